Source: an optimization exercise on an open RTL-to-GDS flow (aim: small area and few clock cycles). Production flows keep margins and buffers that such runs may drop. Function was checked by simulation only, so behaviour that the tests miss may differ from the original. Runs are listed by start time; runs that overlapped did not see each other's results, and the first one shown may already differ from the original design. Some runs may be left out. An edit can pass the tests and still lose a function that they never use. Power figures rest on the tool's default switching activity, not on a simulated workload.

## run.sh

```bash
#!/bin/bash
# synth_recipe.tcl (not shown) runs the flow's synth.tcl, then flattens the netlist and writes it again
# the make line also repeats each setting of config.mk as NAME=value (left out here)
make -C /OpenROAD-flow-scripts/flow DESIGN_CONFIG=/design/flow/config.mk WORK_HOME=/design/flow/orfs CLKGATE_MAP_FILE= SYNTH_SCRIPT=/design/flow/synth_recipe.tcl finish
```

## config.mk

```make
export PLATFORM = sky130hd
export DESIGN_NAME = rda_top
export DESIGN_NICKNAME = rda_top
export VERILOG_FILES = /design/flow/design.v
export SDC_FILE = /design/flow/constraint.sdc
export NUM_CORES = 4
export LEC_CHECK = 0
export CAP_MARGIN = 20
export CORE_MARGIN = 2
export CORE_UTILIZATION = 40
export SLEW_MARGIN = 20
```

## constraint.sdc

```tcl
create_clock -name core_clock -period 5.0 [get_ports {clock}]
set_input_delay 1.0000 -clock core_clock [delete_from_list [all_inputs] [get_ports {clock}]]
set_output_delay 1.0000 -clock core_clock [all_outputs]
set_load 0.01 [all_outputs]
```

## design.v

```verilog
`default_nettype none
package rda_cfg_pkg;
    localparam int DEF_MEM_BYTES  = 8;     
    localparam int DEF_KER_BYTES  = 4;     
    localparam int DEF_ALIGN_BITS = 0;     
    localparam int DEF_INTRA_W = $clog2(DEF_MEM_BYTES);
    localparam int DEF_SHIFT_W = DEF_INTRA_W - DEF_ALIGN_BITS;
    localparam int DEF_MEM_FIFO_DEPTH = 32;     
    localparam int DEF_CMD_FIFO_DEPTH = 16;
    localparam int DEF_OUT_FIFO_DEPTH = 16;
    localparam int CMD_AF_CUTOFF      = 2;      
endpackage
`default_nettype wire
`default_nettype none
package rda_types_pkg;
    typedef enum logic [1:0] {
        BEAT_SOLE = 2'd0,     
        BEAT_HEAD = 2'd1,     
        BEAT_TAIL = 2'd2      
    } beat_e;
    typedef logic [7:0] byte_t;
endpackage
`default_nettype wire
`timescale 1ns/1ps
`default_nettype none
module rda_fifo #(
    parameter int  WIDTH     = 8,
    parameter int  DEPTH     = 16,
    parameter int  AF_CUTOFF = 2
) (
    input  wire              clock,
    input  wire              aclrn,
    input  wire              i_wr,
    input  wire  [WIDTH-1:0] i_wr_data,
    input  wire              i_rd,
    output logic [WIDTH-1:0] o_rd_data,
    output logic             o_empty,
    output logic             o_almost_full
);
    localparam int PTR_W = (DEPTH > 1) ? $clog2(DEPTH) : 1;
    localparam int CNT_W = $clog2(DEPTH + 1);     
    logic [WIDTH-1:0] mem [DEPTH];     
    logic [PTR_W-1:0] wr_ptr;
    logic [PTR_W-1:0] rd_ptr;
    logic [CNT_W-1:0] count;           
    logic [PTR_W-1:0] wr_ptr_nx;
    logic [PTR_W-1:0] rd_ptr_nx;
    assign wr_ptr_nx = (wr_ptr == PTR_W'(DEPTH - 1)) ? '0 : wr_ptr + 1'b1;
    assign rd_ptr_nx = (rd_ptr == PTR_W'(DEPTH - 1)) ? '0 : rd_ptr + 1'b1;
    always_ff @(posedge clock) begin
        if (i_wr) mem[wr_ptr] <= i_wr_data;
    end
    always_ff @(posedge clock or negedge aclrn) begin
        if (!aclrn) begin
            wr_ptr <= '0;
            rd_ptr <= '0;
            count  <= '0;
        end else begin
            if (i_wr) wr_ptr <= wr_ptr_nx;
            if (i_rd) rd_ptr <= rd_ptr_nx;
            case ({i_wr, i_rd})
                2'b10:   count <= count + 1'b1;
                2'b01:   count <= count - 1'b1;
                default: count <= count;     
            endcase
        end
    end
    assign o_rd_data     = mem[rd_ptr];                           
    assign o_empty       = (count == '0);
    assign o_almost_full = ((DEPTH - int'(count)) <= AF_CUTOFF);   
endmodule
`default_nettype wire
`timescale 1ns/1ps
`default_nettype none
module rda_word_sequencer #(
    parameter int KER_BYTES  = 4,
    parameter int MEM_BYTES  = 8,
    parameter int ALIGN_BITS = 0,
    parameter int INTRA_W    = 3,
    parameter int SHIFT_W    = 3
) (
    input  wire                    clock,
    input  wire                    aclrn,
    input  wire                    i_cmd_empty,
    input  wire  [INTRA_W-1:0]     i_cmd_addr,
    output logic                   o_cmd_pop,
    input  wire                    i_mem_empty,
    input  wire  [8*MEM_BYTES-1:0] i_mem_data,
    output logic                   o_mem_pop,
    input  wire                    i_out_almost_full,
    output logic                   o_beat_valid,
    output logic [8*MEM_BYTES-1:0] o_beat_data,
    output logic [SHIFT_W-1:0]     o_beat_shift,
    output logic [INTRA_W:0]       o_beat_lo_limit,
    output logic [1:0]             o_beat_kind
);
    logic [INTRA_W-1:0] addr_al;       
    logic [SHIFT_W-1:0] addr_shift;    
    logic               spans_two;     
    logic               beat_go;       
    logic               at_second;     
    always_comb begin
        for (int b = 0; b < INTRA_W; b++) addr_al[b] = (b < ALIGN_BITS) ? 1'b0 : i_cmd_addr[b];
    end
    assign addr_shift = addr_al[INTRA_W-1:ALIGN_BITS];
    assign spans_two  = ({1'b0, addr_al} + (INTRA_W+1)'(KER_BYTES)) > (INTRA_W+1)'(MEM_BYTES);
    assign beat_go   = ~i_cmd_empty & ~i_mem_empty & ~i_out_almost_full;
    assign o_mem_pop = beat_go;
    assign o_cmd_pop = beat_go & (~spans_two | at_second);     
    always_ff @(posedge clock or negedge aclrn) begin
        if (!aclrn) begin
            at_second    <= 1'b0;
            o_beat_valid <= 1'b0;
        end else begin
            o_beat_valid <= beat_go;
            if (beat_go) at_second <= spans_two & ~at_second;
        end
    end
    always_ff @(posedge clock) begin
        o_beat_data  <= i_mem_data;
        o_beat_shift <= addr_shift;     
        if (at_second) begin
            o_beat_lo_limit <= (INTRA_W+1)'(MEM_BYTES) - {1'b0, addr_al};
            o_beat_kind     <= rda_types_pkg::BEAT_TAIL;
        end else begin
            o_beat_lo_limit <= '0;
            o_beat_kind     <= spans_two ? rda_types_pkg::BEAT_HEAD : rda_types_pkg::BEAT_SOLE;
        end
    end
endmodule
`default_nettype wire
`timescale 1ns/1ps
`default_nettype none
module rda_shift_stage #(
    parameter int STAGE      = 0,
    parameter int MEM_BYTES  = 8,
    parameter int INTRA_W    = 3,
    parameter int SHIFT_W    = 3,
    parameter int ALIGN_BITS = 0
) (
    input  wire                    clock,
    input  wire                    aclrn,
    input  wire                    i_beat_valid,
    input  wire  [8*MEM_BYTES-1:0] i_beat_data,
    input  wire  [SHIFT_W-1:0]     i_beat_shift,
    input  wire  [INTRA_W:0]       i_beat_lo_limit,
    input  wire  [1:0]             i_beat_kind,
    output logic                   o_beat_valid,
    output logic [8*MEM_BYTES-1:0] o_beat_data,
    output logic [SHIFT_W-1:0]     o_beat_shift,
    output logic [INTRA_W:0]       o_beat_lo_limit,
    output logic [1:0]             o_beat_kind
);
    localparam int AMT = 2 ** (STAGE + ALIGN_BITS);     
    logic [8*MEM_BYTES-1:0] rot_bytes;
    always_comb begin
        for (int j = 0; j < MEM_BYTES; j++) begin
            rot_bytes[8*j +: 8] = i_beat_shift[STAGE] ? i_beat_data[8*((j + AMT) % MEM_BYTES) +: 8]
                                                      : i_beat_data[8*j +: 8];
        end
    end
    always_ff @(posedge clock or negedge aclrn) begin
        if (!aclrn) o_beat_valid <= 1'b0;
        else        o_beat_valid <= i_beat_valid;
    end
    always_ff @(posedge clock) begin
        o_beat_data     <= rot_bytes;
        for (int b = 0; b < SHIFT_W; b++) begin
            o_beat_shift[b] <= (b == STAGE) ? 1'b0 : i_beat_shift[b];     
        end
        o_beat_lo_limit <= i_beat_lo_limit;
        o_beat_kind     <= i_beat_kind;
    end
endmodule
`default_nettype wire
`timescale 1ns/1ps
`default_nettype none
module rda_word_assembler #(
    parameter int KER_BYTES = 4,
    parameter int MEM_BYTES = 8,
    parameter int INTRA_W   = 3,
    parameter int SHIFT_W   = 3
) (
    input  wire                    clock,
    input  wire                    aclrn,
    input  wire                    i_beat_valid,
    input  wire  [8*MEM_BYTES-1:0] i_beat_data,
    input  wire  [INTRA_W:0]       i_beat_lo_limit,
    input  wire  [1:0]             i_beat_kind,
    output logic                   o_wr,
    output logic [8*KER_BYTES-1:0] o_wr_data
);
    localparam int GRAN = 2 ** (INTRA_W - SHIFT_W);     
    logic [8*KER_BYTES-1:0] acc_q;       
    logic [KER_BYTES-1:0]   byte_en;
    always_comb begin
        for (int i = 0; i < KER_BYTES; i++) begin
            byte_en[i] = (INTRA_W+1)'(i & ~(GRAN - 1)) >= i_beat_lo_limit;
        end
    end
    always_ff @(posedge clock) begin
        if (i_beat_valid) begin
            for (int i = 0; i < KER_BYTES; i++) begin
                if (byte_en[i]) acc_q[8*i +: 8] <= i_beat_data[8*i +: 8];     
            end
        end
    end
    always_ff @(posedge clock or negedge aclrn) begin
        if (!aclrn) o_wr <= 1'b0;
        else        o_wr <= i_beat_valid && (i_beat_kind != rda_types_pkg::BEAT_HEAD);
    end
    assign o_wr_data = acc_q;
endmodule
`default_nettype wire
`timescale 1ns/1ps
`default_nettype none
module rda_top #(
    parameter  int MEM_BYTES      = rda_cfg_pkg::DEF_MEM_BYTES,
    parameter  int KER_BYTES      = rda_cfg_pkg::DEF_KER_BYTES,
    parameter  int ALIGN_BITS     = rda_cfg_pkg::DEF_ALIGN_BITS,
    parameter  int MEM_FIFO_DEPTH = rda_cfg_pkg::DEF_MEM_FIFO_DEPTH,
    parameter  int CMD_FIFO_DEPTH = rda_cfg_pkg::DEF_CMD_FIFO_DEPTH,
    parameter  int OUT_FIFO_DEPTH = rda_cfg_pkg::DEF_OUT_FIFO_DEPTH,
    localparam int INTRA_W        = $clog2(MEM_BYTES)
) (
    input  wire                    clock,
    input  wire                    aclrn,
    input  wire                    i_mem_valid,
    input  wire  [8*MEM_BYTES-1:0] i_mem_data,
    input  wire                    i_cmd_valid,
    input  wire  [INTRA_W-1:0]     i_cmd_addr,
    output logic                   o_cmd_almost_full,
    output logic                   o_valid,
    output logic [8*KER_BYTES-1:0] o_data,
    input  wire                    i_stall
);
    localparam int SHIFT_W = INTRA_W - ALIGN_BITS;     
    localparam int OUT_AF_CUTOFF = SHIFT_W + 3;
    logic                   mem_empty, mem_pop;
    logic [8*MEM_BYTES-1:0] mem_head;
    logic                   cmd_empty, cmd_pop;
    logic [INTRA_W-1:0]     cmd_head;
    logic                   out_wr, out_empty, out_almost_full;
    logic [8*KER_BYTES-1:0] out_wr_data;
    logic                   mem_almost_full_unused;
    logic [SHIFT_W:0]                        beat_valid;
    logic [SHIFT_W:0][8*MEM_BYTES-1:0]       beat_data;
    logic [SHIFT_W:0][SHIFT_W-1:0]           beat_shift;
    logic [SHIFT_W:0][INTRA_W:0]             beat_lo_limit;
    logic [SHIFT_W:0][1:0]                   beat_kind;
    rda_fifo #(.WIDTH(8*MEM_BYTES), .DEPTH(MEM_FIFO_DEPTH), .AF_CUTOFF(0)) u_mem_fifo (
        .clock(clock), .aclrn(aclrn),
        .i_wr(i_mem_valid), .i_wr_data(i_mem_data),
        .i_rd(mem_pop), .o_rd_data(mem_head),
        .o_empty(mem_empty), .o_almost_full(mem_almost_full_unused)     
    );
    rda_fifo #(.WIDTH(INTRA_W), .DEPTH(CMD_FIFO_DEPTH), .AF_CUTOFF(rda_cfg_pkg::CMD_AF_CUTOFF)) u_cmd_fifo (
        .clock(clock), .aclrn(aclrn),
        .i_wr(i_cmd_valid), .i_wr_data(i_cmd_addr),
        .i_rd(cmd_pop), .o_rd_data(cmd_head),
        .o_empty(cmd_empty), .o_almost_full(o_cmd_almost_full)
    );
    rda_word_sequencer #(
        .KER_BYTES(KER_BYTES), .MEM_BYTES(MEM_BYTES), .ALIGN_BITS(ALIGN_BITS),
        .INTRA_W(INTRA_W), .SHIFT_W(SHIFT_W)
    ) u_sequencer (
        .clock(clock), .aclrn(aclrn),
        .i_cmd_empty(cmd_empty), .i_cmd_addr(cmd_head), .o_cmd_pop(cmd_pop),
        .i_mem_empty(mem_empty), .i_mem_data(mem_head), .o_mem_pop(mem_pop),
        .i_out_almost_full(out_almost_full),
        .o_beat_valid(beat_valid[0]), .o_beat_data(beat_data[0]), .o_beat_shift(beat_shift[0]),
        .o_beat_lo_limit(beat_lo_limit[0]), .o_beat_kind(beat_kind[0])
    );
    for (genvar k = 0; k < SHIFT_W; k++) begin : g_stage
        rda_shift_stage #(
            .STAGE(k), .MEM_BYTES(MEM_BYTES), .INTRA_W(INTRA_W),
            .SHIFT_W(SHIFT_W), .ALIGN_BITS(ALIGN_BITS)
        ) u_stage (
            .clock(clock), .aclrn(aclrn),
            .i_beat_valid(beat_valid[k]), .i_beat_data(beat_data[k]), .i_beat_shift(beat_shift[k]),
            .i_beat_lo_limit(beat_lo_limit[k]), .i_beat_kind(beat_kind[k]),
            .o_beat_valid(beat_valid[k+1]), .o_beat_data(beat_data[k+1]), .o_beat_shift(beat_shift[k+1]),
            .o_beat_lo_limit(beat_lo_limit[k+1]), .o_beat_kind(beat_kind[k+1])
        );
    end
    rda_word_assembler #(
        .KER_BYTES(KER_BYTES), .MEM_BYTES(MEM_BYTES), .INTRA_W(INTRA_W), .SHIFT_W(SHIFT_W)
    ) u_assembler (
        .clock(clock), .aclrn(aclrn),
        .i_beat_valid(beat_valid[SHIFT_W]), .i_beat_data(beat_data[SHIFT_W]),
        .i_beat_lo_limit(beat_lo_limit[SHIFT_W]), .i_beat_kind(beat_kind[SHIFT_W]),
        .o_wr(out_wr), .o_wr_data(out_wr_data)
    );
    rda_fifo #(.WIDTH(8*KER_BYTES), .DEPTH(OUT_FIFO_DEPTH), .AF_CUTOFF(OUT_AF_CUTOFF)) u_out_fifo (
        .clock(clock), .aclrn(aclrn),
        .i_wr(out_wr), .i_wr_data(out_wr_data),
        .i_rd(o_valid & ~i_stall), .o_rd_data(o_data),     
        .o_empty(out_empty), .o_almost_full(out_almost_full)
    );
    assign o_valid = ~out_empty;
endmodule
`default_nettype wire
```

==> notes.md, run 1 <==
number of global-route vias before repair=51480; Crit Path Max Fanout=55; complex-gate fraction of the synthesized area=1.318%; Synth area leaders=edfxtp_1 72%, mux4_2 15%, dfxtp_1 4.6%; sequential cell fraction of total power=43.3%; RSZ-0062 raised after global routing=false; initial antenna violation count=32; TritonCTS Buffers=308; Post-CTS Resized=0; Post-synth ARST share=1.632%; Register-to-Register Path Depth=18; Max Cap Viol=0; critical path data required time=4000 ps; CTS HTree Levels=5; r2r startpoint=u_cmd_fifo.rd_ptr[0]$_DFFE_PN0N_; drt wl/cell=28.48 um; Area Growth Syn to Fin=15.27%; via count=49940; Top FF cell, synth=edfxtp_1; Netlist cell types=53; post-route minimum period=4712 ps; CTS Sinks=2942; Initial Utilization=40.28%; register bit total from synthesis=2942; static leakage=39.76 nW; GRT overflow=0; CP Data Arrival Time=3710 ps; final worst path period share=94.23%; Startpoint Class=register; Syn Area/Cell=22.96 um2; XOR/XNOR Fraction of Synth Area=0.1602%; post-synthesis mux area share=17.48%; Port-buffer cells=105; RR Endpoint=u_cmd_fifo.count[4]$_DFFE_PN0P_; Die Y=526.9 um; CTS hold repair buffers=0; DR DRC count=0; P per Cell Area=600.6 nW/um2; worst skew pair latency=880 ps; Tot GR Track Use=18.16%; width of the die=526.9 um; maximum vdd ir drop=0.0003691 V; post-route ant nets=0; Yosys warning count=8; Max clock buf depth=4; Placer Congestion=0.7501; Post-Syn Nets=4875; TritonCTS clock tree=built; Fmax=212.2 MHz; adder-cell share of the synthesized area=0.4897%; sequential fraction of the synthesis area=78.24%; Post-synth EDFFs=2640; crit path kind=register to output pin; setup bufs post-CTS=0; share of layout cells above drive strength 1=31.37%; Worst-Margin Slew=1079 ps; global-route wire length before repair=365900 um; total core area=271500 um2; cell taking the most area after synthesis=edfxtp_1; clock root buffer master=clkbuf_16; setup violators final=0; post-DR vias/cell=5.595; combinational power share=27.1%; I/O Pins=106; synthesized area=109400 um2; Final Hold Vio Count=0; top-area cell type share of the netlist area=72.49%; nets=5222; Place WS=896.4 ps; clk slew on worst S/H paths=60 ps; post-route setup TNS=0 ps; fin worst setup slack=288.4 ps; FP Rows=191; register-to-register setup slack=920 ps; P_int=53.49 mW; final wirelength=254200 um; Layout Skew=70.46 ps; status=no timing/DRC/antenna violations; Util after Layout=46.43%; Clk pwr share=29.6%; Worst Setup End Kind=output pin; largest net degree at the start of global routing=83; sw frac=29.36%; fin. max-slew vios=0; Final HPWL DP=138800 um; largest family of logic cells by synthesized area=multiplexers; worst hold path class=input pin to async pin; fillers=22140; switching pwr=22.23 mW; Cells after Synth=4762; drt pass-1 iters=5; Simple-Gate Fraction of Synth Area=1.231%; Die Area=277600 um2; DRT iter0 DRCs=5309; Slew HR=27.87%
cell type report:
cell class                      instances  area, um2  area share (%)
Antenna cell                           11      27.53         0.02184
Clock buffer                          415       8564           6.794
Clock inverter                        132       1306           1.036
Inverter                               31      118.9         0.09429
Multi-Input combinational cell       1545      22990           18.24
Sequential cell                      2942      85590           67.90
Tap cell                             3570       4467           3.543
Timing Repair Buffer                  281       2988           2.370
worst max-delay path, cell delays in order, from the launching register on:
cell and delay (ps):
dfrtp_4 680, buf_12 410, mux4_2 570, mux4_2 560, clkdlybuf4s50_1 520
registers in the layout, indices dropped and copies added, names as in the netlist, 6 cells and up:
signal and count:
g_stage.u_stage.o_beat_lo_limit 12, u_mem_fifo.mem 2048, g_stage.u_stage.o_beat_data 160, u_out_fifo.mem 512, u_mem_fifo.count 6, g_stage.u_stage.o_beat_kind 6, u_sequencer.o_beat_data 64, u_cmd_fifo.mem 48
u_assembler.acc_q 32
routing by layer:
layer	GRT usage (%)	vias to the layer above	share of wire [%]	wire, um
met3	3.603	442	7.1	17950
met2	29.64	1733	49	124100
li1	-	20720	-	-
met5	0	-	0.043	109
met4	5.114	14	2.7	6932
met1	24.86	27030	41	105100
metrics by stage:
stage	power, mW	cell area, um2	hold WS (ps)	instances
floorplan	45.82	109400	309.6	4762
global placement	53.85	116300	311.7	8367
detailed placement	54.08	116300	312.1	8368
CTS	76.48	126200	217.9	8915
global route	78.78	126000	250.9	8918
finish	75.71	126100	226.5	8927
kinds of logic after synthesis:
logic type	after synthesis
AND/OR/NAND/NOR	279
multiplexers	981
AO/OA/AOI/OAI	224
flip-flops	2942
buffers and inverters	275
XOR/XNOR	20
adder cells (fa/ha/maj)	41
cells in the final DEF, fill, tap and decap left out, types with 5 or more instances in the layout:
cell             count
clkinv_8             5
diode_2             11
inv_6                5
buf_4              112
o21ai_0             27
a21o_1               6
clkdlybuf4s50_1     69
ha_1                38
clkinv_1            60
nand2_1             49
a211oi_1            33
clkbuf_8            15
nand2b_1            10
clkbuf_16          322
o22ai_1            124
mux4_2             717
clkbuf_1            74
xor2_1               9
dfxtp_1            252
nor2_4              39
edfxtp_1          2640
nor3_1              36
a21oi_1             12
inv_1               30
mux2_2             262
clkinvlp_4           5
dfrtp_4              6
dfrtp_1             39
buf_2               36
nand3_1              6
bufinv_16           22
nor2_1              55
clkinv_2            29
buf_12              63
a22oi_1              6
xnor2_1             11
nor2b_1             38
how the worst max path moves through the flow:
stage	from	to	slack (ps)	cells past startpoint
2_1_floorplan	i_mem_valid	u_mem_fifo.mem[15][0]$_DFFE_PP_	350	3
3_3_place_gp	u_cmd_fifo.rd_ptr[0]$_DFFE_PN0N_	u_cmd_fifo.count[4]$_DFFE_PN0P_	750	18
3_5_place_dp	u_cmd_fifo.rd_ptr[0]$_DFFE_PN0N_	u_cmd_fifo.count[4]$_DFFE_PN0P_	900	18
4_1_cts	u_out_fifo.rd_ptr[0]$_DFFE_PN0P_	o_data[12]	190	4
5_1_grt	u_out_fifo.rd_ptr[0]$_DFFE_PN0P_	o_data[12]	100	4
6_report	u_out_fifo.rd_ptr[0]$_DFFE_PN0P_	o_data[12]	290	4
cell usage after synthesis, types with 3 or more instances:
cell type and instances:
edfxtp_1 2640, mux4_2 717, mux2_2 262, dfxtp_1 254, clkbuf_1 132, o22ai_1 124, nor2_1 94, buf_2 70
nand2_1 52, dfrtp_1 48, nor3_1 40, ha_1 38, nor2b_1 38, a211oi_1 33, inv_1 30, buf_1 27
o21ai_0 27, buf_4 15, a21oi_1 12, nand2b_1 11, xnor2_1 11, xor2_1 9, and2_1 7, nor3b_1 7
a21o_1 6, a22oi_1 6, nand3_1 6, and3_1 4, nand3b_1 4, fa_1 3, nor4_1 3, o31ai_1 3
or2_2 3, or3_1 3
power groups by stage:
stage	Combinational, mW	Sequential, mW	Clock [mW]
after floorplan	13.9	31.9	0
after global placement	20.7	33.2	0
after detailed placement	20.7	33.3	0
after CTS	20.8	32.8	22.8
after global routing	21.8	33.2	23.8
final	20.5	32.8	22.4
Testbench counts, summed over its fixed seeds: cycles 5,799.
==> run 2, diff against run 1 <==
--- a/design.v
+++ b/design.v
@@ -10,4 +10,5 @@
     localparam int DEF_OUT_FIFO_DEPTH = 16;
     localparam int CMD_AF_CUTOFF      = 2;      
+    localparam int CMD_AF_LEVEL       = 4;      
 endpackage
 `default_nettype wire
@@ -235,68 +236,90 @@
     input  wire                    i_stall
 );
-    localparam int SHIFT_W = INTRA_W - ALIGN_BITS;     
-    localparam int OUT_AF_CUTOFF = SHIFT_W + 3;
-    logic                   mem_empty, mem_pop;
-    logic [8*MEM_BYTES-1:0] mem_head;
-    logic                   cmd_empty, cmd_pop;
-    logic [INTRA_W-1:0]     cmd_head;
-    logic                   out_wr, out_empty, out_almost_full;
-    logic [8*KER_BYTES-1:0] out_wr_data;
-    logic                   mem_almost_full_unused;
-    logic [SHIFT_W:0]                        beat_valid;
-    logic [SHIFT_W:0][8*MEM_BYTES-1:0]       beat_data;
-    logic [SHIFT_W:0][SHIFT_W-1:0]           beat_shift;
-    logic [SHIFT_W:0][INTRA_W:0]             beat_lo_limit;
-    logic [SHIFT_W:0][1:0]                   beat_kind;
-    rda_fifo #(.WIDTH(8*MEM_BYTES), .DEPTH(MEM_FIFO_DEPTH), .AF_CUTOFF(0)) u_mem_fifo (
-        .clock(clock), .aclrn(aclrn),
-        .i_wr(i_mem_valid), .i_wr_data(i_mem_data),
-        .i_rd(mem_pop), .o_rd_data(mem_head),
-        .o_empty(mem_empty), .o_almost_full(mem_almost_full_unused)     
-    );
-    rda_fifo #(.WIDTH(INTRA_W), .DEPTH(CMD_FIFO_DEPTH), .AF_CUTOFF(rda_cfg_pkg::CMD_AF_CUTOFF)) u_cmd_fifo (
-        .clock(clock), .aclrn(aclrn),
-        .i_wr(i_cmd_valid), .i_wr_data(i_cmd_addr),
-        .i_rd(cmd_pop), .o_rd_data(cmd_head),
-        .o_empty(cmd_empty), .o_almost_full(o_cmd_almost_full)
-    );
-    rda_word_sequencer #(
-        .KER_BYTES(KER_BYTES), .MEM_BYTES(MEM_BYTES), .ALIGN_BITS(ALIGN_BITS),
-        .INTRA_W(INTRA_W), .SHIFT_W(SHIFT_W)
-    ) u_sequencer (
-        .clock(clock), .aclrn(aclrn),
-        .i_cmd_empty(cmd_empty), .i_cmd_addr(cmd_head), .o_cmd_pop(cmd_pop),
-        .i_mem_empty(mem_empty), .i_mem_data(mem_head), .o_mem_pop(mem_pop),
-        .i_out_almost_full(out_almost_full),
-        .o_beat_valid(beat_valid[0]), .o_beat_data(beat_data[0]), .o_beat_shift(beat_shift[0]),
-        .o_beat_lo_limit(beat_lo_limit[0]), .o_beat_kind(beat_kind[0])
-    );
-    for (genvar k = 0; k < SHIFT_W; k++) begin : g_stage
-        rda_shift_stage #(
-            .STAGE(k), .MEM_BYTES(MEM_BYTES), .INTRA_W(INTRA_W),
-            .SHIFT_W(SHIFT_W), .ALIGN_BITS(ALIGN_BITS)
-        ) u_stage (
-            .clock(clock), .aclrn(aclrn),
-            .i_beat_valid(beat_valid[k]), .i_beat_data(beat_data[k]), .i_beat_shift(beat_shift[k]),
-            .i_beat_lo_limit(beat_lo_limit[k]), .i_beat_kind(beat_kind[k]),
-            .o_beat_valid(beat_valid[k+1]), .o_beat_data(beat_data[k+1]), .o_beat_shift(beat_shift[k+1]),
-            .o_beat_lo_limit(beat_lo_limit[k+1]), .o_beat_kind(beat_kind[k+1])
-        );
-    end
-    rda_word_assembler #(
-        .KER_BYTES(KER_BYTES), .MEM_BYTES(MEM_BYTES), .INTRA_W(INTRA_W), .SHIFT_W(SHIFT_W)
-    ) u_assembler (
-        .clock(clock), .aclrn(aclrn),
-        .i_beat_valid(beat_valid[SHIFT_W]), .i_beat_data(beat_data[SHIFT_W]),
-        .i_beat_lo_limit(beat_lo_limit[SHIFT_W]), .i_beat_kind(beat_kind[SHIFT_W]),
-        .o_wr(out_wr), .o_wr_data(out_wr_data)
-    );
-    rda_fifo #(.WIDTH(8*KER_BYTES), .DEPTH(OUT_FIFO_DEPTH), .AF_CUTOFF(OUT_AF_CUTOFF)) u_out_fifo (
-        .clock(clock), .aclrn(aclrn),
-        .i_wr(out_wr), .i_wr_data(out_wr_data),
-        .i_rd(o_valid & ~i_stall), .o_rd_data(o_data),     
-        .o_empty(out_empty), .o_almost_full(out_almost_full)
-    );
-    assign o_valid = ~out_empty;
+    localparam int NB     = 16;                         
+    localparam int CMD_AF = rda_cfg_pkg::CMD_AF_LEVEL;   
+    localparam int CMD_D  = CMD_AF + rda_cfg_pkg::CMD_AF_CUTOFF;   
+    logic [NB-1:0][63:0] bank0;     
+    logic [NB-1:0][63:0] bank1;     
+    logic [4:0]          wr_ptr;    
+    logic [3:0]          p0, p1;    
+    logic                h;         
+    logic [5:0]          wcount;    
+    always_ff @(posedge clock) begin
+        for (int e = 0; e < NB; e++) begin
+            if (i_mem_valid && !wr_ptr[0] && wr_ptr[4:1] == 4'(e)) bank0[e] <= i_mem_data;
+            if (i_mem_valid &&  wr_ptr[0] && wr_ptr[4:1] == 4'(e)) bank1[e] <= i_mem_data;
+        end
+    end
+    logic [63:0] r0, r1;
+    always_comb begin
+        r0 = '0;
+        r1 = '0;
+        for (int e = 0; e < NB; e++) begin
+            r0 = r0 | ({64{p0 == 4'(e)}} & bank0[e]);
+            r1 = r1 | ({64{p1 == 4'(e)}} & bank1[e]);
+        end
+    end
+    localparam int CP_W = $clog2(CMD_D);
+    logic [CMD_D-1:0][2:0] cmem;
+    logic [CP_W-1:0]       cwr, crd;
+    logic [CP_W:0]         ccount;
+    logic [2:0]            a;
+    always_ff @(posedge clock) begin
+        for (int e = 0; e < CMD_D; e++) begin
+            if (i_cmd_valid && cwr == CP_W'(e)) cmem[e] <= i_cmd_addr;
+        end
+    end
+    always_comb begin
+        a = '0;
+        for (int e = 0; e < CMD_D; e++) a = a | ({3{crd == CP_W'(e)}} & cmem[e]);
+    end
+    logic         split;
+    logic         deliver;
+    assign split = a[2] & (a[1] | a[0]);
+    assign o_valid = (ccount != '0) && (wcount != '0) && (!split || wcount[5:1] != '0);
+    assign deliver = o_valid && !i_stall;
+    logic [63:0] w0;
+    logic [23:0] w1;
+    logic [87:0] st;      
+    logic [7:0]  ah;      
+    assign w0 = h ? r1 : r0;
+    assign w1 = h ? r0[23:0] : r1[23:0];
+    assign st = {w1, w0};
+    always_comb begin
+        for (int k = 0; k < 8; k++) ah[k] = (a == 3'(k));
+        o_data = '0;
+        for (int k = 0; k < 8; k++) o_data = o_data | ({32{ah[k]}} & st[8*k +: 32]);
+    end
+    assign o_cmd_almost_full = (ccount >= (CP_W+1)'(CMD_AF));
+    always_ff @(posedge clock or negedge aclrn) begin
+        if (!aclrn) begin
+            wr_ptr <= '0;
+            p0     <= '0;
+            p1     <= '0;
+            h      <= 1'b0;
+            wcount <= '0;
+            cwr    <= '0;
+            crd    <= '0;
+            ccount <= '0;
+        end else begin
+            if (i_mem_valid) wr_ptr <= wr_ptr + 1'b1;
+            if (i_cmd_valid) cwr <= (cwr == CP_W'(CMD_D - 1)) ? '0 : cwr + 1'b1;
+            if (deliver) begin
+                crd <= (crd == CP_W'(CMD_D - 1)) ? '0 : crd + 1'b1;
+                if (split) begin
+                    p0 <= p0 + 1'b1;
+                    p1 <= p1 + 1'b1;
+                end else if (h) begin
+                    p1 <= p1 + 1'b1;
+                    h  <= 1'b0;
+                end else begin
+                    p0 <= p0 + 1'b1;
+                    h  <= 1'b1;
+                end
+            end
+            wcount <= wcount + 6'(i_mem_valid) - (deliver ? (split ? 6'd2 : 6'd1) : 6'd0);
+            ccount <= ccount + (CP_W+1)'(i_cmd_valid) - (CP_W+1)'(deliver);
+        end
+    end
 endmodule
 `default_nettype wire
==> run 2 against run 1 <==
The layout now fails its checks (negative setup slack); fmax down 9.1%; synthesized cell count up 3.0%; clock skew up 17 ps; sequential cell count down 846; critical path depth up 10; sequential power down 36%; critical endpoint is now o_data[18].
==> notes.md, run 2 <==
Final Hold Vio Count=0; sequential cell area=62810 um2; crit-path max cell delay=400 ps; CP max stage cell=dfrtp_1; busiest grt layer=met2; nets=5694; final wirelength=333500 um; FP Rows=166; maximum vdd ir drop=0.0004748 V; DR DRC count=0; synthesized area=82260 um2; Area Growth Syn to Fin=24.67%; sw frac=41.00%; most frequent cells in the layout=2066 x edfxtp_1, 459 x buf_4, 252 x a22oi_1; CP Data Arrival Time=4180 ps; register bit total from synthesis=2096; Post-DP Area=90930 um2; Worst Setup End Kind=output pin; sequential fraction of the synthesis area=76.34%; RSZ-0062 raised after global routing=true; fin worst setup slack=-183.2 ps; count leader, synth=edfxtp_1; Port-buffer cells=105; Tot GR Track Use=30.76%; critical path data required time=4000 ps; Largest regs=bank0 (1024), bank1 (1024), cmem (18); CTS Sinks=2096; Cells after Synth=4906; global routing usage on met1=40.63%; cell taking the most area after synthesis=edfxtp_1; combinational power share=49.8%; Synth area leaders=edfxtp_1 75%, a22oi_1 2.7%, mux2i_1 1.8%; Post-Syn Nets=5006; width of the die=457.5 um; total core area=204600 um2; clock root buffer master=clkbuf_16; Final HPWL DP=193900 um; Die Y=457.5 um; Clk pwr share=21.1%; initial antenna violation count=31; post-route setup TNS=-2427 ps; Slew HR=24.76%; worst hold path class=register to register; Worst-Margin Slew=1125 ps; Startpoint Class=register; CTS HTree Levels=4; Fmax=192.9 MHz; switching pwr=29.66 mW; fin. max-slew vios=0; global-route met3 utilization=7.995%; top-area cell type share of the netlist area=75.42%; Max Cap Viol=0; TritonCTS clock tree=built; critical-path cell list=buf_6, ha_4, buf_12, buf_16, buf_8, a222oi_1, o221ai_2, buf_4, a2111oi_4, a41oi_2, a22oi_1, o211ai_1, or3_1, buf_2; post-route ant nets=0; number of global-route vias before repair=53120; commonest non-fill, non-tap cell in the layout=edfxtp_1; GRT overflow=0; post-route minimum period=5183 ps; drt wl/cell=39.37 um; largest net degree at the start of global routing=65; SO Faults=negative setup slack; Die Area=209300 um2; TritonCTS Buffers=209; via count=56600; setup violators final=26; Syn Area/Cell=16.77 um2; commonest cells in the netlist=2066 x edfxtp_1, 292 x a22oi_1, 194 x nand2_1, 173 x clkbuf_1, 160 x a221oi_1; global-route wire length before repair=445500 um; Crit Path Max Fanout=8; worst skew pair latency=920 ps; Netlist cell types=93; P_int=42.69 mW; final worst path period share=103.7%; Layout Skew=87.61 ps; global-route met2 utilization=46.13%; Max clock buf depth=3; P per Cell Area=705.5 nW/um2; status=failed layout checks; Design Power=72.35 mW; Placer Congestion=0.9607; I/O Pins=106; design area=102500 um2; sequential cell fraction of total power=29.1%; Top FF cell, synth=edfxtp_1; CP Buf/Inv Count=6; Place WS=-228.9 ps; fillers=16490; share of layout cells above drive strength 1=27.29%; Yosys warning count=1; Post-synth EDFFs=2066; clk slew on worst S/H paths=60 ps; post-DR vias/cell=6.682; area of the multi-input gates=19940 um2; Initial Utilization=40.21%; drt pass-1 iters=9; crit path kind=register to output pin; cell family with most CP delay=compound AO/OA/AOI/OAI gates; Post-synth ARST share=1.431%; static leakage=33.52 nW; DRT iter0 DRCs=10090
run 2: cell types whose count changed in the layout (fill, tap and decap cells not counted), moves of 139 or more:
cell      delta
mux4_2     -707
nand2_1    +139
dfxtp_1    -252
a22oi_1    +246
mux2_2     -186
edfxtp_1   -574
buf_4      +347
mux2i_1    +139
run 2: worst paths after layout:
check	from	endpoint	slack, ps	cells past startpoint
max	p1[1]$_DFFE_PN0P_	o_data[18]	-180	14
min	wr_ptr[4]$_DFFE_PN0P_	wr_ptr[4]$_DFFE_PN0P_	550	1
max reg2reg	crd[0]$_DFFE_PN0P_	wcount[5]$_DFF_PN0_	930	16
min reg2reg	wr_ptr[4]$_DFFE_PN0P_	wr_ptr[4]$_DFFE_PN0P_	550	1
max in group asynchronous	aclrn	h$_DFFE_PN0P_	3980	2
min in group asynchronous	aclrn	p0[2]$_DFFE_PN0P_	560	2
run 2: power groups by stage:
| stage | combinational (mW) | clock (mW) | sequential, mW |
|---|---|---|---|
| 3_3_place_gp | 28.3 | 0 | 21.5 |
| 2_1_floorplan | 12.9 | 0 | 21.3 |
| 6_report | 36.0 | 15.2 | 21.1 |
| 4_1_cts | 32.5 | 15.3 | 21.1 |
| 3_5_place_dp | 28.4 | 0 | 21.5 |
| 5_1_grt | 36.4 | 15.9 | 21.1 |
run 2: cell families after synthesis:
logic type,Yosys count,synth area share (%)
xor+xnor,19,0.2023
simple gates,674,4.124
compound gates,1431,13.52
mux,238,3.170
flops,2096,76.34
fa+ha+maj,28,0.4442
buf+inv,420,2.204
run 2: layout make-up:
type | count | share of cell area (%)
timing repair buffer | 853 | 9.357
inverter | 43 | 0.1891
antenna | 15 | 0.03660
multi-input combinational | 2391 | 19.44
sequential | 2096 | 61.26
clock buffer | 262 | 5.294
tap | 2688 | 3.280
clock inverter | 123 | 1.147
run 2: timing repair:
| item | CTS | global route |
|---|---|---|
| setup buffers | 145 | 74 |
| endpoints found under the setup margin | 32 | 32 |
| hold buffers | 0 | 0 |
| gates resized for setup | 488 | 220 |
| gates cloned | 21 | 13 |
| pin swaps | 130 | 150 |
run 2: layer usage:
metal,share of wire [%],wire length [um],vias to the layer above
met5,0.060,199,-
met4,7.1,23660,24
li1,-,-,21930
met2,44,145500,4823
met1,35,118000,28780
met3,14,46130,1052
run 2: stage by stage:
step	hold slack (ps)	util [%]	cells
2_1_floorplan	491.8	-	4906
3_3_place_gp	518.4	44.46	7831
3_5_place_dp	537.7	44.45	7831
4_1_cts	544.6	49.32	8378
5_1_grt	586.4	50.11	8463
6_report	545.1	50.12	8471
Testbench counts for the RTL of run 2, summed over its fixed seeds: cycles 5,734.
==> run 3, diff against run 2 <==
--- a/design.v
+++ b/design.v
@@ -275,8 +275,10 @@
     end
     logic         split;
-    logic         deliver;
     assign split = a[2] & (a[1] | a[0]);
-    assign o_valid = (ccount != '0) && (wcount != '0) && (!split || wcount[5:1] != '0);
-    assign deliver = o_valid && !i_stall;
+    logic         ready;       
+    logic         load;        
+    logic [31:0]  kdata;
+    assign ready = (ccount != '0) && (wcount != '0) && (!split || wcount[5:1] != '0);
+    assign load  = ready && (!o_valid || !i_stall);
     logic [63:0] w0;
     logic [23:0] w1;
@@ -288,8 +290,15 @@
     always_comb begin
         for (int k = 0; k < 8; k++) ah[k] = (a == 3'(k));
-        o_data = '0;
-        for (int k = 0; k < 8; k++) o_data = o_data | ({32{ah[k]}} & st[8*k +: 32]);
+        kdata = '0;
+        for (int k = 0; k < 8; k++) kdata = kdata | ({32{ah[k]}} & st[8*k +: 32]);
     end
     assign o_cmd_almost_full = (ccount >= (CP_W+1)'(CMD_AF));
+    always_ff @(posedge clock) begin
+        if (load) o_data <= kdata;
+    end
+    always_ff @(posedge clock or negedge aclrn) begin
+        if (!aclrn) o_valid <= 1'b0;
+        else        o_valid <= load || (o_valid && i_stall);
+    end
     always_ff @(posedge clock or negedge aclrn) begin
         if (!aclrn) begin
@@ -305,5 +314,5 @@
             if (i_mem_valid) wr_ptr <= wr_ptr + 1'b1;
             if (i_cmd_valid) cwr <= (cwr == CP_W'(CMD_D - 1)) ? '0 : cwr + 1'b1;
-            if (deliver) begin
+            if (load) begin
                 crd <= (crd == CP_W'(CMD_D - 1)) ? '0 : crd + 1'b1;
                 if (split) begin
@@ -318,6 +327,6 @@
                 end
             end
-            wcount <= wcount + 6'(i_mem_valid) - (deliver ? (split ? 6'd2 : 6'd1) : 6'd0);
-            ccount <= ccount + (CP_W+1)'(i_cmd_valid) - (CP_W+1)'(deliver);
+            wcount <= wcount + 6'(i_mem_valid) - (load ? (split ? 6'd2 : 6'd1) : 6'd0);
+            ccount <= ccount + (CP_W+1)'(i_cmd_valid) - (CP_W+1)'(load);
         end
     end
==> flow/run.sh (new file) <==
#!/bin/bash
# Own layout flow: the standard ORFS flow with two changes.
#  - synthesis maps the logic with an area-oriented ABC script (flow/abc_area.script);
#    Yosys's register inference and naming are untouched
#  - clock tree synthesis inserts no dummy loads
# Each step's full output goes to ORFS's own logs under orfs/logs (copied to orfs_logs at the
# end), and make's output to flow_make.log in this folder.
set -euo pipefail
W=$(pwd)
trap 'cp -r "$W/orfs/logs" "$W/orfs_logs" 2>/dev/null || true' EXIT
{ cat "$W/flow/abc_override.tcl"; cat "$W/synth_recipe.tcl"; } > "$W/my_synth.tcl"
bash "$W/standard.sh" \
  SYNTH_SCRIPT="$W/my_synth.tcl" \
  MY_ABC_SCRIPT="$W/flow/abc_area.script" \
  CTS_ARGS="-sink_clustering_enable -repair_clock_nets -dont_use_dummy_load" \
  finish > "$W/flow_make.log" 2>&1
==> flow/abc_area.script (new file) <==
strash
dc2
strash
&get -n
&dch -f
&nf -R 1000
&put
==> flow/abc_override.tcl (new file) <==
# maps logic with flow/abc_area.script in place of ORFS's ABC script; everything else,
# registers included, is the standard synthesis
proc abc {args} {
  set i [lsearch $args -script]
  if {$i >= 0 && [info exists ::env(MY_ABC_SCRIPT)]} {
    lset args [expr {$i + 1}] $::env(MY_ABC_SCRIPT)
  }
  yosys abc {*}$args
}
==> standard.sh (new file) <==
#!/bin/bash
# synth_recipe.tcl (not shown) runs the flow's synth.tcl, then flattens the netlist and writes it again
# the make line also repeats each setting of config.mk as NAME=value (left out here)
make -C /OpenROAD-flow-scripts/flow DESIGN_CONFIG=/design/flow/config.mk WORK_HOME=/design/flow/orfs CLKGATE_MAP_FILE= SYNTH_SCRIPT=/design/flow/synth_recipe.tcl "${@:-finish}"
--- a/config.mk
+++ b/config.mk
@@ -8,4 +8,5 @@
 export CAP_MARGIN = 20
 export CORE_MARGIN = 2
-export CORE_UTILIZATION = 40
+export CORE_UTILIZATION = 50
+export GPL_TIMING_DRIVEN = 0
 export SLEW_MARGIN = 20
removed: run.sh
==> run 3 against run 2 <==
Register-to-register slack lost 610 ps; global-route usage grew 1.1 points; clock power shrank 13%; now clean on timing, DRC and antenna; total power shrank 29%; die area shrank 25%; largest cell class unchanged; critical path type is now register to register; sequential share of layout area grew 8.9 points; critical endpoint is now wcount[4]$_DFF_PN0_; sequential cell count grew 33; combinational power shrank 56%; routed wire length shrank 25%; highest routed layer unchanged; first-iteration DRC count shrank 7.7%.
==> notes.md, run 3 <==
Post-synth ARST share=1.456%; Crit Path Max Fanout=7; Slew HR=22.83%; critical-path cell list=clkinv_1, ha_1, a222oi_1, nand3_1, nor2_2, nor2_1, nand4_1, o311ai_0, a21oi_4, nor2b_1, ha_1, clkinv_1, ha_1, clkinv_1, fa_1, clkinv_1, a21oi_1, nor2_1, nor2_1, xor2_1; Worst-Margin Slew=1145 ps; static leakage=28.68 nW; CP Data Arrival Time=5410 ps; crit-path max cell delay=480 ps; width of the die=395.1 um; fin. max-slew vios=0; fin worst setup slack=318.0 ps; register bit total from synthesis=2129; drt pass-1 iters=10; Register-to-Register Path Depth=20; commonest cells in the netlist=2098 x edfxtp_1, 396 x a222oi_1, 249 x nand2_1, 209 x a22oi_1, 114 x nand4_1; status=no timing/DRC/antenna violations; post-route minimum period=4682 ps; post-route ant nets=0; cell taking the most area after synthesis=edfxtp_1; I/O Pins=106; Initial Utilization=50.35%; DR DRC count=0; fillers=10790; drt wl/cell=37.81 um; Worst Setup End Kind=register; initial antenna violation count=13; Placer Congestion=0.7981; Die Y=395.1 um; Syn Area/Cell=19.39 um2; Layout Skew=58.36 ps; Tot GR Track Use=31.83%; TritonCTS Buffers=208; Port-buffer cells=105; crit path kind=register to register; Fmax=213.6 MHz; most frequent cells in the layout=2098 x edfxtp_1, 396 x a222oi_1, 241 x nand2_1; final wirelength=250500 um; Cells after Synth=3944; Place WS=-91.64 ps; CP Buf/Inv Count=4; P per Cell Area=563.2 nW/um2; Final Hold Vio Count=0; critical path data required time=5730 ps; sequential cell area=63780 um2; RSZ-0062 raised after global routing=false; TritonCTS clock tree=built; RR Endpoint=wcount[4]$_DFF_PN0_; Yosys warning count=1; Startpoint Class=register; clk slew on worst S/H paths=50 ps; clock root buffer master=clkbuf_16; CP max stage cell=dfrtp_1; largest net degree at the start of global routing=49; final worst path period share=93.64%; synthesized area=76480 um2; worst hold path class=input pin to async pin; total core area=151900 um2; FP Rows=143; nets=4694; setup violators final=0; Die Area=156100 um2; Area Growth Syn to Fin=18.87%; global-route wire length before repair=348000 um; GRT overflow=0; top-area cell type share of the netlist area=82.37%; Worst path most repeated cell=clkinv_1; CTS HTree Levels=4; Synth area leaders=edfxtp_1 82%, a222oi_1 5.2%, a22oi_1 2.1%; Post-Syn Nets=4044; register-to-register setup slack=320 ps; Util after Layout=59.85%; cell family with most CP delay=simple AND/OR/NAND/NOR gates; Netlist cell types=45; Largest regs=bank0 (1024), bank1 (1024), o_data (32); DRT iter0 DRCs=9304; post-DR vias/cell=7.081; number of global-route vias before repair=44190; maximum vdd ir drop=0.0004225 V; via count=46910; commonest non-fill, non-tap cell in the layout=edfxtp_1; area of the multi-input gates=12980 um2; share of layout cells above drive strength 1=13.63%; post-route setup TNS=0 ps; Max Cap Viol=0; Final HPWL DP=161500 um; worst skew pair latency=850 ps; Top FF cell, synth=edfxtp_1; sequential fraction of the synthesis area=83.39%; count leader, synth=edfxtp_1; Post-synth EDFFs=2098; CTS Sinks=2129; r2r startpoint=crd[2]$_DFFE_PN0P_; Max clock buf depth=3
run 3: area by class of cell:
cell class                 count  share of cell area, %
timing repair buffer         440                  6.887
antenna                        2               0.005505
sequential                  2129                  70.16
tap                         2030                  2.794
clock buffer                 208                  5.725
inverter                      37                 0.1528
multi-input combinational   1778                  14.28
run 3: routing by layer:
layer,GRT usage [%],up-vias,wire (um)
met4,10.02,8,8432
met2,49.88,3533,116000
met1,45.09,24220,93700
met3,6.620,554,32280
li1,-,18590,-
met5,0,-,52
run 3: worst register-to-register path, delay by kind of cell, from the launching register on:
| kind | cells | cell delay (ps) |
|---|---|---|
| AND/OR/NAND/NOR | 7 | 1470 |
| adder cells (fa/ha/maj) | 4 | 1160 |
| AO/OA/AOI/OAI | 4 | 950 |
| flip-flops | 1 | 480 |
| buffers and inverters | 4 | 380 |
| XOR/XNOR | 1 | 130 |
run 3: worst max path at each step:
stage / cells after the start / endpoint / startpoint / slack [ps]
global route: 20 / wcount[5]$_DFF_PN0_ / crd[2]$_DFFE_PN0P_ / 20
global placement: 3 / bank1[927]$_DFFE_PP_ / i_mem_valid / -10400
detailed placement: 20 / wcount[4]$_DFF_PN0_ / crd[2]$_DFFE_PN0P_ / -90
finish: 20 / wcount[4]$_DFF_PN0_ / crd[2]$_DFFE_PN0P_ / 320
CTS: 20 / wcount[4]$_DFF_PN0_ / crd[2]$_DFFE_PN0P_ / 190
floorplan: 2 / bank1[320]$_DFFE_PP_ / i_mem_valid / -1170
run 3: logic make-up after synthesis:
logic type,count (synthesis),share of synthesized area (%)
multiplexers,32,0.4286
buffers and inverters,37,0.1816
flip-flops,2129,83.39
adder cells (fa/ha/maj),28,0.4777
AO/OA/AOI/OAI,991,10.72
AND/OR/NAND/NOR,708,4.586
XOR/XNOR,19,0.2176
run 3: metrics by stage:
stage	power, mW	instance area, um2	instances	hold slack [ps]
global route	52.66	90910	6623	552.5
floorplan	29.63	76550	3944	509.7
detailed placement	37.86	85690	6411	557.1
CTS	50.89	90920	6622	504.7
global placement	36.73	80140	6079	493.0
finish	51.20	90910	6624	539.0
run 3: report_power, final:
group	internal [mW]	switching, mW	total [mW]
logic	5.17	10.9	16.0
registers	21.3	0.680	21.9
clock network	7.23	5.98	13.2
run 3: repair_timing:
action	in CTS	in global routing
hold buffers	1	0
gates resized for setup	0	1
setup buffers	2	0
endpoints found under the hold margin	7	0
setup endpoints to repair	2	2
pin swaps	0	0
Testbench counts for the RTL of run 3, summed over its fixed seeds: cycles 5,767.
==> run 4, diff against run 3 <==
==> flow/run.sh (replaced) <==
#!/bin/bash
# Own layout flow: the standard ORFS flow with these changes:
#  - synthesis maps the logic with an area-oriented ABC script (flow/abc_area.script);
#    Yosys's register inference and naming are untouched
#  - clock tree synthesis inserts no dummy loads and clusters more sinks per leaf buffer
#  - ports are buffered with the smallest buffer
#  - after global routing, gates off the critical paths are sized down (RECOVER_POWER)
# Each step's full output goes to ORFS's own logs under orfs/logs (copied to orfs_logs at the
# end), and make's output to flow_make.log in this folder.
set -euo pipefail
W=$(pwd)
trap 'cp -r "$W/orfs/logs" "$W/orfs_logs" 2>/dev/null || true' EXIT
{ cat "$W/flow/abc_override.tcl"; cat "$W/synth_recipe.tcl"; } > "$W/my_synth.tcl"
bash "$W/standard.sh" \
  SYNTH_SCRIPT="$W/my_synth.tcl" \
  MY_ABC_SCRIPT="$W/flow/abc_area.script" \
  CTS_ARGS="-sink_clustering_enable -repair_clock_nets -dont_use_dummy_load -buf_list sky130_fd_sc_hd__clkbuf_16 -sink_clustering_size 24 -sink_clustering_max_diameter 60" \
  BUFFER_PORTS_ARGS="-buffer_cell sky130_fd_sc_hd__buf_1" \
  RECOVER_POWER=100 \
  finish > "$W/flow_make.log" 2>&1
==> run 4 against run 3 <==
Routed wire length about the same; via count down 0.71%; combinational power is 3% lower; the layout now fails its checks (max-capacitance violations, max-slew violations, negative setup slack); synthesized cell count did not move; non-clock buffer count fell by 2; worst setup slack lost 400 ps.
==> notes.md, run 4 <==
width of the die=395.1 um; nets=4620; global-route wire length before repair=347000 um; Worst Setup End Kind=register; Cells after Synth=3944; Max clock buf depth=3; sequential cell area=63780 um2; Yosys warning count=1; Synth area leaders=edfxtp_1 82%, a222oi_1 5.2%, a22oi_1 2.1%; register bit total from synthesis=2129; fin worst setup slack=-77.27 ps; total core area=151900 um2; worst skew pair latency=810 ps; final worst path period share=101.5%; Post-synth EDFFs=2098; most frequent cells in the layout=2098 x edfxtp_1, 396 x a222oi_1, 298 x clkbuf_1; r2r startpoint=wr_ptr[4]$_DFFE_PN0P_; drt wl/cell=38.23 um; Syn Area/Cell=19.39 um2; Max Cap Viol=27; CTS HTree Levels=4; Crit Path Max Fanout=10; Register-to-Register Path Depth=6; P per Cell Area=555.0 nW/um2; GRT overflow=0; fillers=11550; sequential fraction of the synthesis area=83.39%; drt pass-1 iters=9; SO Faults=max-capacitance violations, max-slew violations, negative setup slack; Critical Path Source=i_mem_valid; static leakage=26.14 nW; Final Hold Vio Count=0; register-to-register setup slack=20 ps; RR Endpoint=bank0[615]$_DFFE_PP_; critical path data required time=5470 ps; Initial Utilization=50.35%; CP max stage cell=nor3_1; status=failed layout checks; top-area cell type share of the netlist area=82.37%; Worst-Margin Slew=2256 ps; post-DR vias/cell=7.111; largest net degree at the start of global routing=50; Area Growth Syn to Fin=12.30%; CTS Sinks=2129; critical-path cell list=clkbuf_1, nand4_1, nor3_1, clkbuf_1, clkbuf_1, buf_8; post-route ant nets=0; Top FF cell, synth=edfxtp_1; Largest regs=bank0 (1024), bank1 (1024), o_data (32); Fmax=197.0 MHz; synthesized area=76480 um2; CP Data Arrival Time=5550 ps; via count=46580; Die Y=395.1 um; worst hold path class=input pin to async pin; TritonCTS Buffers=136; commonest non-fill, non-tap cell in the layout=edfxtp_1; Layout Skew=76.18 ps; Startpoint Class=input pin; Util after Layout=56.54%; clk slew on worst S/H paths=100 ps; CTS hold repair buffers=0; commonest cells in the netlist=2098 x edfxtp_1, 396 x a222oi_1, 249 x nand2_1, 209 x a22oi_1, 114 x nand4_1; post-route minimum period=5077 ps; FP Rows=143; Post-Syn Nets=4044; Final HPWL DP=160400 um; Design Power=47.66 mW; Worst path most repeated cell=clkbuf_1; maximum vdd ir drop=0.0003823 V; count leader, synth=edfxtp_1; Slew HR=-51.54%; fin. max-slew vios=344; share of layout cells above drive strength 1=6.352%; worst setup path end=bank1[223]$_DFFE_PP_; Port-buffer cells=105; crit path kind=input pin to register; DRT iter0 DRCs=9421; Tot GR Track Use=31.79%; initial antenna violation count=13; clock root buffer master=clkbuf_16; cell taking the most area after synthesis=edfxtp_1; Placer Congestion=0.7878; crit-path max cell delay=1770 ps; Post-synth ARST share=1.456%; post-route setup TNS=-425.7 ps; TritonCTS clock tree=built; area of the multi-input gates=12720 um2; Netlist cell types=45; I/O Pins=106; final wirelength=250400 um; Die Area=156100 um2; setup violators final=10; DR DRC count=0; number of global-route vias before repair=43920; RSZ-0062 raised after global routing=false
-- run 4: layout make-up --
class	count	area share (%)
Timing Repair Buffer	438	3.840
Multi-Input combinational cell	1778	14.81
Clock buffer	136	3.963
Antenna cell	2	0.005827
Tap cell	2030	2.957
Sequential cell	2129	74.26
Inverter	37	0.1617
-- run 4: logic make-up (layout without fill, tap and decap cells) --
kind of cell / after synthesis / in the layout / synth area share, %
flip-flops: 2129 / 2129 / 83.39
XOR/XNOR: 19 / 19 / 0.2176
AND/OR/NAND/NOR: 708 / 708 / 4.586
buffers and inverters: 37 / 611 / 0.1816
multiplexers: 32 / 32 / 0.4286
other: 0 / 2 / 0
adder cells (fa/ha/maj): 28 / 28 / 0.4777
AO/OA/AOI/OAI: 991 / 991 / 10.72
-- run 4: worst min path at each step --
stage               slack, ps                  start  cells after the start                     to
floorplan                 510  wr_ptr[0]$_DFFE_PN0P_                      1  wr_ptr[0]$_DFFE_PN0P_
global placement          500      o_valid$_DFF_PN0_                      2      o_valid$_DFF_PN0_
detailed placement        550     cwr[1]$_DFFE_PN0P_                      1     cwr[1]$_DFFE_PN0P_
CTS                        90                  aclrn                      1  wr_ptr[0]$_DFFE_PN0P_
global route              350                  aclrn                      1  wr_ptr[0]$_DFFE_PN0P_
finish                    290                  aclrn                      1  wr_ptr[0]$_DFFE_PN0P_
-- run 4: routing by layer --
metal  track usage (%)  vias to the layer above  part of all wire (%)
li1                  -                    18430                     -
met1             45.42                    24090                    38
met2             48.88                     3511                    46
met3             7.106                      543                    13
met4             10.39                        4                   3.6
met5                 0                        -                0.0088
-- run 4: what timing repair did --
item	in CTS	in global routing
setup endpoints to repair	5	2
setup buffers	2	1
resized for setup	0	2
pin swaps	0	1
-- run 4: report_power, final --
part | switching [mW] | internal [mW]
clock | 5.48 | 4.82
sequential | 0.621 | 21.3
combinational | 10.9 | 4.61
total | 17.0 | 30.7
-- run 4: stage by stage --
stage          setup slack [ps]  std cells  cell area (um2)  hold WS (ps)
4_1_cts                   171.3       6547            88510         90.49
6_report                 -77.27       6550            85880         293.4
5_1_grt                   8.924       6548            85880         346.2
3_3_place_gp             -10080       6079            79480         496.8
3_5_place_dp             -300.4       6409            85090         550.9
2_1_floorplan             -1166       3944            76550         509.7
-- run 4: critical path, delay by kind of cell --
family / cells / cell delay (ps)
and+or+nand+nor: 2 / 2100
buffers and inverters: 4 / 2390
==> run 5, diff against run 4 <==
--- a/design.v
+++ b/design.v
@@ -239,44 +239,47 @@
     localparam int CMD_AF = rda_cfg_pkg::CMD_AF_LEVEL;   
     localparam int CMD_D  = CMD_AF + rda_cfg_pkg::CMD_AF_CUTOFF;   
-    logic [NB-1:0][63:0] bank0;     
-    logic [NB-1:0][63:0] bank1;     
-    logic [4:0]          wr_ptr;    
-    logic [3:0]          p0, p1;    
-    logic                h;         
+    logic [NB-1:0][63:0] even_q;    
+    logic [NB-1:0][63:0] odd_q;     
     logic [5:0]          wcount;    
+    logic [5:0]          m1, m2;    
     always_ff @(posedge clock) begin
-        for (int e = 0; e < NB; e++) begin
-            if (i_mem_valid && !wr_ptr[0] && wr_ptr[4:1] == 4'(e)) bank0[e] <= i_mem_data;
-            if (i_mem_valid &&  wr_ptr[0] && wr_ptr[4:1] == 4'(e)) bank1[e] <= i_mem_data;
+        if (i_mem_valid) begin
+            even_q[0] <= i_mem_data;
+            for (int e = 1; e < NB; e++) even_q[e] <= odd_q[e-1];
+            for (int e = 0; e < NB; e++) odd_q[e]  <= even_q[e];
         end
     end
-    logic [63:0] r0, r1;
+    assign m1 = wcount - 6'd1;
+    assign m2 = wcount - 6'd2;
+    logic [63:0] re, ro;
     always_comb begin
-        r0 = '0;
-        r1 = '0;
+        re = '0;
+        ro = '0;
         for (int e = 0; e < NB; e++) begin
-            r0 = r0 | ({64{p0 == 4'(e)}} & bank0[e]);
-            r1 = r1 | ({64{p1 == 4'(e)}} & bank1[e]);
+            re = re | ({64{m1[4:1] == 4'(e)}} & even_q[e]);
+            ro = ro | ({64{m2[4:1] == 4'(e)}} & odd_q[e]);
         end
     end
-    localparam int CP_W = $clog2(CMD_D);
+    localparam int CP_W = $clog2(CMD_D + 1);
     logic [CMD_D-1:0][2:0] cmem;
-    logic [CP_W-1:0]       cwr, crd;
-    logic [CP_W:0]         ccount;
+    logic [CP_W-1:0]       ccount;
+    logic [CP_W-1:0]       chead;
     logic [2:0]            a;
     always_ff @(posedge clock) begin
-        for (int e = 0; e < CMD_D; e++) begin
-            if (i_cmd_valid && cwr == CP_W'(e)) cmem[e] <= i_cmd_addr;
+        if (i_cmd_valid) begin
+            cmem[0] <= i_cmd_addr;
+            for (int e = 1; e < CMD_D; e++) cmem[e] <= cmem[e-1];
         end
     end
+    assign chead = ccount - 1'b1;
     always_comb begin
         a = '0;
-        for (int e = 0; e < CMD_D; e++) a = a | ({3{crd == CP_W'(e)}} & cmem[e]);
+        for (int e = 0; e < CMD_D; e++) a = a | ({3{chead == CP_W'(e)}} & cmem[e]);
     end
-    logic         split;
+    logic        split;       
+    logic        ready;       
+    logic        load;        
+    logic [31:0] kdata;
     assign split = a[2] & (a[1] | a[0]);
-    logic         ready;       
-    logic         load;        
-    logic [31:0]  kdata;
     assign ready = (ccount != '0) && (wcount != '0) && (!split || wcount[5:1] != '0);
     assign load  = ready && (!o_valid || !i_stall);
@@ -285,6 +288,6 @@
     logic [87:0] st;      
     logic [7:0]  ah;      
-    assign w0 = h ? r1 : r0;
-    assign w1 = h ? r0[23:0] : r1[23:0];
+    assign w0 = m1[0] ? ro : re;
+    assign w1 = m1[0] ? re[23:0] : ro[23:0];
     assign st = {w1, w0};
     always_comb begin
@@ -293,5 +296,5 @@
         for (int k = 0; k < 8; k++) kdata = kdata | ({32{ah[k]}} & st[8*k +: 32]);
     end
-    assign o_cmd_almost_full = (ccount >= (CP_W+1)'(CMD_AF));
+    assign o_cmd_almost_full = (ccount >= CP_W'(CMD_AF));
     always_ff @(posedge clock) begin
         if (load) o_data <= kdata;
@@ -303,30 +306,9 @@
     always_ff @(posedge clock or negedge aclrn) begin
         if (!aclrn) begin
-            wr_ptr <= '0;
-            p0     <= '0;
-            p1     <= '0;
-            h      <= 1'b0;
             wcount <= '0;
-            cwr    <= '0;
-            crd    <= '0;
             ccount <= '0;
         end else begin
-            if (i_mem_valid) wr_ptr <= wr_ptr + 1'b1;
-            if (i_cmd_valid) cwr <= (cwr == CP_W'(CMD_D - 1)) ? '0 : cwr + 1'b1;
-            if (load) begin
-                crd <= (crd == CP_W'(CMD_D - 1)) ? '0 : crd + 1'b1;
-                if (split) begin
-                    p0 <= p0 + 1'b1;
-                    p1 <= p1 + 1'b1;
-                end else if (h) begin
-                    p1 <= p1 + 1'b1;
-                    h  <= 1'b0;
-                end else begin
-                    p0 <= p0 + 1'b1;
-                    h  <= 1'b1;
-                end
-            end
             wcount <= wcount + 6'(i_mem_valid) - (load ? (split ? 6'd2 : 6'd1) : 6'd0);
-            ccount <= ccount + (CP_W+1)'(i_cmd_valid) - (CP_W+1)'(load);
+            ccount <= ccount + CP_W'(i_cmd_valid) - CP_W'(load);
         end
     end
--- a/flow/run.sh
+++ b/flow/run.sh
@@ -5,5 +5,4 @@
 #  - clock tree synthesis inserts no dummy loads and clusters more sinks per leaf buffer
 #  - ports are buffered with the smallest buffer
-#  - after global routing, gates off the critical paths are sized down (RECOVER_POWER)
 # Each step's full output goes to ORFS's own logs under orfs/logs (copied to orfs_logs at the
 # end), and make's output to flow_make.log in this folder.
@@ -17,4 +16,3 @@
   CTS_ARGS="-sink_clustering_enable -repair_clock_nets -dont_use_dummy_load -buf_list sky130_fd_sc_hd__clkbuf_16 -sink_clustering_size 24 -sink_clustering_max_diameter 60" \
   BUFFER_PORTS_ARGS="-buffer_cell sky130_fd_sc_hd__buf_1" \
-  RECOVER_POWER=100 \
   finish > "$W/flow_make.log" 2>&1
==> run 5 against run 4 <==
The run now finishes clean; hold slack worse by 29 ps; non-clock buffer count down 84; routed wire length down 9.2%.
==> notes.md, run 5 <==
sequential fraction of the synthesis area=83.91%; maximum vdd ir drop=0.0005968 V; cell taking the most area after synthesis=edfxtp_1; CTS hold repair buffers=0; Crit Path Max Fanout=17; clock root buffer master=clkbuf_16; top-area cell type share of the netlist area=83.57%; CTS Sinks=2108; CP Data Arrival Time=5390 ps; FP Rows=142; Post-Syn Nets=3886; status=no timing/DRC/antenna violations; Syn Area/Cell=19.85 um2; Largest regs=even_q (1024), odd_q (1024), o_data (32); Port-buffer cells=105; Post-synth ARST share=0.4744%; Fmax=203.1 MHz; I/O Pins=106; CP Buf/Inv Count=6; Max clock buf depth=3; synthesized area=75380 um2; crit path kind=register to register; Die Y=392.3 um; Post-synth EDFFs=2098; design area=87580 um2; Die Area=153900 um2; combinational power share=43.4%; switching pwr=22.26 mW; Layout Skew=72.30 ps; Worst path most repeated cell=buf_16; Max Cap Viol=0; worst skew pair latency=800 ps; final wirelength=227500 um; Startpoint Class=register; initial antenna violation count=3; Tot GR Track Use=29.31%; fillers=10900; sequential cell area=63260 um2; Slew HR=21.04%; Clk pwr share=18.3%; static leakage=28.44 nW; Initial Utilization=50.33%; Placer Congestion=0.7864; CTS HTree Levels=4; drt pass-1 iters=10; Worst-Margin Slew=1180 ps; Design Power=57.03 mW; fin. max-slew vios=0; Netlist cell types=40; final worst path period share=98.50%; largest net degree at the start of global routing=37; commonest cells in the netlist=2098 x edfxtp_1, 308 x a222oi_1, 256 x a22oi_1, 205 x nand2_1, 168 x a221oi_1; GRT overflow=0; TritonCTS clock tree=built; P_int=34.77 mW; r2r startpoint=wcount[0]$_DFF_PN0_; setup violators final=0; via count=44870; critical-path cell list=buf_16, clkinv_16, ha_4, o21ai_0, xnor2_1, or2_4, nor2_4, buf_16, buf_12, buf_12, buf_16, a222oi_1, and4_1, nand3_1, mux2i_2, o22ai_1, or4_1; total core area=149800 um2; number of global-route vias before repair=43430; CP max stage cell=or4_1; cell family with most CP delay=simple AND/OR/NAND/NOR gates; Yosys warning count=1; commonest non-fill, non-tap cell in the layout=edfxtp_1; critical path data required time=5460 ps; Synth area leaders=edfxtp_1 84%, a222oi_1 4.1%, a22oi_1 2.5%; share of layout cells above drive strength 1=10.68%; Cells after Synth=3797; drt wl/cell=36.07 um; crit-path max cell delay=640 ps; post-route minimum period=4925 ps; most frequent cells in the layout=2098 x edfxtp_1, 308 x a222oi_1, 256 x a22oi_1; DRT iter0 DRCs=8208; Final HPWL DP=148700 um; Area Growth Syn to Fin=16.18%; Post-DP Area=83810 um2; register bit total from synthesis=2108; DR DRC count=0; TritonCTS Buffers=138; Worst Setup End Kind=register; sequential cell fraction of total power=38.4%; post-DR vias/cell=7.114; Critical Path Source=wcount[0]$_DFF_PN0_; area of the multi-input gates=12420 um2; count leader, synth=edfxtp_1; P per Cell Area=651.2 nW/um2; worst hold path class=input pin to async pin; Top FF cell, synth=edfxtp_1; sw frac=39.03%; clk slew on worst S/H paths=90 ps; post-route ant nets=0; width of the die=392.3 um; global-route wire length before repair=318600 um; nets=4381; Final Hold Vio Count=0
run 5: cell types whose count changed in the layout (fill, tap and decap cells not counted), moves of 28 or more:
cell	change
clkbuf_1	-298
a221oi_1	+105
buf_12	+96
a222oi_1	-88
buf_1	+69
a21oi_1	-50
a22oi_1	+47
nand2_1	-46
buf_16	+45
nand3_1	-37
a22o_1	+36
nor2_4	+28
run 5: worst paths after layout:
| check | slack [ps] | cells after the start | to |
|---|---|---|---|
| max in group asynchronous | 4060 | 1 | wcount[0]$_DFF_PN0_ |
| worst min register to register | 400 | 0 | odd_q[481]$_DFFE_PP_ |
| min in group core_clock | 370 | 1 | even_q[48]$_DFFE_PP_ |
| worst max register to register | 80 | 17 | o_data[30]$_DFFE_PP_ |
| worst max-delay path | 80 | 17 | o_data[30]$_DFFE_PP_ |
| worst min-delay path | 260 | 1 | o_valid$_DFF_PN0_ |
run 5: logic make-up after synthesis:
group	Yosys count	synth area share, %
XOR/XNOR	14	0.1627
adder cells (fa/ha/maj)	17	0.3021
multiplexers	32	0.4249
buffers and inverters	28	0.1394
flip-flops	2108	83.91
AO/OA/AOI/OAI	1024	11.35
AND/OR/NAND/NOR	574	3.711
run 5: layout make-up:
class	instances	share of cell area, %
antenna	1	0.002857
buffer	1	0.004286
clock buffer	138	3.943
inverter	27	0.1500
multi-input combinational	1661	14.19
sequential	2108	72.23
tap	2016	2.880
timing repair buffer	353	6.569
timing repair inverter	2	0.03714
run 5: power groups by stage:
stage                     Combinational, mW  Sequential [mW]  Clock [mW]
after detailed placement               23.5             22.3           0
after global placement                 20.0             23.5           0
after global routing                   25.7             22.0        11.1
after floorplan                        10.7             22.0           0
final                                  24.7             21.9        10.4
after CTS                              24.0             21.9        10.6
run 5: what timing repair did:
item	4_1_cts	5_1_grt
gates resized for setup	25	17
setup buffers	5	7
pin swaps	1	2
endpoints found under the setup margin	39	29
cloned	3	0
run 5: metal layers:
layer	share of wire [%]	GRT usage (%)	vias up
met5	0.045	0.4466	-
met1	39	42.51	23250
met4	2.8	8.245	4
met3	12	6.612	417
met2	46	44.88	3370
li1	-	-	17830
run 5: through the flow:
step	instances	hold slack [ps]	setup TNS [ps]	setup WS (ps)	utilization, %
2_1_floorplan	3797	421.1	-29.35	-17.22	-
3_3_place_gp	5918	427.3	-	-79510	52.37
3_5_place_dp	6153	432.1	-56970	-2031	55.96
4_1_cts	6299	229.2	-5.294	-5.294	58.39
5_1_grt	6306	278.0	-20.57	-16.67	58.47
6_report	6307	264.6	0	75.15	58.47
Testbench counts for the RTL of run 5, summed over its fixed seeds: cycles 5,767.
==> run 6, diff against run 5 <==
--- a/design.v
+++ b/design.v
@@ -241,5 +241,4 @@
     logic [NB-1:0][63:0] even_q;    
     logic [NB-1:0][63:0] odd_q;     
-    logic [5:0]          wcount;    
     logic [5:0]          m1, m2;    
     always_ff @(posedge clock) begin
@@ -250,6 +249,4 @@
         end
     end
-    assign m1 = wcount - 6'd1;
-    assign m2 = wcount - 6'd2;
     logic [63:0] re, ro;
     always_comb begin
@@ -261,8 +258,7 @@
         end
     end
-    localparam int CP_W = $clog2(CMD_D + 1);
+    localparam int CP_W = $clog2(CMD_D) + 1;     
     logic [CMD_D-1:0][2:0] cmem;
-    logic [CP_W-1:0]       ccount;
-    logic [CP_W-1:0]       chead;
+    logic [CP_W-1:0]       chead;     
     logic [2:0]            a;
     always_ff @(posedge clock) begin
@@ -272,5 +268,4 @@
         end
     end
-    assign chead = ccount - 1'b1;
     always_comb begin
         a = '0;
@@ -282,5 +277,5 @@
     logic [31:0] kdata;
     assign split = a[2] & (a[1] | a[0]);
-    assign ready = (ccount != '0) && (wcount != '0) && (!split || wcount[5:1] != '0);
+    assign ready = !chead[CP_W-1] && !m1[5] && (!split || !m2[5]);
     assign load  = ready && (!o_valid || !i_stall);
     logic [63:0] w0;
@@ -296,5 +291,5 @@
         for (int k = 0; k < 8; k++) kdata = kdata | ({32{ah[k]}} & st[8*k +: 32]);
     end
-    assign o_cmd_almost_full = (ccount >= CP_W'(CMD_AF));
+    assign o_cmd_almost_full = !chead[CP_W-1] && (chead >= CP_W'(CMD_AF - 1));
     always_ff @(posedge clock) begin
         if (load) o_data <= kdata;
@@ -306,9 +301,11 @@
     always_ff @(posedge clock or negedge aclrn) begin
         if (!aclrn) begin
-            wcount <= '0;
-            ccount <= '0;
+            m1    <= '1;
+            m2    <= '1 - 6'd1;
+            chead <= '1;
         end else begin
-            wcount <= wcount + 6'(i_mem_valid) - (load ? (split ? 6'd2 : 6'd1) : 6'd0);
-            ccount <= ccount + CP_W'(i_cmd_valid) - CP_W'(load);
+            m1    <= m1 + 6'(i_mem_valid) - (load ? (split ? 6'd2 : 6'd1) : 6'd0);
+            m2    <= m2 + 6'(i_mem_valid) - (load ? (split ? 6'd2 : 6'd1) : 6'd0);
+            chead <= chead + CP_W'(i_cmd_valid) - CP_W'(load);
         end
     end
--- a/flow/run.sh
+++ b/flow/run.sh
@@ -14,5 +14,5 @@
   SYNTH_SCRIPT="$W/my_synth.tcl" \
   MY_ABC_SCRIPT="$W/flow/abc_area.script" \
-  CTS_ARGS="-sink_clustering_enable -repair_clock_nets -dont_use_dummy_load -buf_list sky130_fd_sc_hd__clkbuf_16 -sink_clustering_size 24 -sink_clustering_max_diameter 60" \
+  CTS_ARGS="-sink_clustering_enable -repair_clock_nets -dont_use_dummy_load -buf_list sky130_fd_sc_hd__clkbuf_16 -sink_clustering_size 28 -sink_clustering_max_diameter 80" \
   BUFFER_PORTS_ARGS="-buffer_cell sky130_fd_sc_hd__buf_1" \
   finish > "$W/flow_make.log" 2>&1
--- a/config.mk
+++ b/config.mk
@@ -6,7 +6,7 @@
 export NUM_CORES = 4
 export LEC_CHECK = 0
-export CAP_MARGIN = 20
+export CAP_MARGIN = 10
 export CORE_MARGIN = 2
 export CORE_UTILIZATION = 50
 export GPL_TIMING_DRIVEN = 0
-export SLEW_MARGIN = 20
+export SLEW_MARGIN = 10
==> run 6 against run 5 <==
Still clean on timing, DRC and antenna; final cell count shrank 2.5%; sequential cell count grew 7; fmax grew 2.7%; worst setup slack gained 130 ps; non-clock buffer count shrank 108; total power shrank 21%; sequential power is essentially flat; count of clock-buffer cells in the layout shrank 42; synthesized cell count shrank 0.18%; global-route usage shrank 1.5 points; register-to-register slack gained 130 ps; critical endpoint is now o_data[20]$_DFFE_PP_; largest cell class unchanged.
==> notes.md, run 6 <==
largest net degree at the start of global routing=51; sw frac=34.71%; fin worst setup slack=205.9 ps; Clk pwr share=19.2%; FP Rows=142; initial antenna violation count=0; DR DRC count=0; Slew HR=5.419%; total core area=150100 um2; top-area cell type share of the netlist area=83.11%; crit-path max cell delay=1090 ps; diode count=0; worst hold path class=register to register; Startpoint Class=register; Netlist cell types=34; Simple-Gate Fraction of Synth Area=3.630%; Max clock buf depth=3; share of layout cells above drive strength 1=7.236%; Register-to-Register Path Depth=7; Final Non-Filler Cells=6148; Largest regs=even_q (1024), odd_q (1024), o_data (32); CP Data Arrival Time=5250 ps; number of global-route vias before repair=41970; post-route minimum period=4794 ps; final wirelength=221200 um; clock root buffer master=clkbuf_16; Design Power=45.03 mW; clk slew on worst S/H paths=110 ps; XOR/XNOR Fraction of Synth Area=0.1386%; maximum vdd ir drop=0.0004973 V; area of the multi-input gates=12400 um2; synthesized area=75800 um2; drt pass-1 iters=10; Place WS=215.9 ps; register bit total from synthesis=2115; Syn Area/Cell=20.00 um2; Yosys warning count=1; post-synthesis mux area share=0.3697%; count leader, synth=edfxtp_1; cell taking the most area after synthesis=edfxtp_1; commonest cells in the netlist=2098 x edfxtp_1, 279 x a22oi_1, 265 x a222oi_1, 148 x a221oi_1, 146 x nand2_1; Final HPWL DP=127000 um; Crit Path Max Fanout=50; setup bufs post-CTS=0; static leakage=27.02 nW; Initial Utilization=50.49%; P_int=29.40 mW; RR Endpoint=o_data[20]$_DFFE_PP_; drt wl/cell=35.97 um; P per Cell Area=533.3 nW/um2; setup violators final=0; status=no timing/DRC/antenna violations; commonest non-fill, non-tap cell in the layout=edfxtp_1; via count=43820; Top FF cell, synth=edfxtp_1; dpl cells=6051; critical path data required time=5460 ps; sequential cell fraction of total power=48.9%; RSZ-0062 raised after global routing=false; CTS HTree Levels=3; sequential fraction of the synthesis area=83.70%; Die Area=154700 um2; cell family with most CP delay=compound AO/OA/AOI/OAI gates; worst skew pair latency=750 ps; GRT overflow=0; Port-buffer cells=105; combinational power share=31.9%; worst setup path end=o_data[20]$_DFFE_PP_; global-route wire length before repair=310000 um; nets=4235; Post-synth EDFFs=2098; CTS Sinks=2115; width of the die=393.4 um; switching pwr=15.63 mW; Post-CTS Resized=0; complex-gate fraction of the synthesized area=11.51%; largest family of logic cells by synthesized area=compound AO/OA/AOI/OAI gates; Placer Congestion=0.7687; CP Buf/Inv Count=2; post-route ant nets=0; register-to-register setup slack=210 ps; Cells after Synth=3790; I/O Pins=106; Tot GR Track Use=27.85%; post-route setup TNS=0 ps; sequential cell area=63450 um2; CTS hold repair buffers=0; Synth area leaders=edfxtp_1 83%, a222oi_1 3.5%, a22oi_1 2.8%; Util after Layout=56.24%; Final Hold Vio Count=0; Die Y=393.4 um; critical-path cell list=buf_16, clkinv_4, a221oi_1, nand2_1, o21ai_0, o22ai_1, or4_1; fillers=11250; fin. max-slew vios=0; Post-Syn Nets=3891; final worst path period share=95.88%; Worst Setup End Kind=register; TritonCTS clock tree=built; Critical Path Source=m1[0]$_DFF_PN1_; cell count along the critical path=7; r2r startpoint=m1[0]$_DFF_PN1_; post-DR vias/cell=7.128; Post-synth ARST share=0.8038%; most frequent cells in the layout=2098 x edfxtp_1, 279 x a22oi_1, 265 x a222oi_1; Max Cap Viol=0; adder-cell share of the synthesized area=0.5084%; Area Growth Syn to Fin=11.38%; TritonCTS Buffers=96; Layout Skew=86.08 ps; Worst-Margin Slew=1404 ps; crit path kind=register to register; Fmax=208.6 MHz; DRT iter0 DRCs=8863; CP max stage cell=o21ai_0
run 6: layout make-up:
type	count	share of cell area (%)
Sequential cell	2115	75.15
Multi-Input combinational cell	1645	14.68
Timing Repair Buffer	246	4.198
Tap cell	2016	2.988
Clock buffer	96	2.845
Inverter	30	0.1393
run 6: worst min path at each step:
stage / startpoint / end / cells past startpoint
after floorplan: cmem[2]$_DFFE_PP_ / cmem[5]$_DFFE_PP_ / 0
after global placement: even_q[262]$_DFFE_PP_ / odd_q[262]$_DFFE_PP_ / 0
after detailed placement: odd_q[335]$_DFFE_PP_ / even_q[399]$_DFFE_PP_ / 0
after CTS: i_mem_data[11] / even_q[11]$_DFFE_PP_ / 1
after global routing: i_mem_data[48] / even_q[48]$_DFFE_PP_ / 1
final: odd_q[460]$_DFFE_PP_ / even_q[524]$_DFFE_PP_ / 0
run 6: power by group through the flow:
stage                     clock network (mW)  registers (mW)  logic (mW)
after floorplan                            0            22.1        6.75
after global placement                     0            23.6        12.9
after detailed placement                   0            22.4        14.1
after CTS                               8.76            22.0        14.1
after global routing                    9.30            22.1        15.0
final                                   8.63            22.0        14.4
run 6: routing by layer:
layer	vias up	track usage, %	share of wire (%)
met2	3218	40.83	44
li1	17500	-	-
met4	0	7.246	2.8
met3	332	4.904	12
met5	-	0	0
met1	22770	43.32	40
run 6: cells by family (layout without fill, tap and decap cells):
| logic type | Yosys count | in the layout |
|---|---|---|
| and+or+nand+nor | 507 | 507 |
| DFF | 2115 | 2115 |
| adders and majority gates | 29 | 29 |
| muxes | 28 | 28 |
| buffers and inverters | 30 | 372 |
| xor gates and xnor gates | 12 | 12 |
| AOI/OAI and AO/OA | 1069 | 1069 |
run 6: stage by stage:
| step | area [um2] | hold slack, ps |
|---|---|---|
| 6_report | 84430 | 398.9 |
| 5_1_grt | 84430 | 356.7 |
| 4_1_cts | 84410 | 349.5 |
| 3_5_place_dp | 82000 | 431.2 |
| 3_3_place_gp | 78720 | 426.8 |
| 2_1_floorplan | 75810 | 417.4 |
Testbench counts for the RTL of run 6, summed over its fixed seeds: cycles 5,767.
==> run 7, diff against run 6 <==
--- a/config.mk
+++ b/config.mk
@@ -6,7 +6,7 @@
 export NUM_CORES = 4
 export LEC_CHECK = 0
-export CAP_MARGIN = 10
+export CAP_MARGIN = 0
 export CORE_MARGIN = 2
 export CORE_UTILIZATION = 50
 export GPL_TIMING_DRIVEN = 0
-export SLEW_MARGIN = 10
+export SLEW_MARGIN = 0
==> run 7 against run 6 <==
Still clean; count of clock-buffer cells in the layout rose by 2; hold slack got worse by 17 ps; total power fell by 0.23%; register-to-register slack improved by 270 ps; synthesized cell count did not move; worst setup slack improved by 270 ps; die area did not move; non-clock buffer count fell by 21; largest cell class unchanged; largest power group unchanged.
==> notes.md, run 7 <==
status=no timing/DRC/antenna violations; Placer Congestion=0.7687; cell count along the critical path=11; global-route wire length before repair=311200 um; Largest regs=even_q (1024), odd_q (1024), o_data (32); cell taking the most area after synthesis=edfxtp_1; worst hold path class=register to register; Fmax=221.1 MHz; fin. max-slew vios=0; Cells after Synth=3790; worst skew pair latency=740 ps; Final HPWL DP=124200 um; top-area cell type share of the netlist area=83.11%; commonest cells in the netlist=2098 x edfxtp_1, 279 x a22oi_1, 265 x a222oi_1, 148 x a221oi_1, 146 x nand2_1; Initial Utilization=50.49%; CP Data Arrival Time=4990 ps; DR DRC count=0; share of layout cells above drive strength 1=6.783%; TritonCTS Buffers=98; Post-synth ARST share=0.8038%; static leakage=26.83 nW; clock root buffer master=clkbuf_16; GRT overflow=0; critical path data required time=5460 ps; width of the die=393.4 um; count leader, synth=edfxtp_1; Startpoint Class=register; Area Growth Syn to Fin=10.77%; Crit Path Max Fanout=28; Syn Area/Cell=20.00 um2; nets=4216; Layout Skew=73.20 ps; Tot GR Track Use=27.96%; CTS Sinks=2115; post-route setup TNS=0 ps; Synth area leaders=edfxtp_1 83%, a222oi_1 3.5%, a22oi_1 2.8%; P per Cell Area=535.1 nW/um2; CP Buf/Inv Count=3; Final Hold Vio Count=0; sequential fraction of the synthesis area=83.70%; Post-Syn Nets=3891; CTS HTree Levels=3; Worst-Margin Slew=1343 ps; FP Rows=142; CP max stage cell=o21ai_0; Netlist cell types=34; synthesized area=75800 um2; Max clock buf depth=3; worst hold path depth=0; critical-path cell list=clkinv_1, ha_1, and2_4, buf_16, buf_16, a22o_1, a221oi_1, nand4_1, o21ai_0, o22ai_1, or4_1; Post-synth EDFFs=2098; drt wl/cell=36.17 um; DRT iter0 DRCs=8829; largest net degree at the start of global routing=60; clk slew on worst S/H paths=110 ps; Worst path most repeated cell=buf_16; Post-DP Area=81480 um2; Util after Layout=55.93%; Design Power=44.93 mW; number of global-route vias before repair=42120; Register-to-Register Path Depth=11; final worst path period share=90.44%; Yosys warning count=1; setup violators final=0; Port-buffer cells=105; drt pass-1 iters=7; Worst Setup End Kind=register; Die Y=393.4 um; RSZ-0062 raised after global routing=false; most frequent cells in the layout=2098 x edfxtp_1, 279 x a22oi_1, 265 x a222oi_1; post-DR vias/cell=7.171; total core area=150100 um2; commonest non-fill, non-tap cell in the layout=edfxtp_1; hold_ws=382.1 ps; crit-path max cell delay=1050 ps; Top FF cell, synth=edfxtp_1; post-route minimum period=4522 ps; post-route ant nets=0; register bit total from synthesis=2115; crit path kind=register to register; Die Area=154700 um2; design area=83970 um2; I/O Pins=106; via count=43960; cell family with most CP delay=compound AO/OA/AOI/OAI gates; Max Cap Viol=0; initial antenna violation count=1; TritonCTS clock tree=built; final wirelength=221700 um; maximum vdd ir drop=0.0004341 V; Slew HR=9.545%
[run 7: logic make-up after synthesis]
group                    count (synthesis)  share of synthesized area, %
flip-flops                            2115                         83.70
AO/OA/AOI/OAI                         1069                         11.51
AND/OR/NAND/NOR                        507                         3.630
buffers and inverters                   30                        0.1486
adder cells (fa/ha/maj)                 29                        0.5084
multiplexers                            28                        0.3697
XOR/XNOR                                12                        0.1387
[run 7: cell type report]
type                       instances  area [um2]
fill                           11330       66160
sequential                      2115       63450
multi-input combinational       1645       12390
timing repair buffer             225        3037
tap                             2016        2522
clock buffer                      98        2452
inverter                          30       113.9
antenna                            2       5.005
[run 7: path summary, 6_finish.rpt]
| path | endpoint | slack, ps | startpoint |
|---|---|---|---|
| max | o_data[15]$_DFFE_PP_ | 480 | m2[3]$_DFF_PN1_ |
| min | odd_q[374]$_DFFE_PP_ | 380 | even_q[374]$_DFFE_PP_ |
| max reg2reg | o_data[15]$_DFFE_PP_ | 480 | m2[3]$_DFF_PN1_ |
| min reg2reg | odd_q[374]$_DFFE_PP_ | 380 | even_q[374]$_DFFE_PP_ |
| max in group asynchronous | m2[0]$_DFF_PN0_ | 3930 | aclrn |
| min in group asynchronous | o_valid$_DFF_PN0_ | 420 | aclrn |
[run 7: stage by stage]
| step | setup WS [ps] | std cells |
|---|---|---|
| floorplan | 274.5 | 3790 |
| global route | 66.04 | 6129 |
| global placement | -79130 | 5911 |
| finish | 477.8 | 6131 |
| CTS | 287.3 | 6128 |
| detailed placement | -73.86 | 6028 |
[run 7: repair_timing]
action,CTS,global route
hold buffers,0,0
setup buffers,2,0
endpoints found under the setup margin,2,2
hold endpoints to repair,0,0
resized for setup,0,3
cloned,0,0
[run 7: metal layers]
layer	share of wire, %	routed length (um)	global-route usage, %	vias to the layer above
li1	-	-	-	17470
met1	41	89890	43.29	22880
met2	45	98930	41.41	3284
met3	12	26810	4.738	332
met4	2.8	6101	7.109	0
met5	0	0	0	-
[run 7: worst register-to-register path, cell delays in order (launching register included)]
cell,delay [ps]
dfstp_2,550
clkinv_1,120
ha_1,270
and2_4,290
buf_16,260
buf_16,240
a22o_1,280
a221oi_1,230
nand4_1,170
o21ai_0,1050
o22ai_1,190
or4_1,650
[run 7: power by group]
group | internal (mW) | switching, mW | leakage (nW) | total, mW
Sequential | 21.1 | 0.800 | 20.7 | 21.9
Clock | 3.51 | 5.24 | 1.21 | 8.75
Combinational | 4.64 | 9.59 | 4.91 | 14.2
Total | 29.3 | 15.6 | 26.8 | 44.9
==> run 8, diff against run 7 <==
--- a/config.mk
+++ b/config.mk
@@ -10,3 +10,4 @@
 export CORE_UTILIZATION = 50
 export GPL_TIMING_DRIVEN = 0
+export PLACE_DENSITY = 0.85
 export SLEW_MARGIN = 0
==> run 8 against run 7 <==
The layout now fails its checks (max-capacitance violations, max-slew violations); core utilization shrank 0.58 points; routed wire length shrank 2.0%; via count grew 4.6%; final cell count shrank 0.62%; register-to-register slack lost 270 ps.
==> notes.md, run 8 <==
CP Data Arrival Time=5280 ps; post-route ant nets=0; Port-buffer cells=105; P_int=28.65 mW; Max Cap Viol=1; critical path data required time=5480 ps; DRT iter0 DRCs=12120; Area Growth Syn to Fin=9.628%; setup violators final=0; sw frac=35.22%; Slew HR=-1.060%; CTS hold repair buffers=0; GRT overflow=0; post-route setup TNS=0 ps; fillers=10480; initial antenna violation count=4; Fmax=208.6 MHz; most frequent cells in the layout=2098 x edfxtp_1, 279 x a22oi_1, 265 x a222oi_1; static leakage=26.43 nW; Worst Setup End Kind=register; nets=4178; clock root buffer master=clkbuf_16; Synth area leaders=edfxtp_1 83%, a222oi_1 3.5%, a22oi_1 2.8%; post-DR vias/cell=7.550; Initial Utilization=50.49%; P per Cell Area=532.1 nW/um2; sequential cell fraction of total power=50.2%; Final Hold Vio Count=0; I/O Pins=106; Post-synth ARST share=0.8038%; combinational power share=31.2%; Largest regs=even_q (1024), odd_q (1024), o_data (32); largest net degree at the start of global routing=64; drt pass-1 iters=14; Placer Congestion=0.8252; SO Faults=max-capacitance violations, max-slew violations; worst skew pair latency=750 ps; share of layout cells above drive strength 1=5.865%; total core area=150100 um2; cell taking the most area after synthesis=edfxtp_1; width of the die=393.4 um; worst hold path class=register to register; Die Area=154700 um2; final worst path period share=95.89%; CTS HTree Levels=3; Post-synth EDFFs=2098; commonest non-fill, non-tap cell in the layout=edfxtp_1; TritonCTS clock tree=built; TritonCTS Buffers=88; RSZ-0062 raised after global routing=false; final wirelength=217400 um; Top FF cell, synth=edfxtp_1; count leader, synth=edfxtp_1; Post-Syn Nets=3891; Tot GR Track Use=27.01%; global-route wire length before repair=306800 um; top-area cell type share of the netlist area=83.11%; Layout Skew=83.93 ps; switching pwr=15.57 mW; number of global-route vias before repair=44560; Final HPWL DP=121700 um; clk slew on worst S/H paths=110 ps; Worst-Margin Slew=1500 ps; CTS Sinks=2115; Cells after Synth=3790; status=failed layout checks; sequential fraction of the synthesis area=83.70%; maximum vdd ir drop=0.0006083 V; synthesized area=75800 um2; FP Rows=142; crit path kind=register to register; Syn Area/Cell=20.00 um2; drt wl/cell=35.68 um; fin. max-slew vios=5; Startpoint Class=register; Yosys warning count=1; register bit total from synthesis=2115; post-route minimum period=4795 ps; Design Power=44.22 mW; DR DRC count=0; Crit Path Max Fanout=57; commonest cells in the netlist=2098 x edfxtp_1, 279 x a22oi_1, 265 x a222oi_1, 148 x a221oi_1, 146 x nand2_1; Netlist cell types=34; via count=46000; Max clock buf depth=3; Clk pwr share=18.6%; Die Y=393.4 um
[run 8: cells by family after synthesis]
kind of cell    synth area share [%]
flops                          83.70
mux                           0.3697
simple gates                   3.630
buf+inv                       0.1486
fa+ha+maj                     0.5084
compound gates                 11.51
xor+xnor                      0.1387
[run 8: through the flow]
stage / utilization (%) / hold WS, ps / setup WS (ps) / cells / area (um2)
5_1_grt: 55.35 / 402.7 / 49.00 / 6091 / 83100
4_1_cts: 55.34 / 388.8 / 297.0 / 6089 / 83080
3_5_place_dp: 53.86 / 432.0 / -175.8 / 5999 / 80860
2_1_floorplan: - / 417.4 / 274.5 / 3790 / 75810
6_report: 55.35 / 398.6 / 205.4 / 6093 / 83100
3_3_place_gp: 52.44 / 424.8 / -74720 / 5911 / 78720
[run 8: layout make-up]
cell class	instances	area [um2]	area share (%)
repair buffers	197	2430	2.924
diodes	2	5.005	0.006022
inverters	30	113.9	0.1370
multi-input cells	1645	12380	14.90
flip-flops and latches	2115	63450	76.35
well taps	2016	2522	3.035
clock buffers	88	2202	2.650
[run 8: critical path: stages (launching register included)]
cell and delay (ps):
dfstp_4 1280, clkinv_2 520, buf_16 360, a221oi_1 300, nand2_1 100, o21ai_0 1170
o22ai_1 240, or4_1 510
[run 8: worst paths after layout]
kind                                      start                     to  slack [ps]  depth (start not counted)
max in group asynchronous                 aclrn        m2[0]$_DFF_PN0_        3940                          1
setup reg to reg                m1[0]$_DFF_PN1_   o_data[27]$_DFFE_PP_         210                          7
hold reg to reg            odd_q[102]$_DFFE_PP_  even_q[166]$_DFFE_PP_         400                          0
min in group asynchronous                 aclrn      o_valid$_DFF_PN0_         450                          1
setup / recovery                m1[0]$_DFF_PN1_   o_data[27]$_DFFE_PP_         210                          7
hold / removal             odd_q[102]$_DFFE_PP_  even_q[166]$_DFFE_PP_         400                          0
[run 8: repair_timing]
item                                    4_1_cts  5_1_grt
setup buffers                                 2        0
endpoints found under the setup margin        4        2
resized for setup                             0        2
[run 8: per-layer routing]
| layer | vias to the layer above | track usage, % | share of wire [%] |
|---|---|---|---|
| li1 | 17380 | - | - |
| met1 | 22150 | 36.62 | 32 |
| met2 | 5589 | 39.46 | 43 |
| met3 | 882 | 9.671 | 19 |
| met4 | 2 | 11.88 | 5.4 |
| met5 | - | 0 | 0.045 |
[run 8: power by group through the flow]
stage | logic (mW) | clock network, mW | registers (mW)
after global routing | 14.0 | 8.69 | 22.3
after detailed placement | 12.9 | 0 | 22.5
after floorplan | 6.75 | 0 | 22.1
after CTS | 13.0 | 8.18 | 22.1
final | 13.8 | 8.22 | 22.2
after global placement | 11.9 | 0 | 23.6
==> run 9, diff against run 8 <==
--- a/flow/run.sh
+++ b/flow/run.sh
@@ -5,4 +5,6 @@
 #  - clock tree synthesis inserts no dummy loads and clusters more sinks per leaf buffer
 #  - ports are buffered with the smallest buffer
+#  - after global routing, gates off the critical paths are sized down (RECOVER_POWER),
+#    and slew, capacitance and timing are repaired again after that (flow/grt_hook.tcl)
 # Each step's full output goes to ORFS's own logs under orfs/logs (copied to orfs_logs at the
 # end), and make's output to flow_make.log in this folder.
@@ -16,3 +18,5 @@
   CTS_ARGS="-sink_clustering_enable -repair_clock_nets -dont_use_dummy_load -buf_list sky130_fd_sc_hd__clkbuf_16 -sink_clustering_size 28 -sink_clustering_max_diameter 80" \
   BUFFER_PORTS_ARGS="-buffer_cell sky130_fd_sc_hd__buf_1" \
+  RECOVER_POWER=100 \
+  PRE_GLOBAL_ROUTE_TCL="$W/flow/grt_hook.tcl" \
   finish > "$W/flow_make.log" 2>&1
==> flow/grt_hook.tcl (new file) <==
# Sourced by ORFS's global_route.tcl before global routing (PRE_GLOBAL_ROUTE_TCL).
# ORFS sizes gates down (recover_power) as the last change before detailed routing, with no
# repair after it; this runs the usual slew, capacitance and timing repair after it too.
proc recover_power_helper { } {
  if { $::env(RECOVER_POWER) == 0 } {
    return
  }
  log_cmd repair_timing -verbose -recover_power $::env(RECOVER_POWER)
  repair_design_helper
  log_cmd detailed_placement
  log_cmd estimate_parasitics -global_routing
  repair_timing_helper
  log_cmd detailed_placement
  report_tns
  report_wns
}
==> run 9 against run 8 <==
Fails layout checks on max-capacitance violations, negative setup slack; die area unchanged; sequential share of layout area increased by 0.34 points; total power decreased by 0.20%; sequential cell count unchanged; critical path depth unchanged; largest cell class unchanged; largest power group unchanged.
==> notes.md, run 9 <==
RSZ-0062 raised after global routing=false; r2r startpoint=m1[0]$_DFF_PN1_; drt wl/cell=35.63 um; DRT iter0 DRCs=11910; Crit Path Max Fanout=57; worst hold path class=register to register; sequential cell area=63450 um2; CTS HTree Levels=3; P_int=28.57 mW; FP Rows=142; maximum vdd ir drop=0.0006108 V; Worst Setup End Kind=register; Worst-Margin Slew=1473 ps; Startpoint Class=register; static leakage=26.30 nW; nets=4184; Initial Utilization=50.49%; most frequent cells in the layout=2098 x edfxtp_1, 279 x a22oi_1, 265 x a222oi_1; Register-to-Register Path Depth=7; worst hold path depth=0; area of the multi-input gates=12380 um2; Max Cap Viol=1; Die Y=393.4 um; critical path data required time=5460 ps; final wirelength=217300 um; largest net degree at the start of global routing=64; Clk pwr share=18.6%; CTS Sinks=2115; Die Area=154700 um2; clk slew on worst S/H paths=100 ps; commonest cells in the netlist=2098 x edfxtp_1, 279 x a22oi_1, 265 x a222oi_1, 148 x a221oi_1, 146 x nand2_1; post-route ant nets=0; final worst path period share=100.0%; fin. max-slew vios=0; total core area=150100 um2; Placer Congestion=0.8252; register-to-register setup slack=-1 ps; dpl cells=5999; CP Data Arrival Time=5470 ps; post-route minimum period=5001 ps; Final Hold Vio Count=0; Synth area leaders=edfxtp_1 83%, a222oi_1 3.5%, a22oi_1 2.8%; fillers=10550; status=failed layout checks; fin worst setup slack=-1.024 ps; hold wc startpoint=odd_q[102]$_DFFE_PP_; P per Cell Area=533.4 nW/um2; Layout Skew=82.14 ps; RR Endpoint=o_data[23]$_DFFE_PP_; via count=45940; CTS hold repair buffers=0; share of layout cells above drive strength 1=5.881%; drt pass-1 iters=13; setup violators final=1; combinational power share=31.1%; Util after Layout=55.11%; Netlist cell types=34; top-area cell type share of the netlist area=83.11%; TritonCTS Buffers=88; Cells after Synth=3790; Fmax=200.0 MHz; clock root buffer master=clkbuf_16; Syn Area/Cell=20.00 um2; SO Faults=max-capacitance violations, negative setup slack; worst skew pair latency=740 ps; Final HPWL DP=121700 um; width of the die=393.4 um; design area=82740 um2; Max clock buf depth=3; DR DRC count=0; Design Power=44.13 mW; Area Growth Syn to Fin=9.147%; Tot GR Track Use=27.01%; crit path kind=register to register; global-route wire length before repair=306800 um; sw frac=35.26%; Post-synth ARST share=0.8038%; post-DR vias/cell=7.533; initial antenna violation count=3; number of global-route vias before repair=44560; TritonCTS clock tree=built; Post-DP Area=80860 um2; Post-synth EDFFs=2098; synthesized area=75800 um2; sequential fraction of the synthesis area=83.70%; cell taking the most area after synthesis=edfxtp_1; Top FF cell, synth=edfxtp_1; I/O Pins=106; Slew HR=0.7651%; sequential cell fraction of total power=50.3%; Worst Hold Endpoint=even_q[166]$_DFFE_PP_; switching pwr=15.56 mW; commonest non-fill, non-tap cell in the layout=edfxtp_1; Final Non-Filler Cells=6099; Post-Syn Nets=3891; Yosys warning count=1; Port-buffer cells=105; register bit total from synthesis=2115; GRT overflow=0; count leader, synth=edfxtp_1; Largest regs=even_q (1024), odd_q (1024), o_data (32); hold_ws=400.6 ps
[run 9: repair_timing]
item | in CTS | in global routing
hold endpoints to repair | 0 | 0
setup endpoints to repair | 4 | 2
resized for setup | 0 | 2
pin swaps | 0 | 0
setup buffers | 2 | 0
[run 9: metal layers]
metal	GRT usage, %	wire length (um)
met5	0	12
met4	11.88	11960
met3	9.671	42010
met2	39.46	93540
met1	36.62	69770
[run 9: power groups by stage]
stage,clock network (mW),logic (mW),registers (mW)
finish,8.22,13.7,22.2
global route,8.69,13.9,22.3
CTS,8.18,13.0,22.1
detailed placement,0,12.9,22.5
global placement,0,11.9,23.6
floorplan,0,6.75,22.1
[run 9: metrics by stage]
stage | TNS, ps | setup slack (ps)
floorplan | 0 | 274.5
global placement | - | -74720
detailed placement | -406.5 | -175.8
CTS | 0 | 297.0
global route | 0 | 50.78
finish | -1.024 | -1.024
[run 9: critical path, stage by stage, from the launching register on]
cell	delay, ps
dfstp_4	1290
inv_1	530
buf_4	520
a221oi_1	320
nand4_1	150
o21ai_0	1120
o22ai_1	170
or4_1	600
[run 9: worst max-delay path by stage]
stage,start,end,slack [ps],cells past startpoint
2_1_floorplan,chead[2]$_DFF_PN1_,m1[5]$_DFF_PN1_,270,21
3_3_place_gp,i_mem_valid,m1[4]$_DFF_PN1_,-74720,8
3_5_place_dp,chead[3]$_DFF_PN1_,m1[5]$_DFF_PN1_,-180,21
4_1_cts,m2[4]$_DFF_PN1_,o_data[9]$_DFFE_PP_,300,10
5_1_grt,chead[3]$_DFF_PN1_,m1[5]$_DFF_PN1_,50,21
6_report,m1[0]$_DFF_PN1_,o_data[23]$_DFFE_PP_,-1,7
[run 9: cells by family (layout without fill, tap and decap cells)]
kind of cell / Yosys count / in the layout / synth area share (%)
buf+inv: 30 / 321 / 0.1486
simple gates: 507 / 507 / 3.630
xor+xnor: 12 / 12 / 0.1387
flops: 2115 / 2115 / 83.70
fa+ha+maj: 29 / 29 / 0.5084
mux: 28 / 28 / 0.3697
other cells: 0 / 2 / 0
compound gates: 1069 / 1069 / 11.51
[run 9: layout make-up]
cell class	count	share of cell area [%]
diodes	2	0.006049
clock buffers	88	2.662
repair buffers	203	2.501
flip-flops and latches	2115	76.69
multi-input cells	1645	14.96
well taps	2016	3.049
inverters	30	0.1361
==> run 10, diff against run 9 <==
--- a/flow/run.sh
+++ b/flow/run.sh
@@ -5,6 +5,4 @@
 #  - clock tree synthesis inserts no dummy loads and clusters more sinks per leaf buffer
 #  - ports are buffered with the smallest buffer
-#  - after global routing, gates off the critical paths are sized down (RECOVER_POWER),
-#    and slew, capacitance and timing are repaired again after that (flow/grt_hook.tcl)
 # Each step's full output goes to ORFS's own logs under orfs/logs (copied to orfs_logs at the
 # end), and make's output to flow_make.log in this folder.
@@ -18,5 +16,3 @@
   CTS_ARGS="-sink_clustering_enable -repair_clock_nets -dont_use_dummy_load -buf_list sky130_fd_sc_hd__clkbuf_16 -sink_clustering_size 28 -sink_clustering_max_diameter 80" \
   BUFFER_PORTS_ARGS="-buffer_cell sky130_fd_sc_hd__buf_1" \
-  RECOVER_POWER=100 \
-  PRE_GLOBAL_ROUTE_TCL="$W/flow/grt_hook.tcl" \
   finish > "$W/flow_make.log" 2>&1
--- a/config.mk
+++ b/config.mk
@@ -6,8 +6,8 @@
 export NUM_CORES = 4
 export LEC_CHECK = 0
-export CAP_MARGIN = 0
+export CAP_MARGIN = 10
 export CORE_MARGIN = 2
 export CORE_UTILIZATION = 50
 export GPL_TIMING_DRIVEN = 0
 export PLACE_DENSITY = 0.85
-export SLEW_MARGIN = 0
+export SLEW_MARGIN = 10
removed: flow/grt_hook.tcl
==> run 10 against run 9 <==
The run now finishes clean; combinational power increased by 5%; count of clock-buffer cells in the layout decreased by 1; total power increased by 1.3%; fmax increased by 6.6%; die area unchanged; global-route usage increased by 0.53 points; critical path depth increased by 14; critical endpoint is now m1[5]$_DFF_PN1_; largest power group unchanged.
==> notes.md, run 10 <==
design area=83590 um2; register-to-register setup slack=310 ps; clk slew on worst S/H paths=110 ps; Startpoint Class=register; DR DRC count=0; crit path kind=register to register; TritonCTS clock tree=built; hold wc startpoint=i_mem_data[49]; DRT iter0 DRCs=12360; drt pass-1 iters=10; critical path data required time=5670 ps; Top FF cell, synth=edfxtp_1; M1 WL=69830 um; worst hold path class=input pin to register; static leakage=26.65 nW; clock root buffer master=clkbuf_16; Final HPWL DP=127200 um; post-route minimum period=4690 ps; post-DR vias/cell=7.580; Netlist cell types=34; post-route setup TNS=0 ps; Port-buffer cells=105; largest net degree at the start of global routing=64; Die Y=393.4 um; Largest regs=even_q (1024), odd_q (1024), o_data (32); CTS Sinks=2115; Worst Setup End Kind=register; final wirelength=222300 um; fillers=10370; Post-Syn Nets=3891; Max Cap Viol=0; I/O Pins=106; commonest cells in the netlist=2098 x edfxtp_1, 279 x a22oi_1, 265 x a222oi_1, 148 x a221oi_1, 146 x nand2_1; post-route ant nets=0; Initial Utilization=50.49%; nets=4199; dpl cells=6022; r2r startpoint=chead[3]$_DFF_PN1_; setup violators final=0; sequential fraction of the synthesis area=83.70%; hold_ws=402.6 ps; P per Cell Area=534.7 nW/um2; Area Growth Syn to Fin=10.27%; Placer Congestion=0.8252; number of global-route vias before repair=45510; Worst-Margin Slew=1319 ps; Final Non-Filler Cells=6112; drt wl/cell=36.37 um; RSZ-0062 raised after global routing=false; Synth area leaders=edfxtp_1 83%, a222oi_1 3.5%, a22oi_1 2.8%; diode count=0; TritonCTS Buffers=87; Register-to-Register Path Depth=21; final worst path period share=93.80%; Tot GR Track Use=27.54%; status=no timing/DRC/antenna violations; CP Data Arrival Time=5360 ps; Top Layer Used=met5; Final Hold Vio Count=0; most frequent cells in the layout=2098 x edfxtp_1, 279 x a22oi_1, 265 x a222oi_1; Fmax=213.2 MHz; total core area=150100 um2; fin. max-slew vios=0; share of layout cells above drive strength 1=6.372%; Slew HR=11.15%; initial antenna violation count=5; DR WL met3=42290 um; Die Area=154700 um2; Layout Skew=94.93 ps; Critical Path Source=chead[3]$_DFF_PN1_; worst setup path end=m1[5]$_DFF_PN1_; Yosys warning count=1; register bit total from synthesis=2115; FP Rows=142; Post-synth EDFFs=2098; width of the die=393.4 um; top-area cell type share of the netlist area=83.11%; RR Endpoint=m1[5]$_DFF_PN1_; CTS hold repair buffers=0; routed length on met2=96500 um; GRT overflow=0; commonest non-fill, non-tap cell in the layout=edfxtp_1; CTS HTree Levels=3; cell taking the most area after synthesis=edfxtp_1; Max clock buf depth=3; global-route wire length before repair=311100 um; synthesized area=75800 um2; maximum vdd ir drop=0.0004786 V; worst skew pair latency=750 ps; Post-DP Area=81380 um2; count leader, synth=edfxtp_1; fin worst setup slack=310.2 ps; Place WS=-65.00 ps; Crit Path Max Fanout=8; Post-synth ARST share=0.8038%; Syn Area/Cell=20.00 um2; Cells after Synth=3790; via count=46330
[run 10: worst min path at each step]
stage               slack (ps)              endpoint  cells after the start
global route               400  even_q[63]$_DFFE_PP_                      1
finish                     400  even_q[49]$_DFFE_PP_                      1
CTS                        380  even_q[49]$_DFFE_PP_                      1
floorplan                  420     cmem[5]$_DFFE_PP_                      0
global placement           420  odd_q[257]$_DFFE_PP_                      0
detailed placement         430  odd_q[161]$_DFFE_PP_                      0
[run 10: cell families after synthesis]
group	after synthesis	share of synthesized area (%)
flops	2115	83.70
compound gates	1069	11.51
simple gates	507	3.630
buf+inv	30	0.1486
fa+ha+maj	29	0.5084
mux	28	0.3697
xor+xnor	12	0.1387
[run 10: worst max-delay path: stages, from the launching register on]
cell and delay, ps:
dfstp_2 540, clkinv_1 90, ha_1 290, and3_1 260, a222oi_1 390, nand3_1 200, nor2_4 210, nor2_1 100
a21oi_1 260, nand2_1 150, a21oi_4 220, nor2b_1 230, ha_1 240, clkinv_1 80, ha_1 290, a21o_1 200
a21oi_2 240, clkinv_1 120, a21oi_1 190, nor2_1 80, nor2_1 110, xnor2_1 140
[run 10: repair_timing]
| item | 4_1_cts | 5_1_grt |
|---|---|---|
| hold endpoints to repair | 0 | 0 |
| setup buffers | 0 | 2 |
| gates resized for setup | 1 | 2 |
| setup endpoints to repair | 1 | 2 |
[run 10: area by class of cell]
class / instances / area (um2) / area share [%]
Timing Repair Buffer: 219 / 2940 / 3.517
Tap cell: 2016 / 2522 / 3.018
Clock buffer: 87 / 2177 / 2.604
Inverter: 30 / 113.9 / 0.1362
Sequential cell: 2115 / 63450 / 75.90
Multi-Input combinational cell: 1645 / 12390 / 14.82
[run 10: report_power, final]
group / internal, mW / leakage [nW] / total (mW) / switching (mW)
Sequential: 21.2 / 20.7 / 22.1 / 0.948
Combinational: 4.55 / 4.87 / 14.4 / 9.83
Clock: 3.14 / 1.07 / 8.22 / 5.08
Total: 28.8 / 26.6 / 44.7 / 15.9
[run 10: routing by layer]
metal  global-route usage, %  up-vias
met5                       0        -
met4                   13.71        2
met3                   9.767     1039
met2                   40.59     5713
met1                   36.42    22170
li1                        -    17410
[run 10: through the flow]
step / utilization, % / power (mW)
final: 55.68 / 44.70
after global routing: 55.68 / 45.40
after CTS: 55.66 / 43.74
after detailed placement: 54.21 / 35.70
after global placement: 52.44 / 35.52
after floorplan: - / 28.86
==> run 11, diff against run 10 <==
--- a/config.mk
+++ b/config.mk
@@ -6,8 +6,8 @@
 export NUM_CORES = 4
 export LEC_CHECK = 0
-export CAP_MARGIN = 10
+export CAP_MARGIN = 5
 export CORE_MARGIN = 2
 export CORE_UTILIZATION = 50
 export GPL_TIMING_DRIVEN = 0
 export PLACE_DENSITY = 0.85
-export SLEW_MARGIN = 10
+export SLEW_MARGIN = 5
==> run 11 against run 10 <==
Worst setup slack improved by 11 ps; sequential cell count unchanged; combinational power about the same; die area stayed put; hold slack lost 12 ps; first-iteration DRC count is 8.2% lower; clock power barely moved; sequential power barely moved; routed wire length fell by 2.1%; register-to-register slack barely moved; critical path type unchanged; final cell count shrank 0.16%.
==> notes.md, run 11 <==
Post-synth EDFFs=2098; crit path kind=register to register; maximum vdd ir drop=0.0005541 V; Util after Layout=55.53%; Synth area leaders=edfxtp_1 83%, a222oi_1 3.5%, a22oi_1 2.8%; static leakage=26.53 nW; design area=83360 um2; combinational power share=31.8%; Post-Syn Nets=3891; Worst Setup End Kind=register; worst skew pair latency=760 ps; fillers=10440; Clk pwr share=18.5%; P_int=28.77 mW; final wirelength=217500 um; sequential cell area=63450 um2; CTS hold repair buffers=0; sequential fraction of the synthesis area=83.70%; status=no timing/DRC/antenna violations; synthesized area=75800 um2; DRT iter0 DRCs=11350; sequential cell fraction of total power=49.6%; Netlist cell types=34; initial antenna violation count=3; top-area cell type share of the netlist area=83.11%; commonest cells in the netlist=2098 x edfxtp_1, 279 x a22oi_1, 265 x a222oi_1, 148 x a221oi_1, 146 x nand2_1; global-route wire length before repair=306800 um; clk slew on worst S/H paths=100 ps; hold_ws=391.0 ps; Area Growth Syn to Fin=9.969%; switching pwr=15.65 mW; area of the multi-input gates=12400 um2; Fmax=213.7 MHz; CP max stage cell=o21ai_0; Worst-Margin Slew=1400 ps; GRT overflow=0; Initial Utilization=50.49%; Layout Skew=98.67 ps; largest net degree at the start of global routing=64; Place WS=30.78 ps; Startpoint Class=register; number of global-route vias before repair=44890; worst hold path class=register to register; Final HPWL DP=123700 um; drt pass-1 iters=15; Crit Path Max Fanout=33; I/O Pins=106; Die Area=154700 um2; Max Cap Viol=0; Design Power=44.42 mW; TritonCTS Buffers=88; most frequent cells in the layout=2098 x edfxtp_1, 279 x a22oi_1, 265 x a222oi_1; dpl cells=6009; Post-synth ARST share=0.8038%; FP Rows=142; nets=4188; CTS Sinks=2115; post-route setup TNS=0 ps; count leader, synth=edfxtp_1; Top FF cell, synth=edfxtp_1; CP Data Arrival Time=5100 ps; CP Buf/Inv Count=2; cell family with most CP delay=compound AO/OA/AOI/OAI gates; clock root buffer master=clkbuf_16; commonest non-fill, non-tap cell in the layout=edfxtp_1; post-route ant nets=0; CTS HTree Levels=3; Final Non-Filler Cells=6102; drt wl/cell=35.65 um; Largest regs=even_q (1024), odd_q (1024), o_data (32); Placer Congestion=0.8252; total core area=150100 um2; P per Cell Area=532.8 nW/um2; Post-DP Area=81110 um2; DR DRC count=0; Slew HR=5.713%; critical path data required time=5420 ps; post-DR vias/cell=7.545; cell taking the most area after synthesis=edfxtp_1; critical-path cell list=clkinv_1, ha_1, and2_4, buf_16, a22o_1, a221oi_1, nand4_1, o21ai_0, o22ai_1, or4_1; Port-buffer cells=105; crit-path max cell delay=1080 ps; fin. max-slew vios=0; Die Y=393.4 um; register bit total from synthesis=2115; Yosys warning count=1; sw frac=35.23%; Max clock buf depth=3; Final Hold Vio Count=0; post-route minimum period=4679 ps; width of the die=393.4 um; Syn Area/Cell=20.00 um2; fin worst setup slack=321.1 ps; TritonCTS clock tree=built; Cells after Synth=3790; share of layout cells above drive strength 1=6.218%; Tot GR Track Use=27.02%; setup violators final=0; via count=46040; final worst path period share=93.58%
run 11: cell counts after synthesis:
Identical to the previous run, type by type.
run 11: worst reg2reg max path, delay by kind of cell (launching register included):
family	cells	cell delay [ps]
AND/OR/NAND/NOR	3	1220
buffers and inverters	2	440
adder cells (fa/ha/maj)	1	270
flip-flops	1	550
AO/OA/AOI/OAI	4	1940
run 11: per-layer routing:
layer	vias to the layer above	GRT usage [%]	share of wire [%]
li1	17390	-	-
met1	22060	36.27	32
met2	5687	40.02	43
met3	902	9.382	19
met4	4	12.07	5.5
met5	-	0	0.091
run 11: timing repair:
action | CTS | global route
gates resized for setup | 0 | 7
setup buffers | 0 | 1
setup endpoints to repair | 0 | 6
run 11: path summary, 6_finish.rpt:
check,start,end,slack (ps),cells past startpoint
setup / recovery,m2[3]$_DFF_PN1_,o_data[20]$_DFFE_PP_,320,10
max in group asynchronous,aclrn,m2[0]$_DFF_PN0_,3960,1
hold / removal,odd_q[732]$_DFFE_PP_,even_q[796]$_DFFE_PP_,390,0
min in group asynchronous,aclrn,o_valid$_DFF_PN0_,440,1
setup reg to reg,m2[3]$_DFF_PN1_,o_data[20]$_DFFE_PP_,320,10
hold reg to reg,odd_q[732]$_DFFE_PP_,even_q[796]$_DFFE_PP_,390,0
run 11: cells by family (layout without fill, tap and decap cells):
logic type | count (synthesis) | count (layout) | synth area share [%]
flops | 2115 | 2115 | 83.70
compound gates | 1069 | 1069 | 11.51
simple gates | 507 | 507 | 3.630
buf+inv | 30 | 325 | 0.1486
fa+ha+maj | 29 | 29 | 0.5084
mux | 28 | 28 | 0.3697
xor+xnor | 12 | 12 | 0.1387
other cells | 0 | 1 | 0
run 11: power groups by stage:
| stage | Combinational (mW) | Clock, mW | Sequential [mW] |
|---|---|---|---|
| global placement | 11.9 | 0 | 23.6 |
| finish | 14.1 | 8.22 | 22.0 |
| CTS | 13.3 | 8.18 | 22.0 |
| global route | 14.4 | 8.70 | 22.1 |
| detailed placement | 13.2 | 0 | 22.3 |
| floorplan | 6.75 | 0 | 22.1 |
run 11: final cells by class:
cell class,instances,share of cell area [%]
sequential,2115,76.11
inverter,30,0.1366
multi-input combinational,1645,14.87
clock buffer,88,2.642
tap,2016,3.026
antenna,1,0.003002
timing repair buffer,207,3.206

-- separate check: timing with driven ports --
The flow's constraints put no driver on any port. The routed layouts listed below were extracted and timed again, unchanged, in two steps.
Step 1: set_driving_cell puts a clkbuf_16 on clock and a buf_2 on each other input, an assumption about the parent block.
Step 2 adds t to the input delays and takes it off the output delays; t is the mean of the earliest and latest rising clock arrival at the registers after step 1. Input paths then give back, and output paths get back, about the clock's delay inside the block.
Slacks: no drivers / after step 1 / after step 2; pairs: no drivers / after step 1.
| run | shift t [ns] | slack for setup (ns) | hold slack, ns | latest minus earliest clock arrival (ns) |
|---|---|---|---|---|
| run 1 | 0.939 | 0.288 / 0.192 / 0.919 | 0.226 / 0.157 / 0.324 | 0.071 / 0.072 |
| run 2 | 0.946 | -0.183 / -0.271 / 0.675 | 0.545 / 0.512 / 0.545 | 0.122 / 0.122 |
| run 3 | 0.903 | 0.318 / 0.318 / 0.318 | 0.539 / 0.474 / 0.569 | 0.060 / 0.059 |
| run 4 | 0.862 | -0.077 / -0.025 / -0.887 | 0.293 / 0.235 / 0.572 | 0.086 / 0.086 |
| run 5 | 0.849 | 0.075 / 0.075 / -0.429 | 0.265 / 0.237 / 0.400 | 0.074 / 0.073 |
| run 6 | 0.795 | 0.206 / 0.206 / 0.206 | 0.399 / 0.346 / 0.399 | 0.096 / 0.096 |
| run 7 | 0.790 | 0.478 / 0.478 / 0.478 | 0.382 / 0.365 / 0.382 | 0.083 / 0.082 |
| run 8 | 0.790 | 0.205 / 0.205 / 0.205 | 0.399 / 0.379 / 0.399 | 0.090 / 0.090 |
| run 9 | 0.785 | -0.001 / -0.001 / -0.407 | 0.401 / 0.383 / 0.401 | 0.086 / 0.085 |
| run 10 | 0.789 | 0.310 / 0.310 / 0.310 | 0.403 / 0.382 / 0.414 | 0.105 / 0.105 |
| run 11 | 0.773 | 0.321 / 0.321 / 0.321 | 0.391 / 0.378 / 0.391 | 0.119 / 0.119 |
With both steps, setup timing fails in run 5, where it was met with ideal ports. The setup slack of run 4, which loses most, moves by +0.052 ns with the drivers and by -0.810 ns with both steps.
